Background: an optimization exercise with open tools, aiming at small area. Do not read the settings as production practice. The RTL was checked by simulation tests, not by an equivalence proof against the original design. Order is by start time. A run may have started before the one above it ended, and the first run may already hold edits. Not every run is shown, and edits may drop behaviour that the tests do not exercise. Power is estimated from default activity; no workload was simulated.

$ cat flow/constraint.sdc
create_clock -name core_clock -period 5.0 [get_ports {clock}]
set_input_delay 1.0000 -clock core_clock [delete_from_list [all_inputs] [get_ports {clock}]]
set_output_delay 1.0000 -clock core_clock [all_outputs]
set_load 0.01 [all_outputs]
$ cat flow/design.v
module regfile_mp_rdport #(
  parameter int DATA_W   = 32,
  parameter int ADDR_W   = 6,
  parameter int ZERO_REG = 1
) (
  input  logic              clock,
  input  logic              reset_n,
  input  logic              rd_en,
  input  logic [ADDR_W-1:0] addr,
  input  logic              wr_en,
  input  logic [ADDR_W-1:0] wr_addr,
  input  logic [DATA_W-1:0] wr_data,
  input  logic [DATA_W-1:0] mem_data,
  output logic [DATA_W-1:0] data
);
  logic [DATA_W-1:0] data_q, data_d;
  always_comb begin
    data_d = data_q;
    if (rd_en) begin
      if (ZERO_REG != 0 && addr == '0)
        data_d = '0;
      else if (wr_en && wr_addr == addr)
        data_d = wr_data;
      else
        data_d = mem_data;
    end
  end
  always_ff @(posedge clock) begin
    if (!reset_n) data_q <= '0;
    else          data_q <= data_d;
  end
  assign data = data_q;
endmodule
module regfile_mp #(
  parameter int DATA_W   = 32,
  parameter int ADDR_W   = 6,
  parameter int ZERO_REG = 1
) (
  input  logic              clock,
  input  logic              reset_n,
  input  logic              read,
  input  logic              write,
  input  logic [ADDR_W-1:0] rs,
  input  logic [ADDR_W-1:0] rt,
  input  logic [ADDR_W-1:0] rd,
  input  logic [DATA_W-1:0] datain,
  output logic [DATA_W-1:0] rs_out,
  output logic [DATA_W-1:0] rt_out,
  output logic              busy
);
  localparam int DEPTH    = 1 << ADDR_W;
  localparam int NUM_PORT = 2;
  typedef enum logic {CLEAR, READY} state_t;
  state_t            state_q, state_d;
  logic [ADDR_W-1:0] ptr_q, ptr_d;
  logic              ready;
  logic [DATA_W-1:0] mem_q [DEPTH];
  logic              mem_we;
  logic [ADDR_W-1:0] mem_wa;
  logic [DATA_W-1:0] mem_wd;
  logic [NUM_PORT-1:0][ADDR_W-1:0] port_addr;
  logic [NUM_PORT-1:0][DATA_W-1:0] port_data;
  always_ff @(posedge clock) begin
    if (!reset_n) begin
      state_q <= CLEAR;
      ptr_q   <= '0;
    end else begin
      state_q <= state_d;
      ptr_q   <= ptr_d;
    end
  end
  always_comb begin
    state_d = state_q;
    ptr_d   = ptr_q;
    case (state_q)
      CLEAR: begin
        ptr_d = ptr_q + ADDR_W'(1);
        if (ptr_q == '1) state_d = READY;
      end
      READY:   state_d = READY;
      default: state_d = CLEAR;
    endcase
  end
  always_comb begin
    busy  = (state_q == CLEAR);
    ready = (state_q == READY);
  end
  always_comb begin
    mem_we = 1'b0;
    mem_wa = rd;
    mem_wd = datain;
    if (busy) begin
      mem_we = reset_n;
      mem_wa = ptr_q;
      mem_wd = '0;
    end else if (write && !(ZERO_REG != 0 && rd == '0)) begin
      mem_we = reset_n;
    end
  end
  always_ff @(posedge clock) begin
    if (mem_we) mem_q[mem_wa] <= mem_wd;
  end
  assign port_addr[0] = rs;
  assign port_addr[1] = rt;
  for (genvar g = 0; g < NUM_PORT; g++) begin : g_port
    regfile_mp_rdport #(
      .DATA_W  (DATA_W),
      .ADDR_W  (ADDR_W),
      .ZERO_REG(ZERO_REG)
    ) u_port (
      .clock   (clock),
      .reset_n (reset_n),
      .rd_en   (read && ready),
      .addr    (port_addr[g]),
      .wr_en   (write && ready),
      .wr_addr (rd),
      .wr_data (datain),
      .mem_data(mem_q[port_addr[g]]),
      .data    (port_data[g])
    );
  end
  assign rs_out = port_data[0];
  assign rt_out = port_data[1];
endmodule
$ cat flow/config.mk
export PLATFORM = sky130hd
export DESIGN_NAME = regfile_mp
export DESIGN_NICKNAME = regfile_mp
export VERILOG_FILES = /design/flow/design.v
export SDC_FILE = /design/flow/constraint.sdc
export NUM_CORES = 4
export LEC_CHECK = 0
export CAP_MARGIN = 20
export CORE_MARGIN = 2
export CORE_UTILIZATION = 40
export SLEW_MARGIN = 20
$ cat flow/run.sh
#!/bin/bash
# synth_recipe.tcl (not shown) runs the flow's synth.tcl, then flattens the netlist and writes it again
# the make line also repeats each setting of config.mk as NAME=value (left out here)
make -C /OpenROAD-flow-scripts/flow DESIGN_CONFIG=/design/flow/config.mk WORK_HOME=/design/flow/orfs CLKGATE_MAP_FILE= SYNTH_SCRIPT=/design/flow/synth_recipe.tcl finish
==> results of run 1 <==
state kept, by name (all words and copies together), names as in the netlist:
name and cells:
mem_q 2048, g_port.u_port.data_q 64, ptr_q 6, state_q 1
kinds of logic (layout without fill, tap and decap cells):
group,after synthesis,count (layout),synth area share
buf+inv,472,861,0.0241
xor+xnor,15,15,0.00132
other cells,0,11,0
mux,1708,1708,0.253
compound gates,751,751,0.0538
fa+ha+maj,1,1,0.000125
flops,2119,2119,0.630
simple gates,785,785,0.0378
cells in the final DEF (no fill, tap or decap), types with 86 or more instances in the layout:
| cell type | instances |
|---|---|
| sky130_fd_sc_hd__clkbuf_16 | 224 |
| sky130_fd_sc_hd__mux2i_1 | 988 |
| sky130_fd_sc_hd__clkdlybuf4s50_1 | 108 |
| sky130_fd_sc_hd__nand3_1 | 169 |
| sky130_fd_sc_hd__a21oi_1 | 86 |
| sky130_fd_sc_hd__mux4_2 | 637 |
| sky130_fd_sc_hd__edfxtp_1 | 2048 |
| sky130_fd_sc_hd__nand2_1 | 213 |
| sky130_fd_sc_hd__buf_4 | 244 |
| sky130_fd_sc_hd__o21ai_0 | 115 |
| sky130_fd_sc_hd__buf_12 | 89 |
| sky130_fd_sc_hd__a22oi_1 | 285 |
power by group:
part           switching [mW]  internal (mW)
clock                    6.98           9.26
combinational            1.55          0.856
sequential             0.0224           19.2
total                    8.55           29.3
layer usage:
layer / vias up / GRT usage / wire length, um
li1: 24774 / - / -
met1: 32919 / 0.378 / 138000
met2: 4178 / 0.388 / 151000
met3: 698 / 0.0823 / 44600
met4: 12 / 0.0986 / 14100
met5: - / 0 / 83
metrics by stage:
stage / hold slack [ns] / setup WS (ns) / cells / area, sq um
2_1_floorplan: 0.481 / 1.13 / 5851 / 99900
3_3_place_gp: 0.507 / 0.735 / 9164 / 107000
3_5_place_dp: 0.513 / 0.720 / 9165 / 107000
4_1_cts: 0.496 / 1.42 / 9569 / 114000
5_1_grt: 0.555 / 1.37 / 9576 / 114000
6_report: 0.520 / 1.39 / 9581 / 114000
worst max-delay path: cells and delay by family, from the launching register on:
kind,cells,cell delay [ns]
buffers and inverters,2,1.07
and+or+nand+nor,2,0.87
DFF,1,0.69
AOI/OAI and AO/OA,1,0.47
layout make-up:
| cell class | instances | area, sq um | area share |
|---|---|---|---|
| Multi-Input combinational cell | 3260 | 35300 | 0.309 |
| Tap cell | 3330 | 4170 | 0.0365 |
| Clock buffer | 266 | 5790 | 0.0507 |
| Sequential cell | 2119 | 62900 | 0.551 |
| Inverter | 6 | 22.5 | 0.000197 |
| Timing Repair Buffer | 451 | 4820 | 0.0422 |
| Antenna cell | 11 | 27.5 | 0.000241 |
| Clock inverter | 138 | 1240 | 0.0108 |
how the worst min path moves through the flow:
stage	startpoint	endpoint	slack, ns
global route	reset_n	ptr_q[0]	0.56
finish	ptr_q[1]	ptr_q[1]	0.52
floorplan	ptr_q[5]	ptr_q[5]	0.48
detailed placement	ptr_q[1]	ptr_q[1]	0.51
CTS	reset_n	ptr_q[2]	0.50
global placement	ptr_q[1]	ptr_q[1]	0.51
==> impl_metrics.py, run 1 <==
metrics = {
    "die": {
        "io_pins": 119,
        "die_area_sq_um": 254000,
        "core_area_sq_um": 248000,
        "initial_utilization": 0.402,
        "row_count": 183,
        "floorplan.die.width_um": 504,
        "die_h_um": 504,
    },
    "synth": {
        "synth_enable_flop_cells": 2048,
        "synthTopCellsByCount": "2048 x sky130_fd_sc_hd__edfxtp_1, 988 x sky130_fd_sc_hd__mux2i_1, 637 x sky130_fd_sc_hd__mux4_2",
        "postSynthRegisterBits": 2119,
        "post_synth_instance_area_sq_um": 99900,
        "ys_warn_count": 2,
        "seq_area_frac_synth": 0.630,
        "synthesis.instances": 5851,
        "post-synth-top-area-cell": "sky130_fd_sc_hd__edfxtp_1",
        "ys_async_sr_fraction": 0,
        "syn-num-nets": 5906,
        "ys_types": 57,
        "ys_top_cells_by_area": "sky130_fd_sc_hd__edfxtp_1 62%, sky130_fd_sc_hd__mux4_2 14%, sky130_fd_sc_hd__mux2i_1 9.9%",
        "synth_ff_type": "sky130_fd_sc_hd__edfxtp_1",
        "yosys.cell_count.top_type": "sky130_fd_sc_hd__edfxtp_1",
        "synthDominantCellAreaShare": 0.616,
        "synth.avg_cell_area_sq_um": 17.1,
    },
    "setup_path": {
        "register_to_register_setup_slack_ns": 1.39,
        "crit_end": "mem_q[43][17]",
        "cp-end-kind": "flop",
        "critical_path.reg2reg.startpoint": "state_q",
        "critPathRequiredTime_ns": 5.47,
        "critical_path.max_fanout": 32,
        "crit_path_top_delay_cell": "sky130_fd_sc_hd__dfxtp_2",
        "crit_path_start": "state_q",
        "r2r_end": "mem_q[43][17]",
        "worst-setup-path-type": "flop to flop",
        "ff2ff_path_depth": 5,
        "worst-endpoint-arrival_ns": 4.07,
        "setup.worst_path.start_class": "flop",
        "critPathMaxStageDelay_ns": 0.69,
        "worstPathCellList": "clkinv_1 > o32ai_1 > nand2_1 > nor2_4 > buf_4",
    },
    "timing": {
        "max_freq_mhz": 277,
        "unrepaired_setup_endpoints_after_global_routing": "false",
        "tightestPinTransition_ns": 1.14,
        "fin_skew_ns": 0.0463,
        "layout_worst_path_cycle_share": 0.722,
        "totalNegativeSetupSlack_ns": 0,
        "report.final.slew_viol_count": 0,
        "relSlewSlack": 0.243,
        "hold_viol_final": 0,
        "finalSetupViolCount": 0,
        "post-route-min-period_ns": 3.61,
    },
    "finish": {
        "areaGrowthSynthToFinish_pct": 14.4,
        "fin_nets": 6109,
        "utilization": 0.460,
        "drive_gt1_frac": 0.242,
        "nFillCells": 20980,
    },
    "routing": {
        "ant_nets": 0,
        "routed-via-count": 62581,
        "dr.pass1.iters": 6,
        "detailedRoute.firstIterationViolations": 9098,
        "post_drt_via_cell_ratio": 6.53,
        "routedWlPerCell_um": 36.3,
        "drcViolationCount": 0,
        "detail_route.wirelength_um": 348000,
    },
    "flow_run": {
        "max_cap_viol_count": 0,
    },
    "cts": {
        "post_cts_hold_buffer_count": 0,
        "cts_repair_resizes": 0,
        "worst_setup_hold_path_clk_slew_ns": 0.07,
        "clock_tree_from_tritoncts": "done",
        "cts_root_cell": "sky130_fd_sc_hd__clkbuf_16",
        "numCtsBuffers": 216,
        "clk-insertion-delay-late_ns": 0.88,
        "cts-root-to-sink-buffers": 3,
        "clock_tree.htree_level_count": 4,
        "post_cts_setup_driven_buffer_insertion_count": 0,
        "numClockSinks": 2119,
    },
    "run_status": {
        "run_status": "complete, no violations",
    },
    "grt": {
        "pin_count_of_the_biggest_net_entering_global_routing": 85,
        "overall_global_routing_usage": 0.267,
        "grt_overflow": 0,
        "grt_first_pass_wirelength_um": 483000,
        "first_global_vias": 61148,
        "initial_antenna_violation_count": 19,
    },
    "power_and_ir_drop": {
        "finalPower_mw": 37.9,
        "irDropWorstVdd_uv": 413,
        "power.leakage_nw": 42.5,
        "power.density_cell_area_nw_per_um2": 332,
    },
    "placement": {
        "dp_hpwl_um": 217000,
        "globalplace.congestion": 0.907,
        "place.port_buffers": 118,
    },
    "min_path": {
        "min-delay-path-class": "flop to flop",
        "worstHoldPathCells": 2,
    },
}
==> run 2: changes to the inputs <==
==> flow/design.v (replaced) <==
module regfile_mp #(
  parameter int DATA_W   = 32,
  parameter int ADDR_W   = 6,
  parameter int ZERO_REG = 1
) (
  input  logic              clock,
  input  logic              reset_n,
  input  logic              read,
  input  logic              write,
  input  logic [ADDR_W-1:0] rs,
  input  logic [ADDR_W-1:0] rt,
  input  logic [ADDR_W-1:0] rd,
  input  logic [DATA_W-1:0] datain,
  output logic [DATA_W-1:0] rs_out,
  output logic [DATA_W-1:0] rt_out,
  output logic              busy
);
  localparam int DEPTH = 1 << ADDR_W;
  localparam int LO    = (ZERO_REG != 0) ? 1 : 0;
  localparam int NE    = DEPTH - LO;    
  logic [ADDR_W-1:0] cnt_q;
  logic              busy_q;
  always_ff @(posedge clock) begin
    if (!reset_n) begin
      cnt_q  <= '0;
      busy_q <= 1'b1;
    end else begin
      cnt_q  <= cnt_q + ADDR_W'(1);
      if (cnt_q == '1) busy_q <= 1'b0;
    end
  end
  assign busy = busy_q;
  logic [DATA_W-1:0] mem_q [LO:DEPTH-1];
  logic [DATA_W-1:0] wdata;
  logic [DEPTH-1:0]  wsel;    
  assign wdata = busy_q ? '0 : datain;
  for (genvar i = LO; i < DEPTH; i++) begin : g_row
    assign wsel[i] = write && rd == ADDR_W'(i);
    always_ff @(posedge clock) begin
      if (busy_q || wsel[i]) mem_q[i] <= wdata;
    end
  end
  if (LO > 0) begin : g_wsel0
    assign wsel[0] = 1'b0;
  end
  logic en, hold;
  assign en   = read && !busy_q && reset_n;
  assign hold = reset_n && !(read && !busy_q);
  logic [NE-1:0] rs_sel, rt_sel;
  logic          rs_byp, rt_byp;
  for (genvar i = LO; i < DEPTH; i++) begin : g_sel
    assign rs_sel[i-LO] = en && rs == ADDR_W'(i) && !wsel[i];
    assign rt_sel[i-LO] = en && rt == ADDR_W'(i) && !wsel[i];
  end
  assign rs_byp = en && write && rd == rs && !(ZERO_REG != 0 && rs == '0);
  assign rt_byp = en && write && rd == rt && !(ZERO_REG != 0 && rt == '0);
  logic [NE-1:0][DATA_W-1:0] ent;
  for (genvar i = LO; i < DEPTH; i++) begin : g_ent
    assign ent[i-LO] = mem_q[i];
  end
  logic [DATA_W-1:0] rs_d, rt_d;
  regfile_mp_rdmux #(.NE(NE), .W(DATA_W)) u_rs (
    .sel(rs_sel), .ent(ent), .byp(rs_byp), .din(datain), .hold(hold), .q(rs_out), .d(rs_d)
  );
  regfile_mp_rdmux #(.NE(NE), .W(DATA_W)) u_rt (
    .sel(rt_sel), .ent(ent), .byp(rt_byp), .din(datain), .hold(hold), .q(rt_out), .d(rt_d)
  );
  always_ff @(posedge clock) begin
    rs_out <= rs_d;
    rt_out <= rt_d;
  end
endmodule
module regfile_mp_rdmux #(
  parameter int NE = 63,
  parameter int W  = 32
) (
  input  logic [NE-1:0]        sel,
  input  logic [NE-1:0][W-1:0] ent,
  input  logic                 byp,
  input  logic [W-1:0]         din,
  input  logic                 hold,
  input  logic [W-1:0]         q,
  output logic [W-1:0]         d
);
  localparam int NT = NE + 2;
  logic [NT-1:0] s;
  assign s = {hold, byp, sel};
  for (genvar b = 0; b < W; b++) begin : g_bit
    logic [NT-1:0] t;
    for (genvar i = 0; i < NE; i++) begin : g_t
      assign t[i] = ent[i][b];
    end
    assign t[NE]   = din[b];
    assign t[NE+1] = q[b];
    regfile_mp_orsel #(.N(NT)) u_or (.s(s), .t(t), .y(d[b]));
  end
endmodule
module regfile_mp_orsel #(
  parameter int N = 65
) (
  input  logic [N-1:0] s,
  input  logic [N-1:0] t,
  output logic         y
);
  localparam int NG = (N + 2) / 3;         
  localparam int NF = (NG + 3) / 4;        
  localparam int NH = (NF + 1) / 2;        
  logic [NG-1:0] p;
  logic [NF-1:0] f;
  logic [NH-1:0] h;
  for (genvar g = 0; g < NG; g++) begin : g_grp
    if (3 * g + 2 < N) begin : g_3
      regfile_mp_aoi222 u (.a0(s[3*g]), .b0(t[3*g]), .a1(s[3*g+1]), .b1(t[3*g+1]),
                           .a2(s[3*g+2]), .b2(t[3*g+2]), .y(p[g]));
    end else if (3 * g + 1 < N) begin : g_2
      regfile_mp_aoi22 u (.a0(s[3*g]), .b0(t[3*g]), .a1(s[3*g+1]), .b1(t[3*g+1]), .y(p[g]));
    end else begin : g_1
      regfile_mp_nand2 u (.a(s[3*g]), .b(t[3*g]), .y(p[g]));
    end
  end
  for (genvar k = 0; k < NF; k++) begin : g_f
    localparam int A = (k * NG) / NF;
    localparam int B = ((k + 1) * NG) / NF;
    if (B - A == 4) begin : g_4
      regfile_mp_nand4 u (.a(p[A]), .b(p[A+1]), .c(p[A+2]), .d(p[A+3]), .y(f[k]));
    end else if (B - A == 3) begin : g_3
      regfile_mp_nand3 u (.a(p[A]), .b(p[A+1]), .c(p[A+2]), .y(f[k]));
    end else if (B - A == 2) begin : g_2
      regfile_mp_nand2 u (.a(p[A]), .b(p[A+1]), .y(f[k]));
    end else begin : g_1
      regfile_mp_inv u (.a(p[A]), .y(f[k]));
    end
  end
  for (genvar k = 0; k < NH; k++) begin : g_h
    if (2 * k + 1 < NF) begin : g_2
      regfile_mp_nor2 u (.a(f[2*k]), .b(f[2*k+1]), .y(h[k]));
    end else begin : g_1
      regfile_mp_inv u (.a(f[2*k]), .y(h[k]));
    end
  end
  assign y = ~&h;
endmodule
module regfile_mp_aoi222 (
  input  logic a0, b0, a1, b1, a2, b2,
  output logic y
);
  assign y = ~((a0 & b0) | (a1 & b1) | (a2 & b2));
endmodule
module regfile_mp_aoi22 (
  input  logic a0, b0, a1, b1,
  output logic y
);
  assign y = ~((a0 & b0) | (a1 & b1));
endmodule
module regfile_mp_nand4 (
  input  logic a, b, c, d,
  output logic y
);
  assign y = ~(a & b & c & d);
endmodule
module regfile_mp_nand3 (
  input  logic a, b, c,
  output logic y
);
  assign y = ~(a & b & c);
endmodule
module regfile_mp_nand2 (
  input  logic a, b,
  output logic y
);
  assign y = ~(a & b);
endmodule
module regfile_mp_nor2 (
  input  logic a, b,
  output logic y
);
  assign y = ~(a | b);
endmodule
module regfile_mp_inv (
  input  logic a,
  output logic y
);
  assign y = ~a;
endmodule
--- a/flow/config.mk
+++ b/flow/config.mk
@@ -7,5 +7,10 @@
 export LEC_CHECK = 0
 export CAP_MARGIN = 20
 export CORE_MARGIN = 2
-export CORE_UTILIZATION = 40
+export CORE_UTILIZATION = 55
+export CTS_BUF_LIST = sky130_fd_sc_hd__clkbuf_8
+export CTS_CLUSTER_DIAMETER = 45
+export CTS_CLUSTER_SIZE = 18
 export SLEW_MARGIN = 20
+export SYNTH_HIERARCHICAL = 1
+export SYNTH_MINIMUM_KEEP_SIZE = 0
==> run 2 against run 1 <==
Net effect: global-route usage increased by 18 points; non-clock buffer count increased by 212; fmax decreased by 20%; highest routed layer unchanged; critical endpoint is now rs_out[14]; sequential share of layout area increased by 9.2 points; final area decreased by 16%; register-to-register slack got worse by 0.53 ns.
==> impl_metrics.py, run 2 <==
metrics = {
    "run_status": {
        "run_status": "complete, no violations",
    },
    "die": {
        "initial_utilization": 0.555,
        "die_area_sq_um": 152000,
        "floorplan.die.width_um": 390,
        "core_area_sq_um": 148000,
        "io_pins": 119,
        "die_h_um": 390,
        "row_count": 141,
    },
    "cts": {
        "post_cts_hold_buffer_count": 0,
        "clk-insertion-delay-late_ns": 1.00,
        "cts_repair_resizes": 0,
        "numClockSinks": 2087,
        "cts_root_cell": "sky130_fd_sc_hd__clkbuf_8",
        "cts-root-to-sink-buffers": 3,
        "clock_tree_from_tritoncts": "done",
        "numCtsBuffers": 191,
        "clock_tree.htree_level_count": 4,
        "worst_setup_hold_path_clk_slew_ns": 0.09,
        "post_cts_setup_driven_buffer_insertion_count": 0,
    },
    "min_path": {
        "min-delay-path-class": "flop to flop",
    },
    "setup_path": {
        "worstPathBufferInverterCount": 5,
        "critical_path.max_fanout": 10,
        "critPathMaxStageDelay_ns": 0.80,
        "cp-end-kind": "flop",
        "worst-endpoint-arrival_ns": 5.32,
        "critical-path-top-cell-by-count": "sky130_fd_sc_hd__buf_4",
        "crit_path_top_delay_cell": "sky130_fd_sc_hd__nor2_1",
        "setup.worst_path.start_class": "input pin",
        "worstPathCellList": "clkdlybuf4s50_1 > buf_4 > or4_4 > nor2_2 > nor3_2 > buf_4 > buf_4 > buf_4 > a222oi_1 > nand4_1 > nor2_1 > nand3_1",
        "top_family_by_delay_on_critical_path": "simple AND/OR/NAND/NOR gates",
        "worst-setup-path-type": "input pin to flop",
        "critPathRequiredTime_ns": 5.83,
    },
    "synth": {
        "ys_top_cells_by_area": "sky130_fd_sc_hd__edfxtp_1 74%, sky130_fd_sc_hd__a222oi_1 16%, sky130_fd_sc_hd__nand4_1 2.0%",
        "yosys.cell_count.top_type": "sky130_fd_sc_hd__edfxtp_1",
        "synthDominantCellAreaShare": 0.738,
        "synthTopCellsByCount": "2016 x sky130_fd_sc_hd__edfxtp_1, 1344 x sky130_fd_sc_hd__a222oi_1, 262 x sky130_fd_sc_hd__nor2_1",
        "ys_async_sr_fraction": 0,
        "post-synth-top-area-cell": "sky130_fd_sc_hd__edfxtp_1",
        "synth_enable_flop_cells": 2016,
        "synth_ff_type": "sky130_fd_sc_hd__edfxtp_1",
        "synthesis.instances": 4588,
        "syn-num-nets": 4643,
        "seq_area_frac_synth": 0.756,
        "ys_warn_count": 8,
        "post_synth_instance_area_sq_um": 82000,
        "postSynthRegisterBits": 2087,
        "ys_types": 40,
        "synth.avg_cell_area_sq_um": 17.9,
    },
    "timing": {
        "fin_skew_ns": 0.0812,
        "layout_worst_path_cycle_share": 0.899,
        "setup_ws_ns": 0.504,
        "report.final.slew_viol_count": 0,
        "max_freq_mhz": 222,
        "relSlewSlack": 0.147,
        "unrepaired_setup_endpoints_after_global_routing": "false",
        "tightestPinTransition_ns": 1.28,
        "post-route-min-period_ns": 4.50,
        "finalSetupViolCount": 0,
        "hold_viol_final": 0,
    },
    "routing": {
        "ant_nets": 0,
        "routedWlPerCell_um": 46.9,
        "detail_route.wirelength_um": 352000,
        "detailedRoute.firstIterationViolations": 16960,
        "post_drt_via_cell_ratio": 8.44,
        "routed-via-count": 63246,
        "dr.pass1.iters": 15,
        "drcViolationCount": 0,
    },
    "finish": {
        "fin_nets": 5447,
        "layout.cells.most_common": "sky130_fd_sc_hd__edfxtp_1",
        "reg_with_most_ffs": "mem_q",
        "largest_register_ffs": 2016,
        "largestRegisters": "mem_q: 2016 flops, rs_out: 32 flops, rt_out: 32 flops",
        "final_cell_mix": "2016 x sky130_fd_sc_hd__edfxtp_1, 1344 x sky130_fd_sc_hd__a222oi_1, 463 x sky130_fd_sc_hd__buf_4",
        "areaGrowthSynthToFinish_pct": 17.7,
        "drive_gt1_frac": 0.215,
    },
    "grt": {
        "first_global_vias": 58089,
        "initial_antenna_violation_count": 35,
        "overall_global_routing_usage": 0.450,
        "pin_count_of_the_biggest_net_entering_global_routing": 64,
        "grt_first_pass_wirelength_um": 470000,
        "grt_overflow": 0,
    },
    "placement": {
        "dp_hpwl_um": 219000,
        "dp_worst_setup_slack_ns": -0.111,
        "globalplace.congestion": 0.990,
        "place.port_buffers": 118,
    },
    "flow_run": {
        "max_cap_viol_count": 0,
    },
}
run 2: changes by cell type after synthesis, sizes merged, moves of 55 or more:
cell    change
clkbuf    -140
a222oi   +1344
o21ai      -55
nand4     +220
mux2       -76
nor3       +60
nand2     -190
o311a      -66
mux2i     -988
buf       -274
nor2      +113
a21oi      -84
a22oi     -221
mux4      -644
run 2: metrics by stage:
step | std cells | utilization | hold slack [ns] | cell area, sq um | TNS [ns]
6_report | 7497 | 0.653 | 0.453 | 96500 | 0
5_1_grt | 7493 | 0.652 | 0.469 | 96500 | 0
4_1_cts | 7487 | 0.652 | 0.452 | 96400 | 0
3_5_place_dp | 7127 | 0.623 | 0.434 | 92000 | -0.550
3_3_place_gp | 7125 | 0.622 | 0.429 | 92000 | -0.847
2_1_floorplan | 4588 | - | 0.418 | 82000 | 0
run 2: area by class of cell:
class,count,area (sq um)
inverter,2,12.5
multi-input combinational,2447,21400
sequential,2087,62000
fill,10454,51400
clock buffer,198,2730
timing repair buffer,663,6300
tap,1930,2410
clock inverter,162,1650
antenna,8,20.0
run 2: modules after synthesis, one instance, submodules excluded, excerpt:
module,copies in the design,cell area (sq um)
regfile_mp_nand4,256,6.26
regfile_mp_aoi22,64,12.5
regfile_mp_nor2,192,3.75
regfile_mp,1,64500
regfile_mp_nand3,128,5.00
regfile_mp_aoi222,1344,10.0
run 2: final timing paths:
check | startpoint | to | slack (ns) | cells after the start
worst max register to register | busy_q | rt_out[24] | 0.86 | 11
worst min-delay path | cnt_q[0] | cnt_q[0] | 0.45 | 1
worst min register to register | cnt_q[0] | cnt_q[0] | 0.45 | 1
worst max-delay path | rd[0] | rs_out[14] | 0.50 | 12
run 2: routing by layer:
metal | track usage | vias to the layer above | share of wire
met4 | 0.290 | 32 | 0.082
met1 | 0.577 | 31836 | 0.32
met5 | 0.00829 | - | 0.0010
met3 | 0.168 | 1058 | 0.17
met2 | 0.646 | 6212 | 0.42
li1 | - | 24108 | -
run 2: kinds of logic (layout without fill, tap and decap cells):
logic type | Yosys count | after routing | share of synthesized area
flops | 2087 | 2087 | 0.756
buf+inv | 54 | 1025 | 0.00340
fa+ha+maj | 1 | 1 | 0.000153
compound gates | 1477 | 1477 | 0.178
xor+xnor | 15 | 15 | 0.00160
other cells | 0 | 8 | 0
simple gates | 954 | 954 | 0.0608
Power of run 2 is not shown: the default activity estimate is doubtful for this run.
==> run 3: changes to the inputs <==
--- a/flow/design.v
+++ b/flow/design.v
@@ -32,26 +32,43 @@
   assign busy = busy_q;
   logic [DATA_W-1:0] mem_q [LO:DEPTH-1];
   logic [DATA_W-1:0] wdata;
-  logic [DEPTH-1:0]  wsel;    
   assign wdata = busy_q ? '0 : datain;
-  for (genvar i = LO; i < DEPTH; i++) begin : g_row
-    assign wsel[i] = write && rd == ADDR_W'(i);
-    always_ff @(posedge clock) begin
-      if (busy_q || wsel[i]) mem_q[i] <= wdata;
-    end
-  end
-  if (LO > 0) begin : g_wsel0
-    assign wsel[0] = 1'b0;
-  end
+  localparam int HB = ADDR_W / 2;
+  localparam int LB = ADDR_W - HB;
+  localparam int NH = 1 << HB;
+  localparam int NL = 1 << LB;
   logic en, hold;
   assign en   = read && !busy_q && reset_n;
   assign hold = reset_n && !(read && !busy_q);
+  logic [NH-1:0] wh_n, sh, th;
+  logic [NL-1:0] wl_n, sl, tl;
+  for (genvar j = 0; j < NH; j++) begin : g_ph
+    assign wh_n[j] = !(write && rd[ADDR_W-1:LB] == HB'(j));
+    assign sh[j]   = en && rs[ADDR_W-1:LB] == HB'(j);
+    assign th[j]   = en && rt[ADDR_W-1:LB] == HB'(j);
+  end
+  for (genvar k = 0; k < NL; k++) begin : g_pl
+    assign wl_n[k] = !(rd[LB-1:0] == LB'(k));
+    assign sl[k]   = rs[LB-1:0] == LB'(k);
+    assign tl[k]   = rt[LB-1:0] == LB'(k);
+  end
   logic [NE-1:0] rs_sel, rt_sel;
-  logic          rs_byp, rt_byp;
-  for (genvar i = LO; i < DEPTH; i++) begin : g_sel
-    assign rs_sel[i-LO] = en && rs == ADDR_W'(i) && !wsel[i];
-    assign rt_sel[i-LO] = en && rt == ADDR_W'(i) && !wsel[i];
-  end
+  for (genvar i = LO; i < DEPTH; i++) begin : g_row
+    localparam int J = i >> LB;
+    localparam int K = i & (NL - 1);
+    logic wsel, nwe, we, ns, nt;
+    regfile_mp_nor2  u_wsel (.a(wh_n[J]), .b(wl_n[K]), .y(wsel));
+    regfile_mp_nor2  u_nwe  (.a(busy_q), .b(wsel), .y(nwe));
+    regfile_mp_inv   u_we   (.a(nwe), .y(we));
+    regfile_mp_nand3 u_ns   (.a(sh[J]), .b(sl[K]), .c(nwe), .y(ns));
+    regfile_mp_inv   u_s    (.a(ns), .y(rs_sel[i-LO]));
+    regfile_mp_nand3 u_nt   (.a(th[J]), .b(tl[K]), .c(nwe), .y(nt));
+    regfile_mp_inv   u_t    (.a(nt), .y(rt_sel[i-LO]));
+    always_ff @(posedge clock) begin
+      if (we) mem_q[i] <= wdata;
+    end
+  end
+  logic rs_byp, rt_byp;
   assign rs_byp = en && write && rd == rs && !(ZERO_REG != 0 && rs == '0);
   assign rt_byp = en && write && rd == rt && !(ZERO_REG != 0 && rt == '0);
   logic [NE-1:0][DATA_W-1:0] ent;
==> flow/flow/run.sh (new file) <==
#!/bin/bash
# Own layout flow: the standard ORFS flow (standard.sh, unchanged
# synthesis and floorplan) with three changes:
#  - before each global placement the register-file flip-flops are placed as
#    a regular array and fixed (array_place.tcl), and released afterwards
#    (array_release.tcl), so rows and columns of the file get short nets;
#  - port buffers use sky130_fd_sc_hd__buf_1;
#  - clock tree synthesis does not insert dummy loads.
# Each step's full output goes to the ORFS logs under orfs/logs/; make's own
# output goes to flow_make.log here.
set -euo pipefail
here=$(pwd)
export PRE_GLOBAL_PLACE_SKIP_IO_TCL=$here/flow/array_place.tcl
export PRE_GLOBAL_PLACE_TCL=$here/flow/array_place.tcl
export POST_GLOBAL_PLACE_TCL=$here/flow/array_release.tcl
export BUFFER_PORTS_ARGS="-buffer_cell sky130_fd_sc_hd__buf_1"
export CTS_ARGS="-sink_clustering_enable -repair_clock_nets -dont_use_dummy_load -sink_clustering_size 18 -sink_clustering_max_diameter 45 -buf_list sky130_fd_sc_hd__clkbuf_8"
bash standard.sh > flow_make.log 2>&1
==> flow/flow/array_place.tcl (new file) <==
# Places the register-file flip-flops as a regular array before global
# placement and fixes them there; global placement then places the rest of
# the logic around them. Entry r (1..63) takes two placement rows, bits 0-15
# in the first and 16-31 in the second, bit b in column b mod 16, so the
# per-entry select and write-enable nets run along rows and the per-bit data
# nets run along columns. The read-port output registers take four rows in
# the middle of the array, in the same columns.

set block [ord::get_db_block]
set core  [$block getCoreArea]
set cx0   [$core xMin]
set cx1   [$core xMax]

# Rows, bottom to top.
set rows {}
foreach r [$block getRows] {
  lappend rows [list [lindex [$r getOrigin] 1] $r]
}
set rows [lsort -integer -index 0 $rows]
set nrows [llength $rows]

# Occupied intervals per row (fixed cells such as tap cells), keyed by row y.
array set occ {}
foreach inst [$block getInsts] {
  if {[$inst getPlacementStatus] eq "LOCKED"} {
    set bb [$inst getBBox]
    lappend occ([$bb yMin]) [list [$bb xMin] [$bb xMax]]
  }
}

set ncol 16
set colw [expr {double($cx1 - $cx0) / $ncol}]

# Logical flop rows: entries 1..31, output rows, entries 32..63.
set lrows {}
for {set e 1} {$e <= 31} {incr e} { lappend lrows [list mem $e 0] [list mem $e 1] }
lappend lrows [list rs_out 0 0] [list rs_out 0 1] [list rt_out 0 0] [list rt_out 0 1]
for {set e 32} {$e <= 63} {incr e} { lappend lrows [list mem $e 0] [list mem $e 1] }
set nl [llength $lrows]

# Instances by name.
proc find_inst {block name} {
  return [$block findInst $name]
}

proc free_x {rowy x w site} {
  # nearest site-aligned x with [x, x+w) free in the row, searching outwards
  global occ
  set ivs {}
  if {[info exists occ($rowy)]} { set ivs $occ($rowy) }
  for {set k 0} {$k < 400} {incr k} {
    foreach cand [list [expr {$x + $k * $site}] [expr {$x - $k * $site}]] {
      set ok 1
      foreach iv $ivs {
        if {$cand < [lindex $iv 1] && [lindex $iv 0] < $cand + $w} { set ok 0; break }
      }
      if {$ok} { return $cand }
    }
  }
  return $x
}

set placed 0
for {set i 0} {$i < $nl} {incr i} {
  lassign [lindex $lrows $i] kind e half
  set ri [expr {int(($i + 0.5) * $nrows / $nl)}]
  lassign [lindex $rows $ri] rowy row
  set site [[$row getSite] getWidth]
  set rx0 [lindex [$row getOrigin] 0]
  set rx1 [expr {$rx0 + [$row getSiteCount] * $site}]
  for {set c 0} {$c < $ncol} {incr c} {
    set b [expr {$c + $half * $ncol}]
    if {$kind eq "mem"} {
      set name "mem_q\\\[$e\\\]\\\[$b\\\]\$_DFFE_PP_"
    } else {
      set name "$kind\\\[$b\\\]\$_DFF_P_"
    }
    set inst [$block findInst $name]
    if {$inst eq "NULL"} { puts "array_place: no instance $name"; continue }
    set w [[$inst getMaster] getWidth]
    set xc [expr {$cx0 + ($c + 0.5) * $colw}]
    set x  [expr {$rx0 + int(round(($xc - $w / 2.0 - $rx0) / $site)) * $site}]
    if {$x < $rx0} { set x $rx0 }
    if {$x + $w > $rx1} { set x [expr {$rx1 - $w}] }
    set x [free_x $rowy $x $w $site]
    $inst setPlacementStatus PLACED
    $inst setOrient [$row getOrient]
    $inst setLocation $x $rowy
    $inst setPlacementStatus FIRM
    lappend occ($rowy) [list $x [expr {$x + $w}]]
    incr placed
  }
}
puts "array_place: fixed $placed flip-flops in $nl of $nrows rows"

# The inverters that end each entry's decoder drive a whole row of the
# array (32 cells); size them for it here, so that repair does not buffer
# those nets instead. The read trees' two-term AOI needs no more than the
# smallest size.
set db [ord::get_db]
set inv2 [$db findMaster sky130_fd_sc_hd__inv_2]
set a22 [$db findMaster sky130_fd_sc_hd__a22oi_1]
set nsz 0
set nds 0
foreach inst [$block getInsts] {
  set m [[$inst getMaster] getName]
  if {$m eq "sky130_fd_sc_hd__a22oi_2"} {
    $inst swapMaster $a22
    incr nds
    continue
  }
  if {![regexp {__(clk)?inv_[0-9]+$} $m]} continue
  set it [$inst findITerm A]
  if {$it eq "NULL"} continue
  set in [$it getNet]
  if {$in eq "NULL"} continue
  if {[regexp {g_row\\?\[[0-9]+\\?\]\.(nwe|ns|nt)$} [$in getName]]} {
    if {$m ne "sky130_fd_sc_hd__inv_2"} {
      $inst swapMaster $inv2
    }
    incr nsz
  }
}
puts "array_place: $nsz row drivers set to inv_2, $nds a22oi_2 set to a22oi_1"
==> flow/flow/array_release.tcl (new file) <==
# Releases the flip-flops that array_place.tcl fixed, so that later steps
# may legalise them like any other cell.
set n 0
foreach inst [[ord::get_db_block] getInsts] {
  if {[$inst getPlacementStatus] eq "FIRM"} {
    $inst setPlacementStatus PLACED
    incr n
  }
}
puts "array_release: released $n instances"
==> flow/standard.sh (new file) <==
#!/bin/bash
# synth_recipe.tcl (not shown) runs the flow's synth.tcl, then flattens the netlist and writes it again
# the make line also repeats each setting of config.mk as NAME=value (left out here)
make -C /OpenROAD-flow-scripts/flow DESIGN_CONFIG=/design/flow/config.mk WORK_HOME=/design/flow/orfs CLKGATE_MAP_FILE= SYNTH_SCRIPT=/design/flow/synth_recipe.tcl "${@:-finish}"
--- a/flow/config.mk
+++ b/flow/config.mk
@@ -8,9 +8,6 @@
 export CAP_MARGIN = 20
 export CORE_MARGIN = 2
 export CORE_UTILIZATION = 55
-export CTS_BUF_LIST = sky130_fd_sc_hd__clkbuf_8
-export CTS_CLUSTER_DIAMETER = 45
-export CTS_CLUSTER_SIZE = 18
 export SLEW_MARGIN = 20
 export SYNTH_HIERARCHICAL = 1
 export SYNTH_MINIMUM_KEEP_SIZE = 0
removed: flow/run.sh
==> run 3 against run 2 <==
Net effect: core utilization shrank 5.3 points; synthesized cell count up 3.1%; via count down 8.9%; final cell count down 6.2%; global-route usage shrank 11 points; critical endpoint is now rs_out[13]; largest cell class unchanged; highest routed layer unchanged.
==> impl_metrics.py, run 3 <==
metrics = {
    "synth": {
        "synthTopCellsByCount": "2016 x sky130_fd_sc_hd__edfxtp_1, 1344 x sky130_fd_sc_hd__a222oi_1, 328 x sky130_fd_sc_hd__nor2_1",
        "ys_top_cells_by_area": "sky130_fd_sc_hd__edfxtp_1 74%, sky130_fd_sc_hd__a222oi_1 16%, sky130_fd_sc_hd__nand3_1 2.0%",
        "synth_enable_flop_cells": 2016,
        "synthDominantCellAreaShare": 0.736,
        "ys_warn_count": 8,
        "synth_ff_type": "sky130_fd_sc_hd__edfxtp_1",
        "synthesis.instances": 4731,
        "ys_async_sr_fraction": 0,
        "seq_area_frac_synth": 0.753,
        "syn-num-nets": 4786,
        "ys_types": 30,
        "yosys.cell_count.top_type": "sky130_fd_sc_hd__edfxtp_1",
        "postSynthRegisterBits": 2087,
        "post_synth_instance_area_sq_um": 82300,
        "post-synth-top-area-cell": "sky130_fd_sc_hd__edfxtp_1",
        "synth.avg_cell_area_sq_um": 17.4,
    },
    "finish": {
        "drive_gt1_frac": 0.0977,
        "final_cells": 7033,
        "utilization": 0.600,
        "final_cell_mix": "2016 x sky130_fd_sc_hd__edfxtp_1, 1344 x sky130_fd_sc_hd__a222oi_1, 328 x sky130_fd_sc_hd__nor2_1",
        "largest_register_ffs": 2016,
        "areaGrowthSynthToFinish_pct": 8.06,
        "layout.cells.most_common": "sky130_fd_sc_hd__edfxtp_1",
        "fin_nets": 5152,
        "largestRegisters": "mem_q: 2016 flops, rs_out: 32 flops, rt_out: 32 flops",
        "reg_with_most_ffs": "mem_q",
    },
    "setup_path": {
        "critical_path.reg2reg.startpoint": "busy_q",
        "ff2ff_path_depth": 10,
        "critical_path.max_fanout": 32,
        "register_to_register_setup_slack_ns": 1.36,
        "worst-setup-path-type": "input pin to flop",
        "r2r_end": "rt_out[29]",
        "cp-end-kind": "flop",
        "worst-endpoint-arrival_ns": 4.49,
        "critPathRequiredTime_ns": 5.74,
        "setup.worst_path.start_class": "input pin",
    },
    "timing": {
        "relSlewSlack": 0.342,
        "finalSetupViolCount": 0,
        "layout_worst_path_cycle_share": 0.749,
        "unrepaired_setup_endpoints_after_global_routing": "false",
        "fin_skew_ns": 0.0950,
        "tightestPinTransition_ns": 0.987,
        "post-route-min-period_ns": 3.74,
        "report.final.slew_viol_count": 0,
        "totalNegativeSetupSlack_ns": 0,
        "hold_viol_final": 0,
        "setup_ws_ns": 1.26,
        "max_freq_mhz": 267,
    },
    "cts": {
        "clk-insertion-delay-late_ns": 0.93,
        "cts_root_cell": "sky130_fd_sc_hd__clkbuf_8",
        "cts-root-to-sink-buffers": 3,
        "clock_tree.htree_level_count": 4,
        "post_cts_hold_buffer_count": 0,
        "clock_tree_from_tritoncts": "done",
        "numClockSinks": 2087,
        "worst_setup_hold_path_clk_slew_ns": 0.10,
        "cts_repair_resizes": 0,
        "post_cts_setup_driven_buffer_insertion_count": 0,
        "numCtsBuffers": 196,
    },
    "run_status": {
        "run_status": "complete, no violations",
    },
    "routing": {
        "routedWlPerCell_um": 37.6,
        "routed-via-count": 57588,
        "post_drt_via_cell_ratio": 8.19,
        "dr.pass1.iters": 17,
        "drcViolationCount": 0,
        "detailedRoute.firstIterationViolations": 16711,
        "detail_route.wirelength_um": 264000,
        "ant_nets": 0,
    },
    "min_path": {
        "timing.hold.worst.start": "reset_n",
        "worstHoldPathCells": 2,
        "worstHoldEndpoint": "busy_q",
        "min-delay-path-class": "input pin to flop",
    },
    "placement": {
        "placed_cells_incl_taps": 6797,
        "dp_worst_setup_slack_ns": 0.604,
        "place.port_buffers": 118,
        "dp_hpwl_um": 192000,
    },
    "die": {
        "die_area_sq_um": 153000,
        "core_area_sq_um": 148000,
        "io_pins": 119,
        "row_count": 141,
        "die_h_um": 391,
        "floorplan.die.width_um": 391,
        "initial_utilization": 0.555,
    },
    "grt": {
        "grt_overflow": 0,
        "first_global_vias": 52532,
        "pin_count_of_the_biggest_net_entering_global_routing": 64,
        "grt_first_pass_wirelength_um": 364000,
        "overall_global_routing_usage": 0.336,
        "initial_antenna_violation_count": 22,
    },
    "flow_run": {
        "max_cap_viol_count": 0,
    },
}
## run 3: cells by family (layout without fill, tap and decap cells)
logic type,after synthesis,count (layout),share of synthesized area
DFF,2087,2087,0.753
AOI/OAI and AO/OA,1414,1414,0.174
and+or+nand+nor,1007,1007,0.0614
buffers and inverters,207,571,0.00964
xor gates and xnor gates,15,15,0.00160
adders and majority gates,1,1,0.000152
other,0,8,0
## run 3: per-module statistics from Yosys, one instance, submodules excluded, a selection
module             cells inside  times used  area, sq um  flops+latches
regfile_mp_nand4              1         256         6.26              0
regfile_mp_inv                1         189         3.75              0
regfile_mp_nor2               1         318         3.75              0
regfile_mp                 2242           1        62900           2087
regfile_mp_aoi222             1        1344         10.0              0
regfile_mp_nand3              1         254         5.00              0
regfile_mp_aoi22              1          64         12.5              0
## run 3: through the flow
| step | instance area, sq um | hold WS [ns] |
|---|---|---|
| CTS | 88000 | 0.353 |
| finish | 88900 | 0.429 |
| floorplan | 82300 | 0.421 |
| global route | 88900 | 0.374 |
| detailed placement | 85300 | 0.482 |
| global placement | 85300 | 0.449 |
## run 3: worst max-delay path by stage
stage	start	end	slack, ns	depth (start not counted)
after floorplan	rd[5]	rt_out[0]	0.17	8
after global placement	rd[0]	rs_out[0]	0.65	10
after detailed placement	rd[0]	rs_out[10]	0.60	10
after CTS	busy_q	busy	1.56	2
after global routing	busy_q	rt_out[29]	1.31	10
final	rd[0]	rs_out[13]	1.26	10
## run 3: area by class of cell
cell class                 count  area, sq um
antenna                        8         20.0
clock buffer                 196         2700
fill                       10874        59300
inverter                     190          713
multi-input combinational   2437        19500
sequential                  2087        62000
tap                         1930         2410
timing repair buffer         185         1590
## run 3: critical path, stage by stage
cell and delay [ns]:
sky130_fd_sc_hd__buf_1 0.36, sky130_fd_sc_hd__or3b_2 0.65, sky130_fd_sc_hd__nor2_1 0.47, sky130_fd_sc_hd__nor2_1 0.21, sky130_fd_sc_hd__nand3_1 0.15, sky130_fd_sc_hd__inv_2 0.29
sky130_fd_sc_hd__a222oi_1 0.51, sky130_fd_sc_hd__nand3_1 0.25, sky130_fd_sc_hd__nor2_1 0.44, sky130_fd_sc_hd__nand3_1 0.13
## run 3: routing by layer
metal	global-route usage	share of wire	vias to the layer above
met5	0	0.00068	-
met4	0.165	0.063	30
met3	0.0844	0.16	917
met2	0.503	0.43	5497
met1	0.461	0.35	27932
li1	-	-	23212
Power of run 3 is not shown: the default activity estimate is doubtful for this run.
==> run 4: changes to the inputs <==
--- a/flow/design.v
+++ b/flow/design.v
@@ -31,8 +31,11 @@
   end
   assign busy = busy_q;
   logic [DATA_W-1:0] mem_q [LO:DEPTH-1];
-  logic [DATA_W-1:0] wdata;
-  assign wdata = busy_q ? '0 : datain;
+  logic [DATA_W-1:0] wdata, wdata_n;
+  assign wdata_n = ~(datain & {DATA_W{!busy_q}});
+  for (genvar b = 0; b < DATA_W; b++) begin : g_wd
+    regfile_mp_inv u_wd (.a(wdata_n[b]), .y(wdata[b]));
+  end
   localparam int HB = ADDR_W / 2;
   localparam int LB = ADDR_W - HB;
   localparam int NH = 1 << HB;
--- a/flow/flow/array_place.tcl
+++ b/flow/flow/array_place.tcl
@@ -95,13 +95,16 @@
 
 # The inverters that end each entry's decoder drive a whole row of the
 # array (32 cells); size them for it here, so that repair does not buffer
-# those nets instead. The read trees' two-term AOI needs no more than the
+# those nets instead; likewise the inverters that drive each column's write
+# data (63 entries). The read trees' two-term AOI needs no more than the
 # smallest size.
 set db [ord::get_db]
 set inv2 [$db findMaster sky130_fd_sc_hd__inv_2]
+set inv4 [$db findMaster sky130_fd_sc_hd__inv_4]
 set a22 [$db findMaster sky130_fd_sc_hd__a22oi_1]
 set nsz 0
 set nds 0
+set nwd 0
 foreach inst [$block getInsts] {
   set m [[$inst getMaster] getName]
   if {$m eq "sky130_fd_sc_hd__a22oi_2"} {
@@ -119,6 +122,17 @@
       $inst swapMaster $inv2
     }
     incr nsz
+    continue
+  }
+  set ot [$inst findITerm Y]
+  if {$ot eq "NULL"} continue
+  set on [$ot getNet]
+  if {$on eq "NULL"} continue
+  if {[regexp {^(wdata|g_wd\\?\[[0-9]+\\?\]\.u_wd\.y)} [$on getName]]} {
+    if {$m ne "sky130_fd_sc_hd__inv_4"} {
+      $inst swapMaster $inv4
+    }
+    incr nwd
   }
 }
-puts "array_place: $nsz row drivers set to inv_2, $nds a22oi_2 set to a22oi_1"
+puts "array_place: $nsz row drivers set to inv_2, $nwd data drivers set to inv_4, $nds a22oi_2 set to a22oi_1"
==> run 4 against run 3 <==
Net effect: still clean on timing, DRC and antenna; worst setup slack improved by 0.024 ns; core utilization decreased by 0.69 points; fmax increased by 0.63%; critical path type is now flop to flop; highest routed layer unchanged.
==> impl_metrics.py, run 4 <==
metrics = {
    "cts": {
        "cts_repair_resizes": 0,
        "worst_setup_hold_path_clk_slew_ns": 0.08,
        "numClockSinks": 2087,
        "cts_root_cell": "sky130_fd_sc_hd__clkbuf_8",
        "clk-insertion-delay-late_ns": 0.94,
        "post_cts_hold_buffer_count": 0,
        "numCtsBuffers": 195,
        "clock_tree_from_tritoncts": "done",
        "post_cts_setup_driven_buffer_insertion_count": 0,
        "cts-root-to-sink-buffers": 3,
        "clock_tree.htree_level_count": 4,
    },
    "synth": {
        "syn-num-nets": 4818,
        "ys_types": 31,
        "postSynthRegisterBits": 2087,
        "ys_async_sr_fraction": 0,
        "post_synth_instance_area_sq_um": 82300,
        "post-synth-top-area-cell": "sky130_fd_sc_hd__edfxtp_1",
        "synthDominantCellAreaShare": 0.736,
        "synth_enable_flop_cells": 2016,
        "ys_top_cells_by_area": "sky130_fd_sc_hd__edfxtp_1 74%, sky130_fd_sc_hd__a222oi_1 16%, sky130_fd_sc_hd__nand3_1 2.0%",
        "synth_ff_type": "sky130_fd_sc_hd__edfxtp_1",
        "synth.avg_cell_area_sq_um": 17.3,
        "ys_warn_count": 8,
        "yosys.cell_count.top_type": "sky130_fd_sc_hd__edfxtp_1",
        "synthesis.instances": 4763,
        "synthTopCellsByCount": "2016 x sky130_fd_sc_hd__edfxtp_1, 1344 x sky130_fd_sc_hd__a222oi_1, 328 x sky130_fd_sc_hd__nor2_1",
        "seq_area_frac_synth": 0.753,
    },
    "placement": {
        "dp_hpwl_um": 194000,
        "place.port_buffers": 118,
    },
    "die": {
        "floorplan.die.width_um": 391,
        "row_count": 141,
        "initial_utilization": 0.555,
        "die_area_sq_um": 153000,
        "core_area_sq_um": 148000,
        "die_h_um": 391,
        "io_pins": 119,
    },
    "setup_path": {
        "crit_end": "rt_out[25]",
        "register_to_register_setup_slack_ns": 1.28,
        "worst-endpoint-arrival_ns": 4.48,
        "ff2ff_path_depth": 10,
        "critical_path.max_fanout": 32,
        "critPathRequiredTime_ns": 5.76,
        "worst-setup-path-type": "flop to flop",
        "crit_path_start": "busy_q",
        "cp-end-kind": "flop",
        "setup.worst_path.start_class": "flop",
        "r2r_end": "rt_out[25]",
        "critical_path.reg2reg.startpoint": "busy_q",
    },
    "finish": {
        "drive_gt1_frac": 0.0907,
        "layout.cells.most_common": "sky130_fd_sc_hd__edfxtp_1",
        "nFillCells": 11106,
        "areaGrowthSynthToFinish_pct": 6.76,
        "final_cell_mix": "2016 x sky130_fd_sc_hd__edfxtp_1, 1344 x sky130_fd_sc_hd__a222oi_1, 328 x sky130_fd_sc_hd__nor2_1",
        "fin_nets": 5148,
        "reg_with_most_ffs": "mem_q",
        "largest_register_ffs": 2016,
        "largestRegisters": "mem_q: 2016 flops, rs_out: 32 flops, rt_out: 32 flops",
    },
    "routing": {
        "post_drt_via_cell_ratio": 8.22,
        "drcViolationCount": 0,
        "dr.pass1.iters": 14,
        "detail_route.wirelength_um": 265000,
        "detailedRoute.firstIterationViolations": 17277,
        "routedWlPerCell_um": 37.7,
        "routed-via-count": 57785,
        "ant_nets": 0,
    },
    "grt": {
        "initial_antenna_violation_count": 25,
        "grt_overflow": 0,
        "overall_global_routing_usage": 0.338,
        "pin_count_of_the_biggest_net_entering_global_routing": 66,
        "first_global_vias": 53026,
        "grt_first_pass_wirelength_um": 366000,
    },
    "flow_run": {
        "max_cap_viol_count": 0,
    },
    "timing": {
        "hold_slack_ns": 0.432,
        "layout_worst_path_cycle_share": 0.744,
        "finalSetupViolCount": 0,
        "totalNegativeSetupSlack_ns": 0,
        "tightestPinTransition_ns": 0.996,
        "post-route-min-period_ns": 3.72,
        "hold_viol_final": 0,
        "report.final.slew_viol_count": 0,
        "max_freq_mhz": 269,
        "fin_skew_ns": 0.105,
        "unrepaired_setup_endpoints_after_global_routing": "false",
        "relSlewSlack": 0.336,
    },
    "min_path": {
        "min-delay-path-class": "input pin to flop",
    },
    "run_status": {
        "run_status": "complete, no violations",
    },
}
-- run 4: cell count changes in the layout (fill, tap and decap cells not counted), sizes merged --
cell | previous run | this run
inv | 190 | 221
nand2 | 16 | 48
clkbuf | 196 | 195
nor2b | 36 | 4
diode | 8 | 12
clkinv | 0 | 1
buf | 185 | 150
-- run 4: cells by family (layout without fill, tap and decap cells) --
logic type	after synthesis	after routing	share of synthesized area
AOI/OAI and AO/OA	1414	1414	0.174
buffers and inverters	239	567	0.0111
xor gates and xnor gates	15	15	0.00160
adders and majority gates	1	1	0.000152
and+or+nand+nor	1007	1007	0.0604
DFF	2087	2087	0.753
other	0	12	0
-- run 4: final cells by class --
type                    count  area [sq um]  share of cell area
clock buffers             195          2680              0.0305
multi-input cells        2437         19200               0.218
repair buffers            150           683             0.00778
inverters                 222           913              0.0104
diodes                     12          30.0            0.000342
flip-flops and latches   2087         62000               0.705
well taps                1930          2410              0.0275
-- run 4: worst min path at each step --
stage | startpoint | end | slack [ns] | cells after the start
global route | reset_n | busy_q | 0.39 | 3
CTS | reset_n | busy_q | 0.35 | 3
detailed placement | cnt_q[0] | cnt_q[0] | 0.44 | 1
floorplan | cnt_q[0] | cnt_q[0] | 0.42 | 1
finish | reset_n | busy_q | 0.43 | 3
global placement | cnt_q[0] | cnt_q[0] | 0.44 | 1
-- run 4: critical path, stage by stage (launching register included) --
cell                       delay, ns
sky130_fd_sc_hd__dfxtp_2        0.35
sky130_fd_sc_hd__clkinv_1       0.51
sky130_fd_sc_hd__nand3_1        0.53
sky130_fd_sc_hd__nor4_1         0.18
sky130_fd_sc_hd__buf_4          0.22
sky130_fd_sc_hd__nand3_1        0.10
sky130_fd_sc_hd__inv_2          0.37
sky130_fd_sc_hd__a222oi_1       0.53
sky130_fd_sc_hd__nand3_1        0.23
sky130_fd_sc_hd__nor2_1         0.41
sky130_fd_sc_hd__nand3_1        0.15
-- run 4: per-layer routing --
metal  global-route usage  vias up  part of all wire
li1                     -    23212                 -
met1                0.468    27887              0.34
met2                0.509     5777              0.43
met3               0.0802      875              0.17
met4                0.162       34             0.060
met5                    0        -           0.00080
-- run 4: per-stage QoR --
step	utilization	setup slack, ns	area (sq um)	std cells
floorplan	-	0.103	82300	4763
global placement	0.575	0.600	85100	6826
detailed placement	0.575	0.581	85100	6826
CTS	0.593	1.46	87800	7021
global route	0.593	1.23	87800	7022
finish	0.593	1.28	87900	7033
-- run 4: Yosys stat by module, one instance, submodules excluded, a selection --
| module | cells inside | area (sq um) | flops+latches |
|---|---|---|---|
| regfile_mp_nor2 | 1 | 3.75 | 0 |
| regfile_mp_aoi22 | 1 | 12.5 | 0 |
| regfile_mp_nand3 | 1 | 5.00 | 0 |
| regfile_mp | 2242 | 62800 | 2087 |
| regfile_mp_aoi222 | 1 | 10.0 | 0 |
| regfile_mp_nand4 | 1 | 6.26 | 0 |
| regfile_mp_inv | 1 | 3.75 | 0 |
Power of run 4 is not shown: the default activity estimate is doubtful for this run.
==> run 5: changes to the inputs <==
--- a/flow/design.v
+++ b/flow/design.v
@@ -43,15 +43,15 @@
   logic en, hold;
   assign en   = read && !busy_q && reset_n;
   assign hold = reset_n && !(read && !busy_q);
-  logic [NH-1:0] wh_n, sh, th;
-  logic [NL-1:0] wl_n, sl, tl;
+  logic [NH-1:0] wh, sh, th;
+  logic [NL-1:0] wl, sl, tl;
   for (genvar j = 0; j < NH; j++) begin : g_ph
-    assign wh_n[j] = !(write && rd[ADDR_W-1:LB] == HB'(j));
+    assign wh[j]   = write && rd[ADDR_W-1:LB] == HB'(j);
     assign sh[j]   = en && rs[ADDR_W-1:LB] == HB'(j);
     assign th[j]   = en && rt[ADDR_W-1:LB] == HB'(j);
   end
   for (genvar k = 0; k < NL; k++) begin : g_pl
-    assign wl_n[k] = !(rd[LB-1:0] == LB'(k));
+    assign wl[k]   = rd[LB-1:0] == LB'(k);
     assign sl[k]   = rs[LB-1:0] == LB'(k);
     assign tl[k]   = rt[LB-1:0] == LB'(k);
   end
@@ -59,9 +59,8 @@
   for (genvar i = LO; i < DEPTH; i++) begin : g_row
     localparam int J = i >> LB;
     localparam int K = i & (NL - 1);
-    logic wsel, nwe, we, ns, nt;
-    regfile_mp_nor2  u_wsel (.a(wh_n[J]), .b(wl_n[K]), .y(wsel));
-    regfile_mp_nor2  u_nwe  (.a(busy_q), .b(wsel), .y(nwe));
+    logic nwe, we, ns, nt;
+    regfile_mp_aoi21 u_nwe  (.a0(wh[J]), .a1(wl[K]), .b(busy_q), .y(nwe));
     regfile_mp_inv   u_we   (.a(nwe), .y(we));
     regfile_mp_nand3 u_ns   (.a(sh[J]), .b(sl[K]), .c(nwe), .y(ns));
     regfile_mp_inv   u_s    (.a(ns), .y(rs_sel[i-LO]));
@@ -124,7 +123,7 @@
 );
   localparam int NG = (N + 2) / 3;         
   localparam int NF = (NG + 3) / 4;        
-  localparam int NH = (NF + 1) / 2;        
+  localparam int NH = (NF + 2) / 3;        
   logic [NG-1:0] p;
   logic [NF-1:0] f;
   logic [NH-1:0] h;
@@ -152,10 +151,14 @@
     end
   end
   for (genvar k = 0; k < NH; k++) begin : g_h
-    if (2 * k + 1 < NF) begin : g_2
-      regfile_mp_nor2 u (.a(f[2*k]), .b(f[2*k+1]), .y(h[k]));
+    localparam int A = (k * NF) / NH;
+    localparam int B = ((k + 1) * NF) / NH;
+    if (B - A == 3) begin : g_3
+      regfile_mp_nor3 u (.a(f[A]), .b(f[A+1]), .c(f[A+2]), .y(h[k]));
+    end else if (B - A == 2) begin : g_2
+      regfile_mp_nor2 u (.a(f[A]), .b(f[A+1]), .y(h[k]));
     end else begin : g_1
-      regfile_mp_inv u (.a(f[2*k]), .y(h[k]));
+      regfile_mp_inv u (.a(f[A]), .y(h[k]));
     end
   end
   assign y = ~&h;
@@ -190,6 +193,18 @@
 );
   assign y = ~(a & b);
 endmodule
+module regfile_mp_aoi21 (
+  input  logic a0, a1, b,
+  output logic y
+);
+  assign y = ~((a0 & a1) | b);
+endmodule
+module regfile_mp_nor3 (
+  input  logic a, b, c,
+  output logic y
+);
+  assign y = ~(a | b | c);
+endmodule
 module regfile_mp_nor2 (
   input  logic a, b,
   output logic y
--- a/flow/flow/array_place.tcl
+++ b/flow/flow/array_place.tcl
@@ -96,21 +96,27 @@
 # The inverters that end each entry's decoder drive a whole row of the
 # array (32 cells); size them for it here, so that repair does not buffer
 # those nets instead; likewise the inverters that drive each column's write
-# data (63 entries). The read trees' two-term AOI needs no more than the
-# smallest size.
+# data (63 entries). The small gates of the read trees and of the decoders
+# that drive one or a few nearby loads need no more than the smallest size.
 set db [ord::get_db]
 set inv2 [$db findMaster sky130_fd_sc_hd__inv_2]
 set inv4 [$db findMaster sky130_fd_sc_hd__inv_4]
-set a22 [$db findMaster sky130_fd_sc_hd__a22oi_1]
+foreach {big sm} {a22oi_2 a22oi_1 nor3_2 nor3_1 a21oi_2 a21oi_1} {
+  set small(sky130_fd_sc_hd__$big) [$db findMaster sky130_fd_sc_hd__$sm]
+}
 set nsz 0
 set nds 0
 set nwd 0
 foreach inst [$block getInsts] {
   set m [[$inst getMaster] getName]
-  if {$m eq "sky130_fd_sc_hd__a22oi_2"} {
-    $inst swapMaster $a22
-    incr nds
-    continue
+  if {[info exists small($m)]} {
+    # gates of the read trees and decoders that drive a single nearby load
+    set ot [$inst findITerm Y]
+    if {$ot ne "NULL" && [$ot getNet] ne "NULL" && [llength [[$ot getNet] getITerms]] <= 4} {
+      $inst swapMaster $small($m)
+      incr nds
+      continue
+    }
   }
   if {![regexp {__(clk)?inv_[0-9]+$} $m]} continue
   set it [$inst findITerm A]
@@ -135,4 +141,4 @@
     incr nwd
   }
 }
-puts "array_place: $nsz row drivers set to inv_2, $nwd data drivers set to inv_4, $nds a22oi_2 set to a22oi_1"
+puts "array_place: $nsz row drivers set to inv_2, $nwd data drivers set to inv_4, $nds small gates set to size 1"
==> run 5 against run 4 <==
Net effect: sequential share of layout area is 0.062 points higher; register-to-register slack better by 0.12 ns; worst setup slack worse by 0.055 ns; first-iteration DRC count decreased by 1.9%; sequential cell count stayed put; non-clock buffer count rose by 17; global-route usage rose by 0.35 points; final area hardly changed; die area is 0.69% higher; clock skew down 0.023 ns; core utilization down 0.68 points; area after synthesis rose by 0.70%.
==> impl_metrics.py, run 5 <==
metrics = {
    "timing": {
        "post-route-min-period_ns": 3.77,
        "layout_worst_path_cycle_share": 0.755,
        "fin_skew_ns": 0.0823,
        "finalSetupViolCount": 0,
        "relSlewSlack": 0.271,
        "totalNegativeSetupSlack_ns": 0,
        "hold_viol_final": 0,
        "max_freq_mhz": 265,
        "report.final.slew_viol_count": 0,
        "unrepaired_setup_endpoints_after_global_routing": "false",
        "tightestPinTransition_ns": 1.09,
    },
    "placement": {
        "place.port_buffers": 118,
        "dp_hpwl_um": 198000,
        "placed_cell_areas_sq_um": 85000,
        "placed_cells_incl_taps": 6802,
    },
    "routing": {
        "detail_route.wirelength_um": 270000,
        "ant_nets": 0,
        "detailedRoute.firstIterationViolations": 16957,
        "post_drt_via_cell_ratio": 8.18,
        "dr.pass1.iters": 14,
        "drcViolationCount": 0,
        "routed-via-count": 57347,
        "routedWlPerCell_um": 38.4,
    },
    "setup_path": {
        "top_family_by_delay_on_critical_path": "simple AND/OR/NAND/NOR gates",
        "critical_path.reg2reg.startpoint": "busy_q",
        "worstPathBufferInverterCount": 2,
        "critPathRequiredTime_ns": 5.74,
        "crit_path_top_delay_cell": "sky130_fd_sc_hd__nor2_1",
        "worst-endpoint-arrival_ns": 4.51,
        "worst-setup-path-type": "input pin to flop",
        "setup.worst_path.start_class": "input pin",
        "cp-end-kind": "flop",
        "ff2ff_path_depth": 8,
        "critical_path.max_fanout": 32,
        "r2r_end": "rt_out[11]",
        "register_to_register_setup_slack_ns": 1.40,
        "critPathMaxStageDelay_ns": 0.61,
        "worstPathCellList": "buf_1 > nand2b_1 > nor2_1 > a21oi_1 > nand3_1 > inv_2 > a222oi_1 > nand3_1 > nor3_1 > nand2_1",
        "critical-path-top-cell-by-count": "sky130_fd_sc_hd__nand3_1",
    },
    "grt": {
        "grt_first_pass_wirelength_um": 370000,
        "initial_antenna_violation_count": 30,
        "first_global_vias": 52876,
        "grt_overflow": 0,
        "overall_global_routing_usage": 0.341,
        "pin_count_of_the_biggest_net_entering_global_routing": 66,
    },
    "synth": {
        "synth_ff_type": "sky130_fd_sc_hd__edfxtp_1",
        "ys_top_cells_by_area": "sky130_fd_sc_hd__edfxtp_1 73%, sky130_fd_sc_hd__a222oi_1 16%, sky130_fd_sc_hd__nand4_1 1.9%",
        "syn-num-nets": 4689,
        "synthesis.instances": 4634,
        "ys_types": 37,
        "seq_area_frac_synth": 0.748,
        "post_synth_instance_area_sq_um": 82900,
        "ys_warn_count": 8,
        "ys_async_sr_fraction": 0,
        "postSynthRegisterBits": 2087,
        "yosys.cell_count.top_type": "sky130_fd_sc_hd__edfxtp_1",
        "synth_enable_flop_cells": 2016,
        "synthTopCellsByCount": "2016 x sky130_fd_sc_hd__edfxtp_1, 1344 x sky130_fd_sc_hd__a222oi_1, 258 x sky130_fd_sc_hd__nand4_1",
        "post-synth-top-area-cell": "sky130_fd_sc_hd__edfxtp_1",
        "synth.avg_cell_area_sq_um": 17.9,
        "synthDominantCellAreaShare": 0.731,
    },
    "cts": {
        "post_cts_hold_buffer_count": 0,
        "cts_repair_resizes": 0,
        "clock_tree_from_tritoncts": "done",
        "post_cts_setup_driven_buffer_insertion_count": 0,
        "numClockSinks": 2087,
        "clk-insertion-delay-late_ns": 0.93,
        "cts-root-to-sink-buffers": 3,
        "numCtsBuffers": 197,
        "cts_root_cell": "sky130_fd_sc_hd__clkbuf_8",
        "clock_tree.htree_level_count": 4,
        "worst_setup_hold_path_clk_slew_ns": 0.11,
    },
    "die": {
        "initial_utilization": 0.553,
        "die_area_sq_um": 154000,
        "row_count": 142,
        "core_area_sq_um": 150000,
        "io_pins": 119,
        "die_h_um": 392,
        "floorplan.die.width_um": 392,
    },
    "finish": {
        "largestRegisters": "mem_q: 2016 flops, rs_out: 32 flops, rt_out: 32 flops",
        "drive_gt1_frac": 0.0961,
        "areaGrowthSynthToFinish_pct": 5.92,
        "reg_with_most_ffs": "mem_q",
        "final_cell_mix": "2016 x sky130_fd_sc_hd__edfxtp_1, 1344 x sky130_fd_sc_hd__a222oi_1, 258 x sky130_fd_sc_hd__nand4_1",
        "finalInstanceArea_sq_um": 87800,
        "layout.cells.most_common": "sky130_fd_sc_hd__edfxtp_1",
        "fin_nets": 5040,
        "final_cells": 7011,
        "largest_register_ffs": 2016,
    },
    "run_status": {
        "run_status": "complete, no violations",
    },
    "flow_run": {
        "max_cap_viol_count": 0,
    },
    "min_path": {
        "min-delay-path-class": "input pin to flop",
        "worstHoldPathCells": 3,
        "worstHoldEndpoint": "busy_q",
        "timing.hold.worst.start": "reset_n",
    },
}
## run 5: how the worst max path moves through the flow
stage	depth (start not counted)	startpoint	endpoint
3_3_place_gp	10	rd[3]	rt_out[0]
3_5_place_dp	10	rd[3]	rt_out[0]
4_1_cts	10	rd[3]	rt_out[0]
2_1_floorplan	6	busy_q	rs_out[0]
5_1_grt	10	rd[3]	rt_out[10]
6_report	10	rd[3]	rt_out[10]
## run 5: layout make-up
type                    count  area [sq um]
fillers                 11078         62000
flip-flops and latches   2087         62000
multi-input cells        2310         18800
clock buffers             197          2710
well taps                2016          2520
inverters                 222           913
repair buffers            167           823
diodes                     12          30.0
## run 5: metrics by stage
step	hold slack (ns)	util	worst slack [ns]
floorplan	0.421	-	1.06
global placement	0.446	0.568	0.624
detailed placement	0.450	0.568	0.600
CTS	0.364	0.586	1.59
global route	0.391	0.586	1.28
finish	0.428	0.586	1.23
## run 5: logic make-up after synthesis
group / Yosys count / synth area share
adder cells (fa/ha/maj): 1 / 0.000151
XOR/XNOR: 15 / 0.00168
buffers and inverters: 237 / 0.0112
flip-flops: 2087 / 0.748
AND/OR/NAND/NOR: 817 / 0.0602
AO/OA/AOI/OAI: 1477 / 0.179
## run 5: Yosys stat by module (local to each module, per instance), a selection
module	flip-flops and latches	cells	copies in the design
regfile_mp	2087	2240	1
regfile_mp_aoi21	0	1	63
regfile_mp_aoi22	0	1	64
regfile_mp_aoi222	0	1	1344
regfile_mp_inv	0	1	221
regfile_mp_nand3	0	1	254
regfile_mp_nand4	0	1	256
regfile_mp_nor3	0	1	128
## run 5: routing by layer
layer / up-vias / track usage / share of wire
met5: - / 0 / 0.00085
met4: 36 / 0.162 / 0.061
met3: 878 / 0.0792 / 0.16
met2: 5583 / 0.523 / 0.44
met1: 27858 / 0.465 / 0.34
li1: 22992 / - / -
## run 5: tightest hold or removal path, stage by stage
cell and delay [ns]:
sky130_fd_sc_hd__buf_1 0.10, sky130_fd_sc_hd__buf_4 0.18, sky130_fd_sc_hd__nand2_1 0.06
Power of run 5 is not shown: the default activity estimate is doubtful for this run.
==> run 6: changes to the inputs <==
--- a/flow/config.mk
+++ b/flow/config.mk
@@ -7,7 +7,7 @@
 export LEC_CHECK = 0
 export CAP_MARGIN = 20
 export CORE_MARGIN = 2
-export CORE_UTILIZATION = 55
+export CORE_UTILIZATION = 60
 export SLEW_MARGIN = 20
 export SYNTH_HIERARCHICAL = 1
 export SYNTH_MINIMUM_KEEP_SIZE = 0
==> run 6 against run 5 <==
Net effect: final area decreased by 0.53%; critical path depth unchanged; routed wire length decreased by 5.2%; critical path type unchanged; highest routed layer unchanged.
==> impl_metrics.py, run 6 <==
metrics = {
    "finish": {
        "areaGrowthSynthToFinish_pct": 5.36,
        "layout.cells.most_common": "sky130_fd_sc_hd__edfxtp_1",
        "final_cells": 6780,
        "reg_with_most_ffs": "mem_q",
        "largest_register_ffs": 2016,
        "drive_gt1_frac": 0.0937,
        "area_of_the_multi_input_gates_sq_um": 18800,
        "area.sequential_sq_um": 62000,
        "fin_nets": 5028,
        "final_cell_mix": "2016 x sky130_fd_sc_hd__edfxtp_1, 1344 x sky130_fd_sc_hd__a222oi_1, 258 x sky130_fd_sc_hd__nand4_1",
        "largestRegisters": "mem_q: 2016 flops, rs_out: 32 flops, rt_out: 32 flops",
        "nFillCells": 9486,
    },
    "min_path": {
        "min-delay-path-class": "input pin to flop",
    },
    "synth": {
        "yosys.cell_count.top_type": "sky130_fd_sc_hd__edfxtp_1",
        "ys_async_sr_fraction": 0,
        "synthDominantCellAreaShare": 0.731,
        "ys_warn_count": 8,
        "post_synth_instance_area_sq_um": 82900,
        "synthTopCellsByCount": "2016 x sky130_fd_sc_hd__edfxtp_1, 1344 x sky130_fd_sc_hd__a222oi_1, 258 x sky130_fd_sc_hd__nand4_1",
        "ys_types": 37,
        "synth.avg_cell_area_sq_um": 17.9,
        "ys_top_cells_by_area": "sky130_fd_sc_hd__edfxtp_1 73%, sky130_fd_sc_hd__a222oi_1 16%, sky130_fd_sc_hd__nand4_1 1.9%",
        "seq_area_frac_synth": 0.748,
        "synth_ff_type": "sky130_fd_sc_hd__edfxtp_1",
        "synth_enable_flop_cells": 2016,
        "post-synth-top-area-cell": "sky130_fd_sc_hd__edfxtp_1",
        "postSynthRegisterBits": 2087,
        "synthesis.instances": 4634,
        "syn-num-nets": 4689,
    },
    "routing": {
        "post_drt_via_cell_ratio": 8.40,
        "ant_nets": 0,
        "detailedRoute.firstIterationViolations": 16346,
        "drcViolationCount": 0,
        "routed-via-count": 56984,
        "detail_route.wirelength_um": 255000,
        "dr.pass1.iters": 14,
        "routedWlPerCell_um": 37.7,
    },
    "placement": {
        "placed_cells_incl_taps": 6582,
        "place.port_buffers": 118,
        "dp_hpwl_um": 187000,
    },
    "setup_path": {
        "critPathMaxStageDelay_ns": 0.74,
        "setup.worst_path.start_class": "input pin",
        "worst-setup-path-type": "input pin to flop",
        "worstPathCellList": "buf_1 > nand2_1 > nor3_1 > a21oi_1 > nand3_1 > inv_2 > a222oi_1 > nand4_1 > nor3_1 > nand2_1",
        "critPathRequiredTime_ns": 5.77,
        "crit_path_top_delay_cell": "sky130_fd_sc_hd__nor3_1",
        "critical_path.max_fanout": 32,
        "register_to_register_setup_slack_ns": 1.40,
        "worst-endpoint-arrival_ns": 4.47,
        "cp-end-kind": "flop",
    },
    "grt": {
        "grt_first_pass_wirelength_um": 355000,
        "first_global_vias": 52187,
        "grt_overflow": 0,
        "overall_global_routing_usage": 0.354,
        "pin_count_of_the_biggest_net_entering_global_routing": 66,
        "initial_antenna_violation_count": 34,
    },
    "timing": {
        "unrepaired_setup_endpoints_after_global_routing": "false",
        "relSlewSlack": 0.265,
        "finalSetupViolCount": 0,
        "max_freq_mhz": 270,
        "report.final.slew_viol_count": 0,
        "hold_slack_ns": 0.404,
        "hold_viol_final": 0,
        "fin_skew_ns": 0.0716,
        "totalNegativeSetupSlack_ns": 0,
        "tightestPinTransition_ns": 1.10,
        "layout_worst_path_cycle_share": 0.741,
        "post-route-min-period_ns": 3.70,
    },
    "cts": {
        "cts_root_cell": "sky130_fd_sc_hd__clkbuf_8",
        "clock_tree.htree_level_count": 4,
        "post_cts_setup_driven_buffer_insertion_count": 0,
        "clock_tree_from_tritoncts": "done",
        "post_cts_hold_buffer_count": 0,
        "numCtsBuffers": 183,
        "numClockSinks": 2087,
        "cts-root-to-sink-buffers": 3,
        "worst_setup_hold_path_clk_slew_ns": 0.10,
        "cts_repair_resizes": 0,
        "clk-insertion-delay-late_ns": 0.97,
    },
    "die": {
        "row_count": 136,
        "die_h_um": 376,
        "die_area_sq_um": 141000,
        "floorplan.die.width_um": 376,
        "io_pins": 119,
        "core_area_sq_um": 137000,
        "initial_utilization": 0.603,
    },
    "run_status": {
        "run_status": "complete, no violations",
    },
    "flow_run": {
        "max_cap_viol_count": 0,
    },
}
run 6: per-layer routing:
layer / track usage / routed length [um] / part of all wire
met1: 0.493 / 88400 / 0.35
met2: 0.520 / 108000 / 0.42
met3: 0.0871 / 41700 / 0.16
met4: 0.187 / 17500 / 0.069
met5: 0 / 244 / 0.00096
run 6: per-stage QoR:
| step | cell area [sq um] | util | setup slack [ns] |
|---|---|---|---|
| finish | 87300 | 0.636 | 1.30 |
| global route | 87300 | 0.636 | 1.29 |
| CTS | 87300 | 0.636 | 1.61 |
| detailed placement | 84800 | 0.617 | 0.685 |
| global placement | 84800 | 0.617 | 0.772 |
| floorplan | 82900 | - | 1.06 |
run 6: cells by family after synthesis:
family	share of synthesized area
xor gates and xnor gates	0.00168
and+or+nand+nor	0.0602
DFF	0.748
buffers and inverters	0.0112
AOI/OAI and AO/OA	0.179
adders and majority gates	0.000151
run 6: layout make-up:
cell class | instances | area share
clock buffer | 183 | 0.0288
multi-input combinational | 2310 | 0.215
inverter | 222 | 0.0105
tap | 1794 | 0.0257
antenna | 15 | 0.000430
timing repair buffer | 169 | 0.00946
sequential | 2087 | 0.710
run 6: critical path, delay by kind of cell:
| family | cells | cell delay (ns) |
|---|---|---|
| buffers and inverters | 2 | 0.53 |
| AO/OA/AOI/OAI | 2 | 0.87 |
| AND/OR/NAND/NOR | 6 | 2.08 |
run 6: worst paths after layout:
kind,from,end,cells past startpoint
setup / recovery,rd[5],rt_out[25],10
hold / removal,reset_n,busy_q,2
setup reg to reg,busy_q,rt_out[1],10
hold reg to reg,cnt_q[0],cnt_q[0],1
run 6: Yosys stat by module, one instance, submodules excluded, a selection:
| module | cells | copies in the design | area (sq um) |
|---|---|---|---|
| regfile_mp_nand3 | 1 | 254 | 5.00 |
| regfile_mp_nand4 | 1 | 256 | 6.26 |
| regfile_mp_inv | 1 | 221 | 3.75 |
| regfile_mp_nor3 | 1 | 128 | 10.0 |
| regfile_mp_aoi21 | 1 | 63 | 8.76 |
| regfile_mp_aoi22 | 1 | 64 | 12.5 |
| regfile_mp | 2240 | 1 | 62800 |
| regfile_mp_aoi222 | 1 | 1344 | 10.0 |
Power of run 6 is not shown: the default activity estimate is doubtful for this run.
==> run 7: changes to the inputs <==
--- a/flow/config.mk
+++ b/flow/config.mk
@@ -7,7 +7,7 @@
 export LEC_CHECK = 0
 export CAP_MARGIN = 20
 export CORE_MARGIN = 2
-export CORE_UTILIZATION = 60
+export CORE_UTILIZATION = 65
 export SLEW_MARGIN = 20
 export SYNTH_HIERARCHICAL = 1
 export SYNTH_MINIMUM_KEEP_SIZE = 0
==> run 7 against run 6 <==
Net effect: synthesized cell count unchanged; final cell count decreased by 2.2%; routed wire length increased by 2.7%; worst setup slack got worse by 0.47 ns; fmax decreased by 11%; highest routed layer unchanged; via count increased by 2.7%; die area decreased by 7.6%; final area decreased by 0.28%.
==> impl_metrics.py, run 7 <==
metrics = {
    "run_status": {
        "run_status": "complete, no violations",
    },
    "timing": {
        "max_freq_mhz": 239,
        "relSlewSlack": 0.235,
        "report.final.slew_viol_count": 0,
        "hold_viol_final": 0,
        "post-route-min-period_ns": 4.18,
        "tightestPinTransition_ns": 1.14,
        "totalNegativeSetupSlack_ns": 0,
        "unrepaired_setup_endpoints_after_global_routing": "false",
        "layout_worst_path_cycle_share": 0.835,
        "hold_slack_ns": 0.485,
        "finalSetupViolCount": 0,
        "fin_skew_ns": 0.0650,
    },
    "setup_path": {
        "setup.worst_path.start_class": "flop",
        "critical_path.max_fanout": 34,
        "crit_path_top_delay_cell": "sky130_fd_sc_hd__nor4_2",
        "critical-path-top-cell-by-count": "sky130_fd_sc_hd__nand3_1",
        "worst-endpoint-arrival_ns": 5.01,
        "critPathMaxStageDelay_ns": 0.91,
        "cp-end-kind": "flop",
        "top_family_by_delay_on_critical_path": "simple AND/OR/NAND/NOR gates",
        "critPathRequiredTime_ns": 5.83,
        "worstPathCellList": "clkinv_1 > buf_4 > nand3_1 > nor4_2 > nand3_1 > inv_2 > a222oi_1 > nand3_1 > nor3_1 > nand2_1",
        "worstPathBufferInverterCount": 3,
        "worst-setup-path-type": "flop to flop",
    },
    "synth": {
        "synth.avg_cell_area_sq_um": 17.9,
        "synth_xor_xnor_area_share": 0.00168,
        "synthTopCellsByCount": "2016 x sky130_fd_sc_hd__edfxtp_1, 1344 x sky130_fd_sc_hd__a222oi_1, 258 x sky130_fd_sc_hd__nand4_1",
        "synthMuxAreaShare": 0,
        "synth_ff_type": "sky130_fd_sc_hd__edfxtp_1",
        "synth_enable_flop_cells": 2016,
        "synth_compound_gate_area_share": 0.179,
        "synthDominantCellAreaShare": 0.731,
        "synth_comb_area_leader": "compound AO/OA/AOI/OAI gates",
        "synthesis.instances": 4634,
        "ys_async_sr_fraction": 0,
        "yosys.cell_count.top_type": "sky130_fd_sc_hd__edfxtp_1",
        "ys_top_cells_by_area": "sky130_fd_sc_hd__edfxtp_1 73%, sky130_fd_sc_hd__a222oi_1 16%, sky130_fd_sc_hd__nand4_1 1.9%",
        "syn-num-nets": 4689,
        "ys_types": 37,
        "adder_cell_fraction_of_synth_area": 0.000151,
        "simple_gate_share_of_the_synthesized_area": 0.0602,
        "postSynthRegisterBits": 2087,
        "post-synth-top-area-cell": "sky130_fd_sc_hd__edfxtp_1",
        "post_synth_instance_area_sq_um": 82900,
        "seq_area_frac_synth": 0.748,
        "ys_warn_count": 8,
    },
    "grt": {
        "initial_antenna_violation_count": 20,
        "overall_global_routing_usage": 0.395,
        "first_global_vias": 53737,
        "pin_count_of_the_biggest_net_entering_global_routing": 66,
        "grt_overflow": 0,
        "grt_first_pass_wirelength_um": 369000,
    },
    "routing": {
        "dr.pass1.iters": 15,
        "detail_route.wirelength_um": 262000,
        "drcViolationCount": 0,
        "ant_nets": 0,
        "routedWlPerCell_um": 39.5,
        "routed-via-count": 58532,
        "detailedRoute.firstIterationViolations": 19957,
        "post_drt_via_cell_ratio": 8.82,
    },
    "cts": {
        "worst_setup_hold_path_clk_slew_ns": 0.09,
        "numClockSinks": 2087,
        "cts-root-to-sink-buffers": 3,
        "post_cts_setup_driven_buffer_insertion_count": 0,
        "clock_tree.htree_level_count": 4,
        "cts_root_cell": "sky130_fd_sc_hd__clkbuf_8",
        "clk-insertion-delay-late_ns": 0.93,
        "post_cts_hold_buffer_count": 0,
        "numCtsBuffers": 181,
        "cts_repair_resizes": 0,
        "clock_tree_from_tritoncts": "done",
    },
    "finish": {
        "largest_register_ffs": 2016,
        "largestRegisters": "mem_q: 2016 flops, rs_out: 32 flops, rt_out: 32 flops",
        "final_cell_mix": "2016 x sky130_fd_sc_hd__edfxtp_1, 1344 x sky130_fd_sc_hd__a222oi_1, 258 x sky130_fd_sc_hd__nand4_1",
        "drive_gt1_frac": 0.0925,
        "areaGrowthSynthToFinish_pct": 5.07,
        "fin_nets": 5020,
        "reg_with_most_ffs": "mem_q",
        "layout.cells.most_common": "sky130_fd_sc_hd__edfxtp_1",
    },
    "placement": {
        "dp_hpwl_um": 185000,
        "place.port_buffers": 118,
    },
    "die": {
        "io_pins": 119,
        "die_h_um": 361,
        "floorplan.die.width_um": 361,
        "core_area_sq_um": 127000,
        "row_count": 131,
        "die_area_sq_um": 130000,
        "initial_utilization": 0.652,
    },
    "flow_run": {
        "max_cap_viol_count": 0,
    },
    "min_path": {
        "min-delay-path-class": "flop to flop",
    },
}
run 7: changes by cell type in the layout (fill, tap and decap cells not counted), moves of 2 or more:
cell                       change
sky130_fd_sc_hd__nor4_1        -2
sky130_fd_sc_hd__nor4_2        +2
sky130_fd_sc_hd__clkbuf_8      -2
sky130_fd_sc_hd__diode_2       -6
sky130_fd_sc_hd__buf_4         -6
run 7: cell type report:
| class | count | area [sq um] |
|---|---|---|
| timing repair buffer | 163 | 781 |
| tap | 1662 | 2080 |
| clock buffer | 181 | 2490 |
| inverter | 222 | 913 |
| sequential | 2087 | 62000 |
| fill | 8017 | 40000 |
| antenna | 9 | 22.5 |
| multi-input combinational | 2310 | 18800 |
run 7: cell families after synthesis:
group / Yosys count
AO/OA/AOI/OAI: 1477
XOR/XNOR: 15
adder cells (fa/ha/maj): 1
buffers and inverters: 237
flip-flops: 2087
AND/OR/NAND/NOR: 817
run 7: Yosys stat by module, one instance, submodules excluded, a selection:
module	flops+latches	area, sq um	cells inside	copies in the design
regfile_mp	2087	62800	2240	1
regfile_mp_aoi22	0	12.5	1	64
regfile_mp_aoi222	0	10.0	1	1344
regfile_mp_nor3	0	10.0	1	128
regfile_mp_aoi21	0	8.76	1	63
regfile_mp_nand4	0	6.26	1	256
regfile_mp_nand3	0	5.00	1	254
regfile_mp_inv	0	3.75	1	221
run 7: final timing paths:
check	startpoint	end	slack (ns)	depth (start not counted)
max reg2reg	busy_q	rt_out[14]	0.82	10
min	cnt_q[0]	cnt_q[0]	0.48	1
max	busy_q	rt_out[14]	0.82	10
min reg2reg	cnt_q[0]	cnt_q[0]	0.48	1
run 7: routing by layer:
| layer | vias to the layer above | routed length [um] | global-route usage |
|---|---|---|---|
| li1 | 22953 | - | - |
| met1 | 27759 | 84600 | 0.549 |
| met2 | 6686 | 110000 | 0.577 |
| met3 | 1106 | 46500 | 0.0975 |
| met4 | 28 | 20300 | 0.228 |
| met5 | - | 516 | 0 |
run 7: per-stage QoR:
| stage | instances | worst slack, ns | cell area, sq um | util |
|---|---|---|---|---|
| floorplan | 4634 | 1.06 | 82900 | - |
| finish | 6634 | 0.823 | 87100 | 0.685 |
| CTS | 6625 | 1.19 | 87000 | 0.685 |
| global placement | 6444 | 0.576 | 84600 | 0.666 |
| global route | 6627 | 0.790 | 87100 | 0.685 |
| detailed placement | 6444 | 0.581 | 84600 | 0.666 |
Power of run 7 is not shown: the default activity estimate is doubtful for this run.
==> run 8: changes to the inputs <==
--- a/flow/design.v
+++ b/flow/design.v
@@ -45,10 +45,13 @@
   assign hold = reset_n && !(read && !busy_q);
   logic [NH-1:0] wh, sh, th;
   logic [NL-1:0] wl, sl, tl;
+  logic rs_byp, rt_byp;
+  assign rs_byp = en && write && rd == rs && !(ZERO_REG != 0 && rs == '0);
+  assign rt_byp = en && write && rd == rt && !(ZERO_REG != 0 && rt == '0);
   for (genvar j = 0; j < NH; j++) begin : g_ph
     assign wh[j]   = write && rd[ADDR_W-1:LB] == HB'(j);
-    assign sh[j]   = en && rs[ADDR_W-1:LB] == HB'(j);
-    assign th[j]   = en && rt[ADDR_W-1:LB] == HB'(j);
+    assign sh[j]   = en && !rs_byp && rs[ADDR_W-1:LB] == HB'(j);
+    assign th[j]   = en && !rt_byp && rt[ADDR_W-1:LB] == HB'(j);
   end
   for (genvar k = 0; k < NL; k++) begin : g_pl
     assign wl[k]   = rd[LB-1:0] == LB'(k);
@@ -62,17 +65,14 @@
     logic nwe, we, ns, nt;
     regfile_mp_aoi21 u_nwe  (.a0(wh[J]), .a1(wl[K]), .b(busy_q), .y(nwe));
     regfile_mp_inv   u_we   (.a(nwe), .y(we));
-    regfile_mp_nand3 u_ns   (.a(sh[J]), .b(sl[K]), .c(nwe), .y(ns));
+    regfile_mp_nand2 u_ns   (.a(sh[J]), .b(sl[K]), .y(ns));
     regfile_mp_inv   u_s    (.a(ns), .y(rs_sel[i-LO]));
-    regfile_mp_nand3 u_nt   (.a(th[J]), .b(tl[K]), .c(nwe), .y(nt));
+    regfile_mp_nand2 u_nt   (.a(th[J]), .b(tl[K]), .y(nt));
     regfile_mp_inv   u_t    (.a(nt), .y(rt_sel[i-LO]));
     always_ff @(posedge clock) begin
       if (we) mem_q[i] <= wdata;
     end
   end
-  logic rs_byp, rt_byp;
-  assign rs_byp = en && write && rd == rs && !(ZERO_REG != 0 && rs == '0);
-  assign rt_byp = en && write && rd == rt && !(ZERO_REG != 0 && rt == '0);
   logic [NE-1:0][DATA_W-1:0] ent;
   for (genvar i = LO; i < DEPTH; i++) begin : g_ent
     assign ent[i-LO] = mem_q[i];
--- a/flow/config.mk
+++ b/flow/config.mk
@@ -7,7 +7,7 @@
 export LEC_CHECK = 0
 export CAP_MARGIN = 20
 export CORE_MARGIN = 2
-export CORE_UTILIZATION = 65
+export CORE_UTILIZATION = 60
 export SLEW_MARGIN = 20
 export SYNTH_HIERARCHICAL = 1
 export SYNTH_MINIMUM_KEEP_SIZE = 0
==> run 8 against run 7 <==
Net effect: still clean on timing, DRC and antenna; die area up 8.2%; critical path depth grew 1; synthesized cell count increased by 0.24%; routed wire length fell by 1.5%; sequential cell count unchanged; global-route usage decreased by 3.8 points; final area is 0.17% higher; non-clock buffer count is 6 lower; area after synthesis about the same; count of clock-buffer cells in the layout up 3; via count decreased by 3.3%; critical endpoint is now rt_out[6].
==> impl_metrics.py, run 8 <==
metrics = {
    "flow_run": {
        "max_cap_viol_count": 0,
    },
    "grt": {
        "grt_first_pass_wirelength_um": 357000,
        "overall_global_routing_usage": 0.356,
        "groute.layer.met1.usage": 0.486,
        "pin_count_of_the_biggest_net_entering_global_routing": 66,
        "grt_busiest_layer": "met2",
        "grt_util_met3": 0.0886,
        "grt_use_met2": 0.536,
        "grt_overflow": 0,
        "first_global_vias": 51769,
        "initial_antenna_violation_count": 31,
    },
    "timing": {
        "tightestPinTransition_ns": 1.23,
        "layout_worst_path_cycle_share": 0.808,
        "relSlewSlack": 0.182,
        "max_freq_mhz": 248,
        "unrepaired_setup_endpoints_after_global_routing": "false",
        "totalNegativeSetupSlack_ns": 0,
        "hold_viol_final": 0,
        "finalSetupViolCount": 0,
        "fin_skew_ns": 0.0707,
        "post-route-min-period_ns": 4.04,
        "report.final.slew_viol_count": 0,
        "setup_ws_ns": 0.960,
        "hold_slack_ns": 0.476,
    },
    "routing": {
        "routed-via-count": 56602,
        "routedWlPerCell_um": 38.1,
        "drcViolationCount": 0,
        "dr.pass1.iters": 13,
        "ant_nets": 0,
        "detail_route.wirelength_um": 258000,
        "detailedRoute.firstIterationViolations": 16585,
        "post_drt_via_cell_ratio": 8.36,
    },
    "setup_path": {
        "top_family_by_delay_on_critical_path": "simple AND/OR/NAND/NOR gates",
        "critical_path.max_fanout": 32,
        "critPathRequiredTime_ns": 5.78,
        "critical_path.reg2reg.startpoint": "busy_q",
        "register_to_register_setup_slack_ns": 1.29,
        "worstPathCellList": "buf_1 > xor2_1 > nor4_1 > and3_1 > nor2_1 > nand2_1 > inv_2 > a222oi_1 > nand3_1 > nor3_1 > nand2_1",
        "worst-endpoint-arrival_ns": 4.82,
        "critPathMaxStageDelay_ns": 0.69,
        "critical-path-top-cell-by-count": "sky130_fd_sc_hd__nand2_1",
        "setup.worst_path.start_class": "input pin",
        "worstPathBufferInverterCount": 2,
        "worst-setup-path-type": "input pin to flop",
        "crit_path_top_delay_cell": "sky130_fd_sc_hd__nor3_1",
        "r2r_end": "rs_out[5]",
        "cp-end-kind": "flop",
        "ff2ff_path_depth": 11,
    },
    "synth": {
        "synth_enable_flop_cells": 2016,
        "post-synth-top-area-cell": "sky130_fd_sc_hd__edfxtp_1",
        "yosys.cell_count.top_type": "sky130_fd_sc_hd__edfxtp_1",
        "ys_types": 36,
        "synth.avg_cell_area_sq_um": 17.8,
        "synthDominantCellAreaShare": 0.731,
        "ys_warn_count": 8,
        "syn-num-nets": 4700,
        "seq_area_frac_synth": 0.748,
        "ys_top_cells_by_area": "sky130_fd_sc_hd__edfxtp_1 73%, sky130_fd_sc_hd__a222oi_1 16%, sky130_fd_sc_hd__nand4_1 1.9%",
        "synth_ff_type": "sky130_fd_sc_hd__edfxtp_1",
        "postSynthRegisterBits": 2087,
        "synthesis.instances": 4645,
        "post_synth_instance_area_sq_um": 82800,
        "ys_async_sr_fraction": 0,
        "synthTopCellsByCount": "2016 x sky130_fd_sc_hd__edfxtp_1, 1344 x sky130_fd_sc_hd__a222oi_1, 257 x sky130_fd_sc_hd__nand4_1",
    },
    "cts": {
        "cts_root_cell": "sky130_fd_sc_hd__clkbuf_8",
        "cts-root-to-sink-buffers": 3,
        "worst_setup_hold_path_clk_slew_ns": 0.08,
        "clock_tree_from_tritoncts": "done",
        "post_cts_setup_driven_buffer_insertion_count": 0,
        "post_cts_hold_buffer_count": 0,
        "numClockSinks": 2087,
        "numCtsBuffers": 184,
        "clk-insertion-delay-late_ns": 0.96,
        "cts_repair_resizes": 0,
        "clock_tree.htree_level_count": 4,
    },
    "min_path": {
        "worstHoldPathCells": 3,
        "worstHoldEndpoint": "busy_q",
        "min-delay-path-class": "input pin to flop",
        "timing.hold.worst.start": "reset_n",
    },
    "finish": {
        "reg_with_most_ffs": "mem_q",
        "largest_register_ffs": 2016,
        "drive_gt1_frac": 0.0922,
        "largestRegisters": "mem_q: 2016 flops, rs_out: 32 flops, rt_out: 32 flops",
        "final_cell_mix": "2016 x sky130_fd_sc_hd__edfxtp_1, 1344 x sky130_fd_sc_hd__a222oi_1, 257 x sky130_fd_sc_hd__nand4_1",
        "fin_nets": 5026,
        "areaGrowthSynthToFinish_pct": 5.31,
        "layout.cells.most_common": "sky130_fd_sc_hd__edfxtp_1",
    },
    "die": {
        "io_pins": 119,
        "die_h_um": 376,
        "core_area_sq_um": 137000,
        "row_count": 136,
        "floorplan.die.width_um": 376,
        "initial_utilization": 0.603,
        "die_area_sq_um": 141000,
    },
    "placement": {
        "dp_worst_setup_slack_ns": 0.242,
        "dp_hpwl_um": 189000,
        "place.port_buffers": 118,
    },
    "run_status": {
        "run_status": "complete, no violations",
    },
}
-- run 8: cell count changes after synthesis, moves of 3 or more --
cell,previous run,this run
sky130_fd_sc_hd__nor4_1,3,14
sky130_fd_sc_hd__xor2_1,6,9
sky130_fd_sc_hd__nand3_1,257,132
sky130_fd_sc_hd__buf_4,2,8
sky130_fd_sc_hd__buf_6,2,5
sky130_fd_sc_hd__nor3_1,14,7
sky130_fd_sc_hd__nand2_1,108,235
sky130_fd_sc_hd__buf_2,4,0
-- run 8: worst max path at each step --
stage / startpoint / endpoint / slack, ns / cells past startpoint
2_1_floorplan: rd[2] / rs_out[0] / 0.50 / 8
3_3_place_gp: rt[1] / rt_out[27] / 0.24 / 11
3_5_place_dp: rt[1] / rt_out[14] / 0.24 / 11
4_1_cts: rt[1] / rt_out[0] / 1.20 / 11
5_1_grt: rd[1] / rt_out[6] / 0.93 / 11
6_report: rd[1] / rt_out[6] / 0.96 / 11
-- run 8: routing by layer --
layer,share of wire,up-vias
li1,-,22851
met1,0.34,27414
met2,0.43,5480
met3,0.16,819
met4,0.066,38
met5,0.00093,-
-- run 8: modules after synthesis (local to each module, per instance), excerpt --
module / times used / cells
regfile_mp: 1 / 2251
regfile_mp_aoi22: 64 / 1
regfile_mp_aoi222: 1344 / 1
regfile_mp_nor3: 128 / 1
regfile_mp_aoi21: 63 / 1
regfile_mp_nand4: 256 / 1
regfile_mp_nand3: 128 / 1
regfile_mp_inv: 221 / 1
regfile_mp_nand2: 126 / 1
-- run 8: cell families after synthesis --
group | Yosys count | share of synthesized area
and+or+nand+nor | 826 | 0.0593
adders and majority gates | 1 | 0.000151
AOI/OAI and AO/OA | 1474 | 0.179
buffers and inverters | 241 | 0.0117
xor gates and xnor gates | 16 | 0.00169
DFF | 2087 | 0.748
-- run 8: tightest hold or removal path: stages --
cell and delay (ns):
sky130_fd_sc_hd__buf_1 0.12, sky130_fd_sc_hd__buf_4 0.18, sky130_fd_sc_hd__nand2_1 0.05
-- run 8: final cells by class --
cell class	instances	area, sq um
Inverter	224	921
Multi-Input combinational cell	2317	18700
Antenna cell	10	25.0
Clock buffer	184	2530
Fill cell	9522	50100
Tap cell	1794	2240
Sequential cell	2087	62000
Timing Repair Buffer	157	798
-- run 8: metrics by stage --
| step | instance area (sq um) | util | std cells |
|---|---|---|---|
| floorplan | 82800 | - | 4645 |
| global placement | 84600 | 0.616 | 6579 |
| detailed placement | 84700 | 0.616 | 6579 |
| CTS | 87200 | 0.635 | 6763 |
| global route | 87200 | 0.635 | 6764 |
| finish | 87200 | 0.635 | 6773 |
Power of run 8 is not shown: the default activity estimate is doubtful for this run.
==> run 9: changes to the inputs <==
--- a/flow/config.mk
+++ b/flow/config.mk
@@ -7,7 +7,7 @@
 export LEC_CHECK = 0
 export CAP_MARGIN = 20
 export CORE_MARGIN = 2
-export CORE_UTILIZATION = 60
+export CORE_UTILIZATION = 65
 export SLEW_MARGIN = 20
 export SYNTH_HIERARCHICAL = 1
 export SYNTH_MINIMUM_KEEP_SIZE = 0
==> run 9 against run 8 <==
Net effect: still clean; non-clock buffer count increased by 278; die area decreased by 7.6%; final cell count rose by 1.9%; final area rose by 4.0%; area after synthesis did not move; sequential cell count did not move; worst setup slack got worse by 0.074 ns; routed wire length increased by 0.30%; clock skew shrank 0.0081 ns; global-route usage up 3.4 points; synthesized cell count did not move; highest routed layer unchanged.
==> impl_metrics.py, run 9 <==
metrics = {
    "run_status": {
        "run_status": "complete, no violations",
    },
    "setup_path": {
        "worst-setup-path-type": "input pin to flop",
        "critPathRequiredTime_ns": 5.82,
        "crit_path_top_delay_cell": "sky130_fd_sc_hd__nor3_1",
        "critical_path.max_fanout": 14,
        "setup.worst_path.start_class": "input pin",
        "critical-path-top-cell-by-count": "sky130_fd_sc_hd__buf_4",
        "worst-endpoint-arrival_ns": 4.93,
        "critPathMaxStageDelay_ns": 0.67,
        "cp-end-kind": "flop",
        "worstPathCellList": "buf_1 > xor2_1 > buf_4 > nor4_1 > and3_1 > buf_4 > nor4_1 > buf_4 > nand2_1 > inv_2 > buf_12 > a222oi_1 > nand4_1 > nor3_1 > buf_4 > nand2_1",
    },
    "synth": {
        "seq_area_frac_synth": 0.748,
        "yosys.cell_count.top_type": "sky130_fd_sc_hd__edfxtp_1",
        "post_synth_instance_area_sq_um": 82800,
        "ys_top_cells_by_area": "sky130_fd_sc_hd__edfxtp_1 73%, sky130_fd_sc_hd__a222oi_1 16%, sky130_fd_sc_hd__nand4_1 1.9%",
        "ys_warn_count": 8,
        "synthesis.instances": 4645,
        "synth_enable_flop_cells": 2016,
        "simple_gate_share_of_the_synthesized_area": 0.0593,
        "post-synth-top-area-cell": "sky130_fd_sc_hd__edfxtp_1",
        "synthTopCellsByCount": "2016 x sky130_fd_sc_hd__edfxtp_1, 1344 x sky130_fd_sc_hd__a222oi_1, 257 x sky130_fd_sc_hd__nand4_1",
        "syn-num-nets": 4700,
        "synth_comb_area_leader": "compound AO/OA/AOI/OAI gates",
        "synth_compound_gate_area_share": 0.179,
        "ys_async_sr_fraction": 0,
        "synthMuxAreaShare": 0,
        "ys_types": 36,
        "synth.avg_cell_area_sq_um": 17.8,
        "synth_xor_xnor_area_share": 0.00169,
        "adder_cell_fraction_of_synth_area": 0.000151,
        "synthDominantCellAreaShare": 0.731,
        "synth_ff_type": "sky130_fd_sc_hd__edfxtp_1",
        "postSynthRegisterBits": 2087,
    },
    "grt": {
        "grt_overflow": 0,
        "pin_count_of_the_biggest_net_entering_global_routing": 66,
        "initial_antenna_violation_count": 21,
        "first_global_vias": 54784,
        "overall_global_routing_usage": 0.391,
        "grt_first_pass_wirelength_um": 366000,
    },
    "timing": {
        "unrepaired_setup_endpoints_after_global_routing": "false",
        "tightestPinTransition_ns": 1.17,
        "fin_skew_ns": 0.0626,
        "post-route-min-period_ns": 4.11,
        "totalNegativeSetupSlack_ns": 0,
        "relSlewSlack": 0.212,
        "layout_worst_path_cycle_share": 0.823,
        "hold_viol_final": 0,
        "finalSetupViolCount": 0,
        "max_freq_mhz": 243,
        "report.final.slew_viol_count": 0,
    },
    "placement": {
        "place.port_buffers": 118,
        "dp_hpwl_um": 190000,
    },
    "cts": {
        "worst_setup_hold_path_clk_slew_ns": 0.08,
        "cts-root-to-sink-buffers": 3,
        "cts_root_cell": "sky130_fd_sc_hd__clkbuf_8",
        "cts_repair_resizes": 0,
        "clock_tree.htree_level_count": 4,
        "numClockSinks": 2087,
        "clock_tree_from_tritoncts": "done",
        "clk-insertion-delay-late_ns": 0.96,
        "numCtsBuffers": 180,
        "post_cts_hold_buffer_count": 0,
        "post_cts_setup_driven_buffer_insertion_count": 0,
    },
    "finish": {
        "largest_register_ffs": 2016,
        "reg_with_most_ffs": "mem_q",
        "utilization": 0.720,
        "layout.cells.most_common": "sky130_fd_sc_hd__edfxtp_1",
        "drive_gt1_frac": 0.140,
        "largestRegisters": "mem_q: 2016 flops, rs_out: 32 flops, rt_out: 32 flops",
        "areaGrowthSynthToFinish_pct": 9.55,
        "final_cell_mix": "2016 x sky130_fd_sc_hd__edfxtp_1, 1344 x sky130_fd_sc_hd__a222oi_1, 257 x sky130_fd_sc_hd__nand4_1",
        "nFillCells": 7656,
        "fin_nets": 5300,
    },
    "die": {
        "core_area_sq_um": 126000,
        "die_h_um": 361,
        "die_area_sq_um": 130000,
        "floorplan.die.width_um": 361,
        "io_pins": 119,
        "initial_utilization": 0.657,
        "row_count": 130,
    },
    "routing": {
        "dr.pass1.iters": 14,
        "routed-via-count": 59077,
        "detailedRoute.firstIterationViolations": 17887,
        "post_drt_via_cell_ratio": 8.56,
        "ant_nets": 0,
        "drcViolationCount": 0,
        "routedWlPerCell_um": 37.5,
        "detail_route.wirelength_um": 259000,
    },
    "min_path": {
        "min-delay-path-class": "input pin to flop",
    },
    "flow_run": {
        "max_cap_viol_count": 0,
    },
}
-- run 9: cell counts after synthesis --
No cell type changed its count.
-- run 9: critical path: cells and delay by family --
| family | cells | cell delay, ns |
|---|---|---|
| buf+inv | 7 | 1.53 |
| xor+xnor | 1 | 0.16 |
| simple gates | 7 | 1.83 |
| compound gates | 1 | 0.39 |
-- run 9: cell type report --
class,count,area (sq um),area share
repair buffers,435,4540,0.0500
clock buffers,180,2480,0.0273
inverters,224,921,0.0102
flip-flops and latches,2087,62000,0.683
well taps,1650,2060,0.0228
multi-input cells,2317,18700,0.207
diodes,6,15.0,0.000165
-- run 9: worst paths after layout --
kind	from	end	slack, ns	cells past startpoint
min reg2reg	cnt_q[0]	cnt_q[0]	0.47	1
max reg2reg	busy_q	rs_out[31]	1.35	10
max	rd[1]	rt_out[21]	0.89	16
min	reset_n	busy_q	0.42	3
-- run 9: cells by family (layout without fill, tap and decap cells) --
logic type,Yosys count,in the layout
DFF,2087,2087
other,0,6
xor gates and xnor gates,16,16
AOI/OAI and AO/OA,1474,1474
adders and majority gates,1,1
buffers and inverters,241,839
and+or+nand+nor,826,826
-- run 9: stage by stage --
stage / hold slack, ns / instance area [sq um] / cells / worst slack, ns
2_1_floorplan: 0.421 / 82800 / 4645 / 0.495
3_3_place_gp: 0.453 / 88200 / 6713 / 0.313
3_5_place_dp: 0.447 / 88200 / 6713 / 0.167
4_1_cts: 0.361 / 90700 / 6893 / 1.13
5_1_grt: 0.418 / 90700 / 6895 / 0.834
6_report: 0.423 / 90700 / 6899 / 0.887
-- run 9: metal layers --
layer | global-route usage | wire (um) | vias up
met3 | 0.0925 | 45800 | 971
met1 | 0.548 | 84800 | 28269
li1 | - | - | 23429
met4 | 0.208 | 17700 | 26
met2 | 0.576 | 110000 | 6382
met5 | 0 | 167 | -
-- run 9: per-module statistics from Yosys (local to each module, per instance), excerpt --
module,flip-flops and latches,cells inside
regfile_mp_nand3,0,1
regfile_mp_nand4,0,1
regfile_mp_nor3,0,1
regfile_mp_aoi21,0,1
regfile_mp_aoi222,0,1
regfile_mp_aoi22,0,1
regfile_mp,2087,2251
regfile_mp_inv,0,1
regfile_mp_nand2,0,1
Power of run 9 is not shown: the default activity estimate is doubtful for this run.

## what the ideal ports hide
No port has a modelled driver above. Below, the same layouts with a new extraction and two added sets of constraints. Step 1: set_driving_cell puts a clkbuf_16 on clock and a buf_2 on each other input, an assumption about the parent block. Step 2 times the ports against the registers' clock, not the clock port: input delays grow and output delays shrink by t, the midpoint of the rising clock arrivals with the driver on. Slacks: no drivers / after step 1 / after step 2; pairs: no drivers / after step 1.
run | t, ns | slack for setup (ns) | worst hold slack (ns)
run 1 | 0.953 | 1.392 / 1.326 / 0.647 | 0.520 / 0.486 / 0.520
run 2 | 1.032 | 0.504 / 0.559 / -0.473 | 0.453 / 0.453 / 0.453
run 3 | 0.968 | 1.257 / 1.027 / 0.059 | 0.429 / 0.380 / 0.499
run 4 | 0.974 | 1.280 / 1.155 / 0.182 | 0.432 / 0.453 / 0.453
run 5 | 0.971 | 1.225 / 1.204 / 0.234 | 0.428 / 0.463 / 0.463
run 6 | 0.992 | 1.296 / 1.221 / 0.229 | 0.404 / 0.452 / 0.467
run 7 | 0.994 | 0.823 / 0.823 / 0.075 | 0.485 / 0.485 / 0.485
run 8 | 0.990 | 0.960 / 0.914 / -0.076 | 0.476 / 0.466 / 0.483
run 9 | 1.005 | 0.887 / 0.887 / -0.118 | 0.423 / 0.455 / 0.473
Met with ideal ports but missed after step 2: setup timing in run 2, run 8 and run 9. The setup slack of run 3, which loses most, moves by -0.230 ns with the drivers and by -1.198 ns with both steps.
